Background: an optimization exercise with open tools, aiming at a short achievable clock period and few clock cycles. Do not read the settings as production practice.
Function was checked by simulation only, so behaviour that the tests miss may differ from the original.
The runs stand in the order in which they began. Some may have run side by side, so a run need not build on the results above it, and the first need not be the original design.
Some runs may be left out. An edit can pass the tests and still lose a function that they never use.

### design.v
package isaPkg;
   localparam int dataWidth    = 32;    
   localparam int regAddrWidth = 5;     
   localparam int opcodeMsb = 31;
   localparam int opcodeLsb = 26;
   localparam int rsMsb     = 25;
   localparam int rsLsb     = 21;
   localparam int rtMsb     = 20;
   localparam int rtLsb     = 16;
   localparam int rdMsb     = 15;
   localparam int rdLsb     = 11;
   localparam int shamtMsb  = 10;
   localparam int shamtLsb  = 6;
   localparam int functMsb  = 5;
   localparam int functLsb  = 0;
   localparam int immMsb    = 15;
   localparam int immLsb    = 0;
   localparam logic [dataWidth-1:0] nopWord = '0;    
   typedef enum logic [5:0]
   {
      rType = 6'b000000,
      lw    = 6'b100011,
      sw    = 6'b101011,
      beq   = 6'b000100
   } opcodeT;
   typedef enum logic [5:0]
   {
      sllF = 6'b000000,
      addF = 6'b100000,
      subF = 6'b100010,
      andF = 6'b100100,
      orF  = 6'b100101
   } functT;
endpackage
package pipelinePkg;
   localparam int          dataDepth     = 64;    
   localparam int          dataAddrWidth = 6;
   localparam logic [31:0] resetPc       = 32'h0000_0000;
   typedef enum logic [2:0]
   {
      aluAdd = 3'b000,
      aluSub = 3'b001,
      aluAnd = 3'b010,
      aluOr  = 3'b011,
      aluSll = 3'b100
   } aluOpT;
   typedef enum logic [1:0]
   {
      memAccess = 2'b00,
      branchCmp = 2'b01,
      rTypeFn   = 2'b10
   } aluClassT;
   typedef enum logic [1:0]
   {
      fromRegister  = 2'b00,
      fromWriteBack = 2'b01,
      fromMemory    = 2'b10
   } forwardT;
endpackage
`timescale 1ns/1ps
import isaPkg::*;
import pipelinePkg::*;
module fetchStage
(
   input  logic                 clock,
   input  logic                 reset,
   input  logic                 stall,
   input  logic                 flush,
   input  logic                 branchTaken,
   input  logic [dataWidth-1:0] branchTarget,
   input  logic [dataWidth-1:0] instruction,
   output logic [dataWidth-1:0] fetchAddress,
   output logic [dataWidth-1:0] idInstruction,
   output logic [dataWidth-1:0] idPcPlus4
);
   logic [dataWidth-1:0] pc;
   logic [dataWidth-1:0] pcPlus4;
   logic [dataWidth-1:0] nextPc;
   assign pcPlus4      = pc + dataWidth'(4);
   assign nextPc       = branchTaken ? branchTarget : pcPlus4;    
   assign fetchAddress = pc;
   always_ff @(posedge clock)
   begin
      if (reset)
      begin
         pc            <= resetPc;
         idInstruction <= nopWord;
      end
      else if (flush)
      begin
         pc            <= nextPc;
         idInstruction <= nopWord;    
      end
      else if (!stall)
      begin
         pc            <= nextPc;
         idInstruction <= instruction;
      end
   end
   always_ff @(posedge clock)
   begin
      if (!stall)
         idPcPlus4 <= pcPlus4;
   end
endmodule
`timescale 1ns/1ps
import isaPkg::*;
import pipelinePkg::*;
module hazardUnit
(
   input  logic [dataWidth-1:0]    idInstruction,
   input  logic                    exMemRead,
   input  logic                    exRegWrite,
   input  logic [regAddrWidth-1:0] exDest,
   input  logic                    memMemRead,
   input  logic [regAddrWidth-1:0] memDest,
   input  logic                    branchTaken,
   output logic                    stall,
   output logic                    flush
);
   isaPkg::opcodeT                  opcode;
   logic [regAddrWidth-1:0] rs;
   logic [regAddrWidth-1:0] rt;
   logic                    usesRt;
   logic                    exHitsRs;
   logic                    exHitsRt;
   logic                    memHits;
   logic                    loadUse;
   logic                    branchWait;
   assign opcode = isaPkg::opcodeT'(idInstruction[opcodeMsb:opcodeLsb]);
   assign rs     = idInstruction[rsMsb:rsLsb];
   assign rt     = idInstruction[rtMsb:rtLsb];
   assign usesRt = (opcode != lw);    
   assign exHitsRs = (exDest != '0) && (exDest == rs);
   assign exHitsRt = (exDest != '0) && (exDest == rt);
   assign memHits  = (memDest != '0) && ((memDest == rs) || (memDest == rt));
   assign loadUse    = exMemRead && (exHitsRs || (usesRt && exHitsRt));
   assign branchWait = (opcode == beq) &&
                       ((exRegWrite && (exHitsRs || exHitsRt)) || (memMemRead && memHits));
   assign stall = loadUse || branchWait;
   assign flush = branchTaken;
endmodule
`timescale 1ns/1ps
import isaPkg::*;
import pipelinePkg::*;
module registerFile
(
   input  logic                    clock,
   input  logic                    reset,
   input  logic [regAddrWidth-1:0] readAddrA,
   input  logic [regAddrWidth-1:0] readAddrB,
   input  logic                    writeEnable,
   input  logic [regAddrWidth-1:0] writeAddr,
   input  logic [dataWidth-1:0]    writeData,
   output logic [dataWidth-1:0]    readDataA,
   output logic [dataWidth-1:0]    readDataB
);
   logic [dataWidth-1:0] registers [2**regAddrWidth];
   always_ff @(posedge clock)
   begin
      if (reset)
      begin
         for (int i = 0; i < 2**regAddrWidth; i++)
            registers[i] <= '0;
      end
      else if (writeEnable && (writeAddr != '0))    
         registers[writeAddr] <= writeData;
   end
   assign readDataA = (writeEnable && (writeAddr == readAddrA) && (readAddrA != '0)) ?
                      writeData : registers[readAddrA];
   assign readDataB = (writeEnable && (writeAddr == readAddrB) && (readAddrB != '0)) ?
                      writeData : registers[readAddrB];
endmodule
`timescale 1ns/1ps
import isaPkg::*;
import pipelinePkg::*;
module decodeStage
(
   input  logic                    clock,
   input  logic                    reset,
   input  logic [dataWidth-1:0]    idInstruction,
   input  logic [dataWidth-1:0]    idPcPlus4,
   input  logic                    stall,
   input  logic [dataWidth-1:0]    readDataA,
   input  logic [dataWidth-1:0]    readDataB,
   input  logic                    memRegWrite,
   input  logic [regAddrWidth-1:0] memDest,
   input  logic [dataWidth-1:0]    memAluResult,
   output logic [regAddrWidth-1:0] readAddrA,
   output logic [regAddrWidth-1:0] readAddrB,
   output logic                    branchTaken,
   output logic [dataWidth-1:0]    branchTarget,
   output logic                    exMemRead,
   output logic                    exRegWrite,
   output logic                    exMemToReg,
   output logic                    exMemWrite,
   output logic                    exAluSrc,
   output pipelinePkg::aluClassT                exAluClass,
   output logic [regAddrWidth-1:0] exRs,
   output logic [regAddrWidth-1:0] exRt,
   output logic [regAddrWidth-1:0] exDest,
   output logic [dataWidth-1:0]    exDataA,
   output logic [dataWidth-1:0]    exDataB,
   output logic [dataWidth-1:0]    exImmediate
);
   isaPkg::opcodeT                  opcode;
   logic [regAddrWidth-1:0] rs;
   logic [regAddrWidth-1:0] rt;
   logic [regAddrWidth-1:0] rd;
   logic [dataWidth-1:0]    immediate;
   logic [dataWidth-1:0]    compareA;
   logic [dataWidth-1:0]    compareB;
   logic                    regDst;
   logic                    aluSrc;
   logic                    memToReg;
   logic                    regWrite;
   logic                    memRead;
   logic                    memWrite;
   logic                    isBranch;
   pipelinePkg::aluClassT                aluClass;
   assign opcode    = isaPkg::opcodeT'(idInstruction[opcodeMsb:opcodeLsb]);
   assign rs        = idInstruction[rsMsb:rsLsb];
   assign rt        = idInstruction[rtMsb:rtLsb];
   assign rd        = idInstruction[rdMsb:rdLsb];
   assign immediate = {{(dataWidth - immMsb - 1){idInstruction[immMsb]}},
                       idInstruction[immMsb:immLsb]};
   assign readAddrA = rs;
   assign readAddrB = rt;
   always_comb
   begin
      {regDst, aluSrc, memToReg, regWrite, memRead, memWrite, isBranch} = '0;
      aluClass = memAccess;
      case (opcode)
         rType:
         begin
            regDst   = 1'b1;
            regWrite = 1'b1;
            aluClass = rTypeFn;
         end
         lw:
         begin
            aluSrc   = 1'b1;
            memToReg = 1'b1;
            regWrite = 1'b1;
            memRead  = 1'b1;
         end
         sw:
         begin
            aluSrc   = 1'b1;
            memWrite = 1'b1;
         end
         beq:
         begin
            isBranch = 1'b1;
            aluClass = branchCmp;
         end
         default: ;    
      endcase
   end
   assign compareA = (memRegWrite && (memDest != '0) && (memDest == rs)) ? memAluResult : readDataA;
   assign compareB = (memRegWrite && (memDest != '0) && (memDest == rt)) ? memAluResult : readDataB;
   assign branchTaken  = isBranch && (compareA == compareB) && !stall;
   assign branchTarget = idPcPlus4 + {immediate[dataWidth-3:0], 2'b00};
   always_ff @(posedge clock)
   begin
      if (reset || stall)
      begin
         {exMemRead, exRegWrite, exMemToReg, exMemWrite, exAluSrc} <= '0;
         exAluClass <= memAccess;
      end
      else
      begin
         {exMemRead, exRegWrite, exMemToReg, exMemWrite, exAluSrc} <=
            {memRead, regWrite, memToReg, memWrite, aluSrc};
         exAluClass <= aluClass;
      end
   end
   always_ff @(posedge clock)
   begin
      exRs        <= rs;
      exRt        <= rt;
      exDest      <= regDst ? rd : rt;    
      exDataA     <= readDataA;
      exDataB     <= readDataB;
      exImmediate <= immediate;           
   end
endmodule
`timescale 1ns/1ps
import isaPkg::*;
import pipelinePkg::*;
module executeStage
(
   input  logic                    clock,
   input  logic                    reset,
   input  logic                    exMemRead,
   input  logic                    exRegWrite,
   input  logic                    exMemToReg,
   input  logic                    exMemWrite,
   input  logic                    exAluSrc,
   input  pipelinePkg::aluClassT                exAluClass,
   input  logic [regAddrWidth-1:0] exRs,
   input  logic [regAddrWidth-1:0] exRt,
   input  logic [regAddrWidth-1:0] exDest,
   input  logic [dataWidth-1:0]    exDataA,
   input  logic [dataWidth-1:0]    exDataB,
   input  logic [dataWidth-1:0]    exImmediate,
   input  logic                    wbWrite,
   input  logic [regAddrWidth-1:0] wbDest,
   input  logic [dataWidth-1:0]    wbData,
   output logic                    memRegWrite,
   output logic                    memMemRead,
   output logic                    memMemWrite,
   output logic                    memMemToReg,
   output logic [regAddrWidth-1:0] memDest,
   output logic [dataWidth-1:0]    memAluResult,
   output logic [dataWidth-1:0]    memStoreData
);
   pipelinePkg::forwardT                    forwardA;
   pipelinePkg::forwardT                    forwardB;
   logic [dataWidth-1:0]       operandA;
   logic [dataWidth-1:0]       storeValue;    
   logic [dataWidth-1:0]       operandB;
   isaPkg::functT                      funct;
   logic [shamtMsb-shamtLsb:0] shamt;
   pipelinePkg::aluOpT                      aluOp;
   logic [dataWidth-1:0]       aluResult;
   always_comb
   begin
      if (exRs == '0)
         forwardA = fromRegister;
      else if (memRegWrite && (memDest == exRs))
         forwardA = fromMemory;
      else if (wbWrite && (wbDest == exRs))
         forwardA = fromWriteBack;
      else
         forwardA = fromRegister;
      if (exRt == '0)
         forwardB = fromRegister;
      else if (memRegWrite && (memDest == exRt))
         forwardB = fromMemory;
      else if (wbWrite && (wbDest == exRt))
         forwardB = fromWriteBack;
      else
         forwardB = fromRegister;
   end
   always_comb
   begin
      case (forwardA)
         fromMemory:    operandA = memAluResult;
         fromWriteBack: operandA = wbData;
         default:       operandA = exDataA;
      endcase
      case (forwardB)
         fromMemory:    storeValue = memAluResult;
         fromWriteBack: storeValue = wbData;
         default:       storeValue = exDataB;
      endcase
   end
   assign operandB = exAluSrc ? exImmediate : storeValue;
   assign funct    = isaPkg::functT'(exImmediate[functMsb:functLsb]);
   assign shamt    = exImmediate[shamtMsb:shamtLsb];
   always_comb
   begin
      case (exAluClass)
         memAccess: aluOp = aluAdd;    
         branchCmp: aluOp = aluSub;
         default:
         begin
            case (funct)
               subF:    aluOp = aluSub;
               andF:    aluOp = aluAnd;
               orF:     aluOp = aluOr;
               sllF:    aluOp = aluSll;
               default: aluOp = aluAdd;
            endcase
         end
      endcase
   end
   always_comb
   begin
      case (aluOp)
         aluSub:  aluResult = operandA - operandB;
         aluAnd:  aluResult = operandA & operandB;
         aluOr:   aluResult = operandA | operandB;
         aluSll:  aluResult = operandB << shamt;    
         default: aluResult = operandA + operandB;
      endcase
   end
   always_ff @(posedge clock)
   begin
      if (reset)
         {memRegWrite, memMemRead, memMemWrite, memMemToReg} <= '0;
      else
         {memRegWrite, memMemRead, memMemWrite, memMemToReg} <=
            {exRegWrite, exMemRead, exMemWrite, exMemToReg};
   end
   always_ff @(posedge clock)
   begin
      memDest      <= exDest;
      memAluResult <= aluResult;
      memStoreData <= storeValue;
   end
endmodule
`timescale 1ns/1ps
import isaPkg::*;
import pipelinePkg::*;
module memoryStage
(
   input  logic                    clock,
   input  logic                    reset,
   input  logic                    memRegWrite,
   input  logic                    memMemRead,
   input  logic                    memMemWrite,
   input  logic                    memMemToReg,
   input  logic [regAddrWidth-1:0] memDest,
   input  logic [dataWidth-1:0]    memAluResult,
   input  logic [dataWidth-1:0]    memStoreData,
   output logic                    wbWrite,
   output logic [regAddrWidth-1:0] wbDest,
   output logic [dataWidth-1:0]    wbData,
   output logic                    storeValid,
   output logic [dataWidth-1:0]    storeAddress,
   output logic [dataWidth-1:0]    storeData
);
   logic [dataWidth-1:0]     dataMemory [dataDepth];
   logic [dataAddrWidth-1:0] wordAddress;
   logic [dataWidth-1:0]     loadData;
   assign wordAddress = memAluResult[dataAddrWidth+1:2];    
   assign loadData    = memMemRead ? dataMemory[wordAddress] : '0;
   always_ff @(posedge clock)
   begin
      if (reset)
      begin
         for (int i = 0; i < dataDepth; i++)
            dataMemory[i] <= dataWidth'(i);    
      end
      else if (memMemWrite)
         dataMemory[wordAddress] <= memStoreData;
   end
   assign storeValid   = memMemWrite;
   assign storeAddress = memAluResult;
   assign storeData    = memStoreData;
   always_ff @(posedge clock)
   begin
      if (reset)
         wbWrite <= 1'b0;
      else
         wbWrite <= memRegWrite && (memDest != '0);    
   end
   always_ff @(posedge clock)
   begin
      wbDest <= memDest;
      wbData <= memMemToReg ? loadData : memAluResult;
   end
endmodule
`timescale 1ns/1ps
import isaPkg::*;
import pipelinePkg::*;
module mipsPipeline
(
   input  logic                    clock,
   input  logic                    reset,
   input  logic [dataWidth-1:0]    instruction,
   output logic [dataWidth-1:0]    fetchAddress,
   output logic                    retireValid,
   output logic [regAddrWidth-1:0] retireRegister,
   output logic [dataWidth-1:0]    retireData,
   output logic                    storeValid,
   output logic [dataWidth-1:0]    storeAddress,
   output logic [dataWidth-1:0]    storeData
);
   logic                    stall;
   logic                    flush;
   logic                    branchTaken;
   logic [dataWidth-1:0]    branchTarget;
   logic [dataWidth-1:0]    idInstruction;
   logic [dataWidth-1:0]    idPcPlus4;
   logic [regAddrWidth-1:0] readAddrA;
   logic [regAddrWidth-1:0] readAddrB;
   logic [dataWidth-1:0]    readDataA;
   logic [dataWidth-1:0]    readDataB;
   logic                    exMemRead;
   logic                    exRegWrite;
   logic                    exMemToReg;
   logic                    exMemWrite;
   logic                    exAluSrc;
   pipelinePkg::aluClassT                exAluClass;
   logic [regAddrWidth-1:0] exRs;
   logic [regAddrWidth-1:0] exRt;
   logic [regAddrWidth-1:0] exDest;
   logic [dataWidth-1:0]    exDataA;
   logic [dataWidth-1:0]    exDataB;
   logic [dataWidth-1:0]    exImmediate;
   logic                    memRegWrite;
   logic                    memMemRead;
   logic                    memMemWrite;
   logic                    memMemToReg;
   logic [regAddrWidth-1:0] memDest;
   logic [dataWidth-1:0]    memAluResult;
   logic [dataWidth-1:0]    memStoreData;
   logic                    wbWrite;
   logic [regAddrWidth-1:0] wbDest;
   logic [dataWidth-1:0]    wbData;
   fetchStage   fetch   (.*);
   hazardUnit   hazard  (.*);
   decodeStage  decode  (.*);
   executeStage execute (.*);
   memoryStage  memory  (.*);
   registerFile regs
   (
      .clock       (clock),
      .reset       (reset),
      .readAddrA   (readAddrA),
      .readAddrB   (readAddrB),
      .writeEnable (wbWrite),
      .writeAddr   (wbDest),
      .writeData   (wbData),
      .readDataA   (readDataA),
      .readDataB   (readDataB)
   );
   assign retireValid    = wbWrite;
   assign retireRegister = wbDest;
   assign retireData     = wbData;
endmodule
### run.sh
#!/bin/bash
# synth_recipe.tcl (not shown) runs the flow's synth.tcl, then flattens the netlist and writes it again
# the make line also repeats each setting of config.mk as NAME=value (left out here)
make -C /OpenROAD-flow-scripts/flow DESIGN_CONFIG=/design/flow/config.mk WORK_HOME=/design/flow/orfs CLKGATE_MAP_FILE= SYNTH_SCRIPT=/design/flow/synth_recipe.tcl finish
### config.mk
export PLATFORM = sky130hd
export DESIGN_NAME = mipsPipeline
export DESIGN_NICKNAME = mipsPipeline
export VERILOG_FILES = /design/flow/design.v
export SDC_FILE = /design/flow/constraint.sdc
export NUM_CORES = 4
export LEC_CHECK = 0
export CAP_MARGIN = 20
export CORE_MARGIN = 2
export CORE_UTILIZATION = 40
export SLEW_MARGIN = 20
### constraint.sdc
create_clock -name core_clock -period 9.0 [get_ports {clock}]
set_input_delay 1.8000 -clock core_clock [delete_from_list [all_inputs] [get_ports {clock}]]
set_output_delay 1.8000 -clock core_clock [all_outputs]
set_load 0.01 [all_outputs]
==> flow_summary.ini, run 1 <==
[detailed_routing]
firstDrtPassIters = 8
initialDrtViolationCount = 16100
detail_route.wl_per_cell_microns = 34.0
via_count = 113000
drc = 0
drt.antenna.violating_nets = 0
detail_route.vias_per_cell = 6.30
detail_route.wirelength_mm = 610

[sta]
timing.setup.tns_ns = 0
worstMarginPinSlew_ns = 1.24
final_min_period_over_clock_period_pct = 83.1
min_cycle_time_layout_ns = 7.48
unrepaired_setup_endpoints_after_global_routing = false
slew_headroom_pct = 16.4
setup_viol_count_final = 0
fmax_mhz = 134
drv_slew = 0
hold_viol = 0
clock_skew_ns = 0.108

[logic_synthesis]
syn_inst = 12500
number_of_enable_flip_flop_cells_after_synthesis = 3104
synthArstFlopShare_pct = 0
synth-warning-count = 5
yosys-top-cells-area = sky130_fd_sc_hd__edfxtp_1, sky130_fd_sc_hd__and2_1, sky130_fd_sc_hd__mux4_2
dominantRegCellSynth = sky130_fd_sc_hd__edfxtp_1
mappedNetlistArea_sq_mm = 0.163
synthTopCellsByCount = sky130_fd_sc_hd__edfxtp_1, sky130_fd_sc_hd__and2_1, sky130_fd_sc_hd__clkbuf_1
synth_cell_types = 107
yosys.area.top_type = sky130_fd_sc_hd__edfxtp_1
synth.most_common_cell = sky130_fd_sc_hd__edfxtp_1
postSynthRegisterBits = 3389
synth-seq-area-share_pct = 60.8
synthesis.area_per_instance_sq_um = 13.0
synth_top_area_share_pct = 57.3

[min_path]
whs_path_depth = 0
worstHoldPathType = reg -> reg
hold_path_startpoint = fetch.idInstruction[0]
worstHoldEndpoint = decode.exImmediate[0]

[setup_path]
rr_startpoint = execute.memDest[2]
worst_path_max_delay_cell = sky130_fd_sc_hd__dfxtp_1
r2r_slack_ns = 1.52
setup.worst_path.class = reg -> reg
critical-path-max-stage-delay_ns = 0.53
crit_path_arrival_time_ns = 8.36
worst-r2r-cell-count = 30
kind_of_end_point_of_the_critical_path = register
worstSetupStartpointType = register
worstPathRequired_ns = 9.88
timing.critical_path.fanout_max = 52
regToRegEndpoint = execute.memAluResult[30]

[floorplan]
core_area_sq_mm = 0.406
start_util_pct = 40.1
die_area_sq_mm = 0.412
io-pin-count = 169
die_y_microns = 642
std_cell_rows = 234
overall_die_width_microns = 642

[outcome]
result_of_the_run = timing/DRC/antenna clean

[placed_design]
final_wtd_congestion = 0.949
dp.final_hpwl_mm = 364
port-buffer-count = 168

[layout]
areaGrowthSynthToFinish_pct = 12.3
layout-drive-gt1-share_pct = 13.7
sequential_cell_area_sq_mm = 0.0990
multi_input_comb_area_sq_mm = 0.0599
n_fill_cell = 35900
layout.nets = 12300

[global_routing]
grt_start_max_net_pins = 93
via_count_of_the_first_global_routing_pass = 110000
met3_usage_pct = 5.76
globalRouteTotalUtil_pct = 28.7
grt_remaining_overflow = 0
grt_antenna_before_repair = 53
grt_most_used_layer = met2
grt_first_pass_wirelength_mm = 852
global_route.usage.met1_pct = 37.3
globalRouteMet2Util_pct = 44.8

[clock_network]
cts.path.max_buffers = 4
cts_made_buffers = 362
post-cts-setup-buffer-count = 0
clkSlewWorstSetupHoldPaths_ns = 0.06
clock_sink_count = 3389
ctsHoldBuffers = 0
cts-resized-gates = 0
cts_root_buf = sky130_fd_sc_hd__clkbuf_16
tritoncts = built
cts-htree-levels = 5
skew_pair_late_insertion_delay_ns = 1.01

[run]
cap_violations = 0
[registers in the layout, indices dropped and copies added (netlist names), 2 cells and up, named ones only]
signal / flops
fetch.idPcPlus4: 32
execute.memDest: 5
execute.memStoreData: 32
memory.wbDest: 5
fetch.idInstruction: 32
decode.exRt: 5
decode.exDataB: 32
memory.wbData: 32
decode.exImmediate: 16
memory.dataMemory: 2048
execute.memAluResult: 32
decode.exAluClass: 2
decode.exDataA: 32
decode.exDest: 5
fetch.pc: 32
regs.registers: 1024
decode.exRs: 5
[area by class of cell]
type / count / share of cell area, %
multi-input combinational: 7739 / 32.8
tap: 5428 / 3.72
clock buffer: 464 / 5.27
timing repair buffer: 594 / 2.85
sequential: 3389 / 54.2
clock inverter: 190 / 0.960
antenna: 19 / 0.0260
inverter: 89 / 0.188
[worst max path at each step]
stage | start | endpoint | slack, ns | cells after the start
2_1_floorplan | execute.memDest[2] | execute.memAluResult[30] | 2.82 | 29
3_3_place_gp | execute.memDest[2] | execute.memAluResult[30] | 1.12 | 30
3_5_place_dp | execute.memDest[2] | execute.memAluResult[30] | 1.60 | 30
4_1_cts | execute.memDest[2] | execute.memAluResult[30] | 1.63 | 30
5_1_grt | execute.memDest[4] | execute.memAluResult[30] | 1.07 | 30
6_report | execute.memDest[2] | execute.memAluResult[30] | 1.52 | 30
[cell families after synthesis]
logic type	count (synthesis)	share of synthesized area, %
adders and majority gates	104	0.763
and+or+nand+nor	4247	15.4
other	1	0.00231
buffers and inverters	1392	3.61
AOI/OAI and AO/OA	2394	10.7
muxes	782	7.84
DFF	3389	60.8
xor gates and xnor gates	180	0.969
[cell usage in the layout, fill, tap and decap left out, types with 201 or more instances in the layout]
master                      netlist  final
sky130_fd_sc_hd__mux2i_1        355    355
sky130_fd_sc_hd__a22oi_1        970    970
sky130_fd_sc_hd__a22o_1         222    222
sky130_fd_sc_hd__mux4_2         385    385
sky130_fd_sc_hd__edfxtp_1      3104   3104
sky130_fd_sc_hd__nor2_1         314    214
sky130_fd_sc_hd__clkbuf_16        0    365
sky130_fd_sc_hd__buf_4           40    399
sky130_fd_sc_hd__nand2_1        285    273
sky130_fd_sc_hd__dfxtp_1        285    221
sky130_fd_sc_hd__a221oi_1       230    230
sky130_fd_sc_hd__or3_1          207    205
sky130_fd_sc_hd__a31oi_1        205    201
sky130_fd_sc_hd__and2_1        2803   2802
[layer usage]
metal	share of wire, %	routed length (microns)
met5	0.044	267
met4	6.4	38800
met3	10	62500
met2	46	278000
met1	38	230000
[critical path, delay by kind of cell (launching register included)]
kind	cells	cell delay, ns
DFF	1	0.53
xor gates and xnor gates	2	0.33
buffers and inverters	3	0.48
adders and majority gates	3	0.93
muxes	1	0.17
and+or+nand+nor	13	2.84
AOI/OAI and AO/OA	8	2.09
[metrics by stage]
step / cells / hold WS (ns) / worst slack (ns) / instance area, sq um / utilization (%)
3_5_place_dp: 17200 / 0.388 / 1.60 / 171000 / 42.2
6_report: 17900 / 0.401 / 1.52 / 183000 / 45.0
4_1_cts: 17900 / 0.394 / 1.63 / 183000 / 45.0
2_1_floorplan: 12500 / 0.326 / 2.82 / 163000 / -
3_3_place_gp: 17200 / 0.391 / 1.12 / 171000 / 42.2
5_1_grt: 17900 / 0.402 / 1.07 / 183000 / 45.0
Testbench counts, summed over its fixed seeds: cycles 18,074.
Power of run 1 is not shown: the default activity estimate is doubtful for this run.
==> run 2, diff against run 1 <==
==> design.v (replaced) <==
package isaPkg;
   localparam int dataWidth    = 32;    
   localparam int regAddrWidth = 5;     
   localparam int opcodeMsb = 31;
   localparam int opcodeLsb = 26;
   localparam int rsMsb     = 25;
   localparam int rsLsb     = 21;
   localparam int rtMsb     = 20;
   localparam int rtLsb     = 16;
   localparam int rdMsb     = 15;
   localparam int rdLsb     = 11;
   localparam int shamtMsb  = 10;
   localparam int shamtLsb  = 6;
   localparam int functMsb  = 5;
   localparam int functLsb  = 0;
   localparam int immMsb    = 15;
   localparam int immLsb    = 0;
   localparam logic [dataWidth-1:0] nopWord = '0;    
   typedef enum logic [5:0]
   {
      rType = 6'b000000,
      lw    = 6'b100011,
      sw    = 6'b101011,
      beq   = 6'b000100
   } opcodeT;
   typedef enum logic [5:0]
   {
      sllF = 6'b000000,
      addF = 6'b100000,
      subF = 6'b100010,
      andF = 6'b100100,
      orF  = 6'b100101
   } functT;
endpackage
package pipelinePkg;
   localparam int          dataDepth     = 64;    
   localparam int          dataAddrWidth = 6;
   localparam logic [31:0] resetPc       = 32'h0000_0000;
   localparam int          shortBits     = 8;     
   typedef enum logic [2:0]
   {
      aluAdd = 3'b000,
      aluSub = 3'b001,
      aluAnd = 3'b010,
      aluOr  = 3'b011,
      aluSll = 3'b100
   } aluOpT;
   typedef enum logic [1:0]
   {
      memAccess = 2'b00,
      branchCmp = 2'b01,
      rTypeFn   = 2'b10
   } aluClassT;
   typedef enum logic [1:0]
   {
      fromRegister  = 2'b00,
      fromWriteBack = 2'b01,
      fromMemory    = 2'b10
   } forwardT;
endpackage
`timescale 1ns/1ps
import isaPkg::*;
import pipelinePkg::*;
module fetchStage
(
   input  logic [dataWidth-1:0]          instruction,
   input  logic [shortBits+1:2]          pcLow,
   input  logic [31:shortBits+2]         pcTop,
   input  logic [31:shortBits+2]         pcTopUp,      
   input  logic [31:shortBits+2]         pcTopDown,    
   input  logic [31:2]                   pcPlus4,
   input  logic                          redirect,
   input  logic [31:2]                   redirectTarget,
   input  logic                          longRedirect,
   input  logic [31:2]                   longTarget,
   input  logic                          stall,
   output logic [31:2]                   pcNext
);
   logic                 always_;
   logic                 short_;
   logic                 taken;
   logic [shortBits+1:2] low;
   logic                 carry;
   logic [31:shortBits+2] top;
   logic [31:2]          held;
   assign always_ = (instruction[31:26] == 6'h04) &&
                    (instruction[25:21] == instruction[20:16]);
   assign short_  = (instruction[15:shortBits-1] == '0) ||
                    (instruction[15:shortBits-1] == '1);
   assign {carry, low} = {1'b0, pcLow} + {1'b0, instruction[shortBits-1:0]} + 1'b1;
   assign top = ({(30-shortBits){!instruction[15] &&  carry}} & pcTopUp) |
                ({(30-shortBits){ instruction[15] && !carry}} & pcTopDown) |
                ({(30-shortBits){instruction[15] == carry}} & pcTop);
   always_comb
   begin
      if (redirect)
         held = redirectTarget;
      else if (longRedirect)
         held = longTarget;
      else if (stall)
         held = {pcTop, pcLow};
      else
         held = pcPlus4;
   end
   assign taken  = always_ && short_ && !(redirect || longRedirect || stall);
   assign pcNext = taken ? {top, low} : held;
endmodule
`timescale 1ns/1ps
import isaPkg::*;
import pipelinePkg::*;
module mipsPipeline
(
   input  logic                    clock,
   input  logic                    reset,
   input  logic [dataWidth-1:0]    instruction,
   output logic [dataWidth-1:0]    fetchAddress,
   output logic                    retireValid,
   output logic [regAddrWidth-1:0] retireRegister,
   output logic [dataWidth-1:0]    retireData,
   output logic                    storeValid,
   output logic [dataWidth-1:0]    storeAddress,
   output logic [dataWidth-1:0]    storeData
);
   logic        resetArrays;
   logic [31:2] pc;
   logic [31:2] pcPlus4;
   logic [31:2] pcNext;
   logic [31:0] dInstr;
   logic        dValid;
   logic [31:2] dPcPlus4;
   logic [31:2] dTarget;
   logic        dLong;         
   logic [31:0] dSelA;         
   logic [31:0] dSelB;         
   logic        eWrites;       
   logic        eLoad;
   logic        eStore;
   logic        eCond;         
   logic        eOpAdd;
   logic        eOpSub;
   logic        eOpAnd;
   logic        eOpOr;
   logic        eOpSll;
   logic [4:0]  eDest;
   logic [4:0]  eShamt;
   logic [31:0] eA;
   logic [31:0] eB;
   logic [31:0] eS;
   logic        eFaS, eFaO, eFaW, eFaR;
   logic        eFbS, eFbO, eFbW, eFbR;
   logic        eFsS, eFsO, eFsW, eFsR;
   logic [31:2] eTarget;
   logic        mWrites;
   logic        mLoad;
   logic        mStore;
   logic [4:0]  mDest;
   logic        mIsSum;
   logic [31:0] mSum;          
   logic [31:0] mOth;          
   logic [31:0] mData;
   logic [63:0] mSel;          
   logic [63:0] mWe;           
   logic [31:0] mAddrOut;      
   logic [31:0] mDataOut;
   logic        wWrites;
   logic [4:0]  wDest;
   logic [31:0] wData;
   logic [31:1] wWe;           
   logic [31:0] wDataOut;      
   logic [31:0] regs [1:31];
   logic [31:0] dmem [dataDepth];
   logic        eRedirect;
   logic        dStall;
   logic        dFuse;
   logic        exEqual;
   logic        redirect;
   logic [31:2] redirectTarget;
   always_ff @(posedge clock)
      resetArrays <= reset;
   logic        fLong;
   logic [31:shortBits+2] pcTopUp, pcTopDown;
   logic [31:2] pcOutN;        
   assign pcPlus4      = pc + 30'd1;
   assign pcTopUp      = pc[31:shortBits+2] + 1'b1;
   assign pcTopDown    = pc[31:shortBits+2] - 1'b1;
   assign fetchAddress = {~pcOutN, 2'b00};
   assign fLong = (instruction[31:26] == 6'h04) &&
                  (instruction[25:21] == instruction[20:16]) &&
                  !((instruction[15:shortBits-1] == '0) || (instruction[15:shortBits-1] == '1));
   logic [5:0]  dOp;
   logic [4:0]  dRs, dRt, dRd, dDest;
   logic [5:0]  dFunct;
   logic [31:0] dImm;
   logic        dIsR, dIsLw, dIsSw, dIsBeq, dIsSll, dSame, dMem;
   logic        dWrites, dUsesRs, dUsesRt, dCond;
   logic [31:0] dRfA, dRfB, dValA, dValB;
   assign dOp    = dInstr[31:26];
   assign dRs    = dInstr[25:21];
   assign dRt    = dInstr[20:16];
   assign dRd    = dInstr[15:11];
   assign dFunct = dInstr[5:0];
   assign dImm   = {{16{dInstr[15]}}, dInstr[15:0]};
   assign dIsR   = (dOp == 6'h00);
   assign dIsLw  = (dOp == 6'h23);
   assign dIsSw  = (dOp == 6'h2B);
   assign dIsBeq = (dOp == 6'h04);
   assign dIsSll = dIsR && (dFunct == 6'h00);
   assign dSame  = (dRs == dRt);
   assign dMem   = dIsLw || dIsSw;
   assign dDest  = dIsR ? dRd : dRt;
   assign dWrites = dValid && (dIsR || dIsLw) && (dDest != 5'd0);
   assign dCond   = dValid && dIsBeq && !dSame;
   assign dUsesRs = dValid && ((dIsR && !dIsSll) || dMem || (dIsBeq && !dSame));
   assign dUsesRt = dValid && (dIsR || dIsSw || (dIsBeq && !dSame));
   assign dTarget = dPcPlus4 + dImm[29:0];
   assign dStall = eLoad && ((dUsesRs && (eDest == dRs)) || (dUsesRt && (eDest == dRt)));
   always_comb
   begin
      dRfA = '0;
      dRfB = '0;
      for (int i = 1; i < 32; i++)
      begin
         dRfA = dRfA | ({32{dSelA[i]}} & regs[i]);
         dRfB = dRfB | ({32{dSelB[i]}} & regs[i]);
      end
   end
   assign dValA = (wWrites && (wDest == dRs)) ? wData : dRfA;
   assign dValB = (wWrites && (wDest == dRt)) ? wData : dRfB;
   assign dFuse = dCond && eWrites && eOpSub &&
                  (((dRs == eDest) && (dRt == 5'd0)) || ((dRt == eDest) && (dRs == 5'd0)));
   logic dFaM, dFaW, dFrM, dFrW;
   assign dFaM = eWrites && (eDest == dRs);
   assign dFaW = !dFaM && mWrites && (mDest == dRs);
   assign dFrM = eWrites && (eDest == dRt);
   assign dFrW = !dFrM && mWrites && (mDest == dRt);
   logic dLongRedirect;
   assign dLongRedirect = dValid && dLong;
   fetchStage fetch
   (
      .instruction    (instruction),
      .pcLow          (pc[shortBits+1:2]),
      .pcTop          (pc[31:shortBits+2]),
      .pcTopUp        (pcTopUp),
      .pcTopDown      (pcTopDown),
      .pcPlus4        (pcPlus4),
      .redirect       (redirect),
      .redirectTarget (redirectTarget),
      .longRedirect   (dLongRedirect),
      .longTarget     (dTarget),
      .stall          (dStall),
      .pcNext         (pcNext)
   );
   always_ff @(posedge clock)
   begin
      if (reset)
      begin
         pc     <= 30'd0;
         pcOutN <= '1;
         dValid <= 1'b0;
      end
      else
      begin
         pc     <= pcNext;
         pcOutN <= ~pcNext;
         dValid <= !(redirect || dLongRedirect);
      end
   end
   always_ff @(posedge clock)
   begin
      if (!dStall)
      begin
         dInstr   <= instruction;
         dPcPlus4 <= pcPlus4;
         dLong    <= fLong;
         for (int i = 0; i < 32; i++)
         begin
            dSelA[i] <= (instruction[25:21] == 5'(i));
            dSelB[i] <= (instruction[20:16] == 5'(i));
         end
      end
   end
   always_ff @(posedge clock)
   begin
      if (reset || dStall || redirect)
      begin
         {eWrites, eLoad, eStore, eCond} <= '0;
      end
      else
      begin
         eWrites <= dWrites;
         eLoad   <= dWrites && dIsLw;
         eStore  <= dValid && dIsSw;
         eCond   <= dCond;
      end
   end
   always_ff @(posedge clock)
   begin
      eOpSll  <= dIsSll;
      eOpAnd  <= dIsR && (dFunct == 6'h24);
      eOpOr   <= dIsR && (dFunct == 6'h25);
      eOpSub  <= (dIsR && (dFunct == 6'h22)) || dIsBeq;
      eOpAdd  <= !(dIsR && ((dFunct == 6'h00) || (dFunct == 6'h24) || (dFunct == 6'h25)));
      eDest   <= dDest;
      eShamt  <= dInstr[10:6];
      eA      <= dValA;
      eB      <= dMem ? dImm : dValB;
      eS      <= dValB;
      eFaS    <= dFaM && eOpAdd;
      eFaO    <= dFaM && !eOpAdd;
      eFaW    <= dFaW;
      eFaR    <= !(dFaM || dFaW);
      eFbS    <= dFrM && eOpAdd && !dMem;
      eFbO    <= dFrM && !eOpAdd && !dMem;
      eFbW    <= dFrW && !dMem;
      eFbR    <= !(dFrM || dFrW) || dMem;
      eFsS    <= dFrM && eOpAdd;
      eFsO    <= dFrM && !eOpAdd;
      eFsW    <= dFrW;
      eFsR    <= !(dFrM || dFrW);
      eTarget <= dTarget;
   end
   logic [31:0] exA, exB, exS, exSum, exShift, exOth;
   logic [32:0] exAdd;
   logic [7:0]  exAddr;
   assign exA = ({32{eFaS}} & mSum) | ({32{eFaO}} & mOth) | ({32{eFaW}} & wData) | ({32{eFaR}} & eA);
   assign exB = ({32{eFbS}} & mSum) | ({32{eFbO}} & mOth) | ({32{eFbW}} & wData) | ({32{eFbR}} & eB);
   assign exS = ({32{eFsS}} & mSum) | ({32{eFsO}} & mOth) | ({32{eFsW}} & wData) | ({32{eFsR}} & eS);
   assign exAdd   = {exA, 1'b1} + {exB ^ {32{eOpSub}}, eOpSub};
   assign exSum   = exAdd[32:1];
   assign exShift = exB << eShamt;
   assign exOth   = ({32{eOpAnd}} & (exA & exB)) |
                    ({32{eOpOr}}  & (exA | exB)) |
                    ({32{eOpSll}} & exShift);
   assign exAddr = exA[7:0] + eB[7:0];
   assign exEqual        = (exA == exB);
   assign eRedirect      = eCond && exEqual;
   assign redirect       = (eCond || dFuse) && exEqual;
   assign redirectTarget = eCond ? eTarget : dTarget;
   always_ff @(posedge clock)
   begin
      if (reset)
      begin
         {mWrites, mLoad, mStore} <= '0;
         mWe      <= '0;
         mAddrOut <= '0;
         mDataOut <= '0;
      end
      else
      begin
         {mWrites, mLoad, mStore} <= {eWrites, eLoad, eStore};
         for (int i = 0; i < dataDepth; i++)
            mWe[i] <= eStore && (exAddr[7:2] == 6'(i));
         mAddrOut <= exSum;
         mDataOut <= exS;
      end
   end
   always_ff @(posedge clock)
   begin
      mDest <= eDest;
      mIsSum <= eOpAdd;
      mSum  <= exSum;
      mOth  <= exOth;
      mData <= exS;
      for (int i = 0; i < dataDepth; i++)
         mSel[i] <= (exAddr[7:2] == 6'(i));
   end
   logic [31:0] mLoadValue;
   always_comb
   begin
      mLoadValue = '0;
      for (int i = 0; i < dataDepth; i++)
         mLoadValue = mLoadValue | ({32{mSel[i]}} & dmem[i]);
   end
   always_ff @(posedge clock)
   begin
      for (int i = 0; i < dataDepth; i++)
      begin
         if (resetArrays)
            dmem[i] <= 32'(i);
         else if (mWe[i])
            dmem[i] <= mData;
      end
   end
   assign storeValid   = mStore;
   assign storeAddress = mAddrOut;
   assign storeData    = mDataOut;
   always_ff @(posedge clock)
   begin
      if (reset)
      begin
         wWrites  <= 1'b0;
         wWe      <= '0;
         wDataOut <= '0;
      end
      else
      begin
         wWrites  <= mWrites;
         for (int i = 1; i < 32; i++)
            wWe[i] <= mWrites && (mDest == 5'(i));
         wDataOut <= mLoad ? mLoadValue : (mIsSum ? mSum : mOth);
      end
   end
   always_ff @(posedge clock)
   begin
      wDest <= mDest;
      wData <= mLoad ? mLoadValue : (mIsSum ? mSum : mOth);
   end
   always_ff @(posedge clock)
   begin
      for (int i = 1; i < 32; i++)
      begin
         if (resetArrays)
            regs[i] <= 32'd0;
         else if (wWe[i])
            regs[i] <= wData;
      end
   end
   assign retireValid    = wWrites;
   assign retireRegister = wDest;
   assign retireData     = wDataOut;
endmodule
==> flow/run.sh (new file) <==
#!/bin/bash
set -o pipefail
bash standard.sh SETUP_SLACK_MARGIN=5.7 finish > standard.log 2>&1
==> standard.sh (new file) <==
#!/bin/bash
# synth_recipe.tcl (not shown) runs the flow's synth.tcl, then flattens the netlist and writes it again
# the make line also repeats each setting of config.mk as NAME=value (left out here)
make -C /OpenROAD-flow-scripts/flow DESIGN_CONFIG=/design/flow/config.mk WORK_HOME=/design/flow/orfs CLKGATE_MAP_FILE= SYNTH_SCRIPT=/design/flow/synth_recipe.tcl "${@:-finish}"
--- a/config.mk
+++ b/config.mk
@@ -7,5 +7,6 @@
 export LEC_CHECK = 0
 export CAP_MARGIN = 20
 export CORE_MARGIN = 2
-export CORE_UTILIZATION = 40
+export CORE_UTILIZATION = 55
 export SLEW_MARGIN = 20
+export SYNTH_HIERARCHICAL = 1
removed: run.sh
==> flow_summary.ini, run 2 <==
[min_path]
hold_path_startpoint = eDest[3]
worstHoldPathType = reg -> reg

[detailed_routing]
drt.antenna.violating_nets = 0
detail_route.wl_per_cell_microns = 38.9
drc = 0
via_count = 146000
detail_route.wirelength_mm = 790
detail_route.vias_per_cell = 7.16
firstDrtPassIters = 15
initialDrtViolationCount = 26500

[floorplan]
core_area_sq_mm = 0.291
io-pin-count = 169
die_y_microns = 546
std_cell_rows = 198
die_area_sq_mm = 0.298
overall_die_width_microns = 546
start_util_pct = 55.4

[logic_synthesis]
yosys-top-cells-area = sky130_fd_sc_hd__dfxtp_1, sky130_fd_sc_hd__mux2i_1, sky130_fd_sc_hd__nor2_1
post_synth_fa_ha_maj_area_fraction_pct = 1.13
mappedNetlistArea_sq_mm = 0.161
number_of_enable_flip_flop_cells_after_synthesis = 125
synth_simple_gate_area_share_pct = 12.7
synth-seq-area-share_pct = 47.7
synth-warning-count = 10
synthesis.area_per_instance_sq_um = 9.72
yosys.area.top_type = sky130_fd_sc_hd__dfxtp_1
synth_compound_area_share_pct = 14.3
synth.most_common_cell = sky130_fd_sc_hd__dfxtp_1
synthArstFlopShare_pct = 0
syn_inst = 16600
dominantRegCellSynth = sky130_fd_sc_hd__dfxtp_1
synth_top_area_share_pct = 45.4
synth_cell_types = 89
combinational_family_with_the_most_area_after_synthesis = multiplexers
postSynthRegisterBits = 3782
synthTopCellsByCount = sky130_fd_sc_hd__dfxtp_1, sky130_fd_sc_hd__nor2_1, sky130_fd_sc_hd__mux2i_1
synth_xor_area_share_pct = 1.13
synth.area.mux_share_pct = 18.7

[global_routing]
grt_antenna_before_repair = 72
met3_usage_pct = 17.2
globalRouteTotalUtil_pct = 50.6
via_count_of_the_first_global_routing_pass = 135000
globalRouteMet2Util_pct = 71.2
grt_first_pass_wirelength_mm = 1070
grt_remaining_overflow = 0
grt_start_max_net_pins = 239
grt_most_used_layer = met2
global_route.usage.met1_pct = 61.9

[sta]
final_min_period_over_clock_period_pct = 41.4
unrepaired_setup_endpoints_after_global_routing = true
clock_skew_ns = 0.0581
slew_headroom_pct = 12.1
drv_slew = 0
worst_slack_ns = 5.27
hold_viol = 0
worstMarginPinSlew_ns = 1.32
setup_viol_count_final = 0
min_cycle_time_layout_ns = 3.73
fmax_mhz = 268

[setup_path]
kind_of_end_point_of_the_critical_path = register
setup.worst_path.class = reg -> reg
rr_startpoint = eFbS
timing.critical_path.fanout_max = 8
worstSetupStartpointType = register
worstPathRequired_ns = 9.80
crit_path_arrival_time_ns = 4.52
setup.worst_path.start = eFbS

[layout]
reg_top3 = dmem x2048, regs x992
layout.nets = 16200
number_of_flip_flops_under_the_largest_register_name = 2048
final_common_cell = sky130_fd_sc_hd__dfxtp_1
areaGrowthSynthToFinish_pct = 12.9
layout-drive-gt1-share_pct = 12.4
layout_common_cells = sky130_fd_sc_hd__dfxtp_1, sky130_fd_sc_hd__nor2_1, sky130_fd_sc_hd__mux2i_1
largest_register = dmem

[clock_network]
tritoncts = built
skew_pair_late_insertion_delay_ns = 1.00
cts.path.max_buffers = 4
cts_made_buffers = 395
cts_root_buf = sky130_fd_sc_hd__clkbuf_16
cts-htree-levels = 5
clkSlewWorstSetupHoldPaths_ns = 0.06
clock_sink_count = 3782

[run]
cap_violations = 0

[placed_design]
port-buffer-count = 166
final_wtd_congestion = 0.980
worst_slack_at_placement_ns = 3.43
dp.final_hpwl_mm = 442

[outcome]
result_of_the_run = timing/DRC/antenna clean
==> run 2: cell types whose count changed after synthesis, moves of 307 or more <==
cell                       before   now
sky130_fd_sc_hd__dfxtp_1      285  3657
sky130_fd_sc_hd__edfxtp_1    3104   125
sky130_fd_sc_hd__nor2_1       314  3277
sky130_fd_sc_hd__and2_1      2803    11
sky130_fd_sc_hd__mux2i_1      355  2920
sky130_fd_sc_hd__mux4_2       385     7
sky130_fd_sc_hd__a22o_1       222   585
sky130_fd_sc_hd__a221oi_1     230   578
sky130_fd_sc_hd__clkbuf_1    1017  1324
==> run 2: Yosys stat by module (local to each module, per instance) <==
module / flops+latches / cell area (sq um) / copies in the design
mipsPipeline: 3782 / 159000 / 1
fetchStage: 0 / 1990 / 1
==> run 2: final cells by class <==
class	count	area, sq um
antenna	39	97.6
tap	3900	4880
fill	24300	109000
timing repair buffer	740	6300
clock inverter	151	1770
multi-input combinational	11000	79200
inverter	189	717
clock buffer	573	11600
sequential	3782	77600
==> run 2: worst paths after layout <==
check	endpoint	slack [ns]	depth (start not counted)
worst max-delay path	mAddrOut[21]	5.27	15
worst min-delay path	mDest[3]	0.40	0
worst max register to register	mAddrOut[21]	5.27	15
worst min register to register	mDest[3]	0.40	0
==> run 2: cell families after synthesis <==
| group | count (synthesis) |
|---|---|
| buf+inv | 1848 |
| flops | 3782 |
| other cells | 1 |
| compound gates | 2864 |
| mux | 2994 |
| xor+xnor | 207 |
| fa+ha+maj | 145 |
| simple gates | 4748 |
==> run 2: per-layer routing <==
| metal | share of wire [%] | vias up |
|---|---|---|
| li1 | - | 58400 |
| met1 | 35 | 70400 |
| met2 | 40 | 12700 |
| met3 | 15 | 4180 |
| met4 | 10 | 56 |
| met5 | 0.051 | - |
==> run 2: per-stage QoR <==
step / hold WS (ns) / TNS, ns / util (%) / cell area (sq um) / cells
2_1_floorplan: 0.350 / -6.67 / - / 161000 / 16600
3_3_place_gp: 0.396 / 0 / 56.8 / 166000 / 19400
3_5_place_dp: 0.398 / 0 / 56.8 / 166000 / 19400
6_report: 0.401 / 0 / 62.5 / 182000 / 20300
5_1_grt: 0.409 / 0 / 62.5 / 182000 / 20300
4_1_cts: 0.403 / 0 / 62.0 / 181000 / 20200
==> run 2: repair_timing <==
action	CTS	global route
hold endpoints to repair	0	0
setup buffers	70	42
resized for setup	870	207
gates cloned	10	4
hold buffers	0	0
pin swaps	58	81
setup endpoints to repair	521	338
==> run 2: critical path: stages, from the launching register on <==
cell	delay, ns
sky130_fd_sc_hd__dfxtp_4	0.40
sky130_fd_sc_hd__buf_12	0.18
sky130_fd_sc_hd__a22o_4	0.26
sky130_fd_sc_hd__a221oi_4	0.21
sky130_fd_sc_hd__buf_4	0.16
sky130_fd_sc_hd__xnor2_2	0.07
sky130_fd_sc_hd__ha_1	0.34
sky130_fd_sc_hd__and3_1	0.15
sky130_fd_sc_hd__a32o_2	0.28
sky130_fd_sc_hd__a41oi_4	0.31
sky130_fd_sc_hd__a41oi_4	0.24
sky130_fd_sc_hd__a21boi_4	0.27
sky130_fd_sc_hd__o31ai_4	0.12
sky130_fd_sc_hd__a221oi_4	0.33
sky130_fd_sc_hd__xnor2_2	0.12
sky130_fd_sc_hd__nor2b_1	0.14
Testbench counts for the RTL of run 2, summed over its fixed seeds: cycles 15,759.
Power of run 2 is not shown: the default activity estimate is doubtful for this run.
==> run 3, diff against run 2 <==
==> design.v (replaced) <==
package isaPkg;
   localparam int dataWidth    = 32;    
   localparam int regAddrWidth = 5;     
   localparam int opcodeMsb = 31;
   localparam int opcodeLsb = 26;
   localparam int rsMsb     = 25;
   localparam int rsLsb     = 21;
   localparam int rtMsb     = 20;
   localparam int rtLsb     = 16;
   localparam int rdMsb     = 15;
   localparam int rdLsb     = 11;
   localparam int shamtMsb  = 10;
   localparam int shamtLsb  = 6;
   localparam int functMsb  = 5;
   localparam int functLsb  = 0;
   localparam int immMsb    = 15;
   localparam int immLsb    = 0;
   localparam logic [dataWidth-1:0] nopWord = '0;    
   typedef enum logic [5:0]
   {
      rType = 6'b000000,
      lw    = 6'b100011,
      sw    = 6'b101011,
      beq   = 6'b000100
   } opcodeT;
   typedef enum logic [5:0]
   {
      sllF = 6'b000000,
      addF = 6'b100000,
      subF = 6'b100010,
      andF = 6'b100100,
      orF  = 6'b100101
   } functT;
endpackage
package pipelinePkg;
   localparam int          dataDepth     = 64;    
   localparam int          dataAddrWidth = 6;
   localparam logic [31:0] resetPc       = 32'h0000_0000;
   localparam int          shortBits     = 7;     
   typedef enum logic [2:0]
   {
      aluAdd = 3'b000,
      aluSub = 3'b001,
      aluAnd = 3'b010,
      aluOr  = 3'b011,
      aluSll = 3'b100
   } aluOpT;
   typedef enum logic [1:0]
   {
      memAccess = 2'b00,
      branchCmp = 2'b01,
      rTypeFn   = 2'b10
   } aluClassT;
   typedef enum logic [1:0]
   {
      fromRegister  = 2'b00,
      fromWriteBack = 2'b01,
      fromMemory    = 2'b10
   } forwardT;
endpackage
`timescale 1ns/1ps
import isaPkg::*;
import pipelinePkg::*;
module fetchStage
(
   input  logic [dataWidth-1:0]          instruction,
   input  logic [shortBits+1:2]          pcLow,
   input  logic [31:shortBits+2]         pcTop,
   input  logic [31:shortBits+2]         pcTopUp,      
   input  logic [31:shortBits+2]         pcTopDown,    
   output logic                          taken,
   output logic [31:2]                   target
);
   logic                 always_;
   logic                 short_;
   logic [shortBits+1:2] low;
   logic                 carry;
   logic [31:shortBits+2] top;
   assign always_ = (instruction[31:26] == 6'h04) &&
                    (instruction[25:21] == instruction[20:16]);
   assign short_  = (instruction[15:shortBits-1] == '0) ||
                    (instruction[15:shortBits-1] == '1);
   logic [shortBits-1:0] g, p, gg, pp, gn, pn;
   logic [shortBits:0]   c;
   always_comb
   begin
      g  = pcLow & instruction[shortBits-1:0];
      p  = pcLow ^ instruction[shortBits-1:0];
      gg = g;
      pp = p;
      for (int d = 1; d < shortBits; d = d * 2)
      begin
         gn = gg;
         pn = pp;
         for (int i = d; i < shortBits; i++)
         begin
            gn[i] = gg[i] | (pp[i] & gg[i-d]);
            pn[i] = pp[i] & pp[i-d];
         end
         gg = gn;
         pp = pn;
      end
      c[0] = 1'b1;
      for (int i = 0; i < shortBits; i++)
         c[i+1] = gg[i] | pp[i];    
   end
   assign low   = p ^ c[shortBits-1:0];
   assign carry = c[shortBits];
   assign top = ({(30-shortBits){!instruction[15] &&  carry}} & pcTopUp) |
                ({(30-shortBits){ instruction[15] && !carry}} & pcTopDown) |
                ({(30-shortBits){instruction[15] == carry}} & pcTop);
   assign taken  = always_ && short_;
   assign target = {top, low};
endmodule
module pcSelect
(
   input  logic        reset,
   input  logic        redirectLate,
   input  logic [31:2] lateTarget,
   input  logic        redirectEarly,
   input  logic [31:2] earlyTarget,
   input  logic        hold,
   input  logic [31:2] pc,
   input  logic        taken,
   input  logic [31:2] target,
   input  logic [31:2] pcPlus4,
   output logic [31:2] pcNext
);
   logic [31:2] sequential;
   logic [31:2] early;
   assign sequential = hold ? pc : (taken ? target : pcPlus4);
   assign early      = redirectEarly ? earlyTarget : sequential;
   assign pcNext     = reset ? 30'd0 : (redirectLate ? lateTarget : early);
endmodule
`timescale 1ns/1ps
module equal32
(
   input  logic [31:0] a,
   input  logic [31:0] b,
   output logic        equal
);
   assign equal = (a == b);
endmodule
`timescale 1ns/1ps
import isaPkg::*;
import pipelinePkg::*;
module mipsPipeline
(
   input  logic                    clock,
   input  logic                    reset,
   input  logic [dataWidth-1:0]    instruction,
   output logic [dataWidth-1:0]    fetchAddress,
   output logic                    retireValid,
   output logic [regAddrWidth-1:0] retireRegister,
   output logic [dataWidth-1:0]    retireData,
   output logic                    storeValid,
   output logic [dataWidth-1:0]    storeAddress,
   output logic [dataWidth-1:0]    storeData
);
   logic        resetArrays;
   logic [31:2] pc;
   logic [31:2] pcOutN;        
   logic [31:0] dInstr;
   logic        dValid;
   logic [31:2] dPc;
   logic [31:shortBits+2] dPcTopUp, dPcTopDown;
   logic        dShort;        
   logic        dLong;         
   logic [31:0] dSelA;         
   logic [31:0] dSelB;         
   logic        xKill;
   logic        xWritesQ, xWrites;         
   logic        xLoadQ, xLoad;
   logic        xStoreQ, xStore;
   logic        xCondEarlyQ, xCondEarly;   
   logic        xCondLateQ, xCondLate;     
   logic        xLongQ, xLong;             
   logic        xSubFreeQ, xSubFree;       
   logic        xOpAdd, xOpSub, xOpAnd, xOpOr, xOpSll;
   logic [4:0]  xDest;
   logic [4:0]  xShamt;
   logic [31:2] xTarget;
   logic [31:0] xA;            
   logic [31:0] xB;            
   logic [31:0] xBx;           
   logic [31:0] xS;            
   logic        xFaP, xFaW, xFaR;
   logic        xFbP, xFbW, xFbR;
   logic        xXbPp, xXbPn, xXbWp, xXbWn, xXbR;
   logic        xCaW, xCbW, xCsW;     
   logic        xHaP, xHbP, xHxPp, xHxPn, xHsP;
   logic        yKill;
   logic        yWritesQ, yWrites;
   logic        yLoad;
   logic        yStoreQ, yStore;
   logic        yCondLateQ, yCondLate;
   logic        yOpAdd, yOpAnd, yOpOr, yOpSll;
   logic [4:0]  yDest;
   logic [4:0]  yShamt;
   logic [31:2] yTarget;
   logic [15:0] yLo;           
   logic        yCarry;        
   logic [15:0] yBlo;          
   logic [31:0] yCapA;         
   logic [31:0] yCapB;
   logic [31:16] yCapBx;
   logic [31:0] yCapS;
   logic        yHaP, yHbP, yHxPp, yHxPn, yHsP;
   logic [63:0] ySel;          
   logic [63:0] yWeQ;          
   logic        wWrites;
   logic [4:0]  wDest;
   logic [31:0] wData;
   logic [31:1] wWe;           
   logic        wStore;        
   logic [31:0] wAddrOut;
   logic [31:0] wStoreOut;
   logic        rValid;        
   logic [4:0]  rRegister;
   logic [31:0] rData;
   logic [31:0] regs [1:31];
   logic [31:0] dmem [dataDepth];
   logic        dStall;
   logic        dFuse;
   logic        redirectEarly;
   logic        redirectLate;
   logic        redirect;
   logic [31:2] earlyTarget;
   always_ff @(posedge clock)
      resetArrays <= reset;
   logic [31:2] pcPlus4;
   logic [31:2] pcNext;
   logic        fTaken;        
   logic [31:2] fTarget;
   logic        fLong;
   logic        fShort;
   logic [31:shortBits+2] pcTopUp, pcTopDown;
   assign pcPlus4      = pc + 30'd1;
   assign pcTopUp      = pc[31:shortBits+2] + 1'b1;
   assign pcTopDown    = pc[31:shortBits+2] - 1'b1;
   assign fetchAddress = {~pcOutN, 2'b00};
   assign fShort = (instruction[15:shortBits-1] == '0) || (instruction[15:shortBits-1] == '1);
   assign fLong  = (instruction[31:26] == 6'h04) &&
                   (instruction[25:21] == instruction[20:16]) && !fShort;
   fetchStage fetch
   (
      .instruction    (instruction),
      .pcLow          (pc[shortBits+1:2]),
      .pcTop          (pc[31:shortBits+2]),
      .pcTopUp        (pcTopUp),
      .pcTopDown      (pcTopDown),
      .taken          (fTaken),
      .target         (fTarget)
   );
   pcSelect nextPc
   (
      .reset          (reset),
      .redirectLate   (redirectLate),
      .lateTarget     (yTarget),
      .redirectEarly  (redirectEarly),
      .earlyTarget    (earlyTarget),
      .hold           (dStall),
      .pc             (pc),
      .taken          (fTaken),
      .target         (fTarget),
      .pcPlus4        (pcPlus4),
      .pcNext         (pcNext)
   );
   always_ff @(posedge clock)
   begin
      pc     <= pcNext;
      pcOutN <= ~pcNext;
      if (reset)
         dValid <= 1'b0;
      else
         dValid <= !redirect;
   end
   always_ff @(posedge clock)
   begin
      if (!dStall)
      begin
         dInstr     <= instruction;
         dPc        <= pc;
         dPcTopUp   <= pcTopUp;
         dPcTopDown <= pcTopDown;
         dShort     <= fShort;
         dLong      <= fLong;
         for (int i = 0; i < 32; i++)
         begin
            dSelA[i] <= (instruction[25:21] == 5'(i));
            dSelB[i] <= (instruction[20:16] == 5'(i));
         end
      end
   end
   logic [5:0]  dOp;
   logic [4:0]  dRs, dRt, dRd, dDest;
   logic [5:0]  dFunct;
   logic [31:0] dImm;
   logic        dIsR, dIsLw, dIsSw, dIsBeq, dIsSll, dSame, dMem, dSubOp;
   logic        dWrites, dUsesRs, dUsesRt, dCond;
   logic [31:0] dRfA, dRfB, dValA, dValB;
   logic [31:2] dTarget;       
   logic [31:2] dTargetS;      
   logic [shortBits+1:2] dLowS;
   logic        dCarryS;
   logic [31:shortBits+2] dTopS;
   assign dOp    = dInstr[31:26];
   assign dRs    = dInstr[25:21];
   assign dRt    = dInstr[20:16];
   assign dRd    = dInstr[15:11];
   assign dFunct = dInstr[5:0];
   assign dImm   = {{16{dInstr[15]}}, dInstr[15:0]};
   assign dIsR   = (dOp == 6'h00);
   assign dIsLw  = (dOp == 6'h23);
   assign dIsSw  = (dOp == 6'h2B);
   assign dIsBeq = (dOp == 6'h04);
   assign dIsSll = dIsR && (dFunct == 6'h00);
   assign dSame  = (dRs == dRt);
   assign dMem   = dIsLw || dIsSw;
   assign dSubOp = dIsR && (dFunct == 6'h22);
   assign dDest  = dIsR ? dRd : dRt;
   assign dWrites = dValid && (dIsR || dIsLw) && (dDest != 5'd0);
   assign dCond   = dValid && dIsBeq && !dSame;
   assign dUsesRs = dValid && ((dIsR && !dIsSll) || dMem);
   assign dUsesRt = dValid && dIsR;
   assign dStall = xLoad && ((dUsesRs && (xDest == dRs)) || (dUsesRt && (xDest == dRt)));
   assign dTarget = dPc + dImm[29:0] + 30'd1;
   assign {dCarryS, dLowS} = {1'b0, dPc[shortBits+1:2]} + {1'b0, dImm[shortBits-1:0]} + 1'b1;
   assign dTopS = ({(30-shortBits){!dImm[15] &&  dCarryS}} & dPcTopUp) |
                  ({(30-shortBits){ dImm[15] && !dCarryS}} & dPcTopDown) |
                  ({(30-shortBits){dImm[15] == dCarryS}} & dPc[31:shortBits+2]);
   assign dTargetS = {dTopS, dLowS};
   always_comb
   begin
      dRfA = '0;
      dRfB = '0;
      for (int i = 1; i < 32; i++)
      begin
         dRfA = dRfA | ({32{dSelA[i]}} & regs[i]);
         dRfB = dRfB | ({32{dSelB[i]}} & regs[i]);
      end
   end
   assign dValA = (wWrites && (wDest == dRs)) ? wData : dRfA;
   assign dValB = (wWrites && (wDest == dRt)) ? wData : dRfB;
   logic dAP, dAW, dBP, dBW;
   assign dAP = xWrites && (xDest == dRs);
   assign dAW = !dAP && yWrites && (yDest == dRs);
   assign dBP = xWrites && (xDest == dRt);
   assign dBW = !dBP && yWrites && (yDest == dRt);
   assign dFuse = dCond && dShort && xSubFree &&
                  (((dRs == xDest) && (dRt == 5'd0)) || ((dRt == xDest) && (dRs == 5'd0)));
   always_ff @(posedge clock)
   begin
      xKill <= redirect;
      if (reset || dStall)
         {xWritesQ, xLoadQ, xStoreQ, xCondEarlyQ, xCondLateQ, xLongQ, xSubFreeQ} <= '0;
      else
      begin
         xWritesQ    <= dWrites;
         xLoadQ      <= dWrites && dIsLw;
         xStoreQ     <= dValid && dIsSw;
         xCondEarlyQ <= dCond && !dAP && !dBP && !dFuse;
         xCondLateQ  <= dCond && (dAP || dBP) && !dFuse;
         xLongQ      <= dValid && dLong;
         xSubFreeQ   <= dWrites && dSubOp && !dAP && !dBP;
      end
   end
   always_ff @(posedge clock)
   begin
      xOpSll  <= dIsSll;
      xOpAnd  <= dIsR && (dFunct == 6'h24);
      xOpOr   <= dIsR && (dFunct == 6'h25);
      xOpSub  <= dSubOp;
      xOpAdd  <= !(dIsR && ((dFunct == 6'h00) || (dFunct == 6'h24) || (dFunct == 6'h25)));
      xDest   <= dDest;
      xShamt  <= dInstr[10:6];
      xTarget <= dTarget;
      xA      <= dValA;
      xB      <= dMem ? dImm : dValB;
      xBx     <= (dMem ? dImm : dValB) ^ {32{dSubOp}};
      xS      <= dValB;
      xFaP    <= dAP;
      xFaW    <= dAW;
      xFaR    <= !(dAP || dAW);
      xFbP    <= dBP && !dMem;
      xFbW    <= dBW && !dMem;
      xFbR    <= !(dBP || dBW) || dMem;
      xXbPp   <= dBP && !dMem && !dSubOp;
      xXbPn   <= dBP && !dMem && dSubOp;
      xXbWp   <= dBW && !dMem && !dSubOp;
      xXbWn   <= dBW && !dMem && dSubOp;
      xXbR    <= !(dBP || dBW) || dMem;
      xCaW    <= dAW;
      xCbW    <= dBW && !dMem;
      xCsW    <= dBW;
      xHaP    <= dAP;
      xHbP    <= dBP && !dMem;
      xHxPp   <= dBP && !dMem && !dSubOp;
      xHxPn   <= dBP && !dMem && dSubOp;
      xHsP    <= dBP;
   end
   assign xWrites    = xWritesQ    && !xKill;
   assign xLoad      = xLoadQ      && !xKill;
   assign xStore     = xStoreQ     && !xKill;
   assign xCondEarly = xCondEarlyQ && !xKill;
   assign xCondLate  = xCondLateQ  && !xKill;
   assign xLong      = xLongQ      && !xKill;
   assign xSubFree   = xSubFreeQ   && !xKill;
   logic [15:0] aLo, bLo, bxLo;
   logic [31:0] capA, capB, capS;
   logic [31:16] capBx;
   logic [17:0] loAdd;
   logic [15:0] loSum, loOth, loRes;
   logic [31:0] loShift;
   logic [7:0]  addr;
   logic        eqEarly;
   assign aLo  = ({16{xFaP}} & yLo) | ({16{xFaW}} & wData[15:0]) | ({16{xFaR}} & xA[15:0]);
   assign bLo  = ({16{xFbP}} & yLo) | ({16{xFbW}} & wData[15:0]) | ({16{xFbR}} & xB[15:0]);
   assign bxLo = ({16{xXbPp}} & yLo) | ({16{xXbPn}} & ~yLo) |
                 ({16{xXbWp}} & wData[15:0]) | ({16{xXbWn}} & ~wData[15:0]) |
                 ({16{xXbR}} & xBx[15:0]);
   assign capA  = xCaW ? wData : xA;
   assign capB  = xCbW ? wData : xB;
   assign capBx = xCbW ? (wData[31:16] ^ {16{xOpSub}}) : xBx[31:16];
   assign capS  = xCsW ? wData : xS;
   assign loAdd   = {1'b0, aLo, 1'b1} + {1'b0, bxLo, xOpSub};
   assign loSum   = loAdd[16:1];
   assign loShift = {16'd0, bLo} << xShamt;
   assign loOth   = ({16{xOpAnd}} & (aLo & bLo)) |
                    ({16{xOpOr}}  & (aLo | bLo)) |
                    ({16{xOpSll}} & loShift[15:0]);
   assign loRes   = xOpAdd ? loSum : loOth;
   logic        loCarry;       
   assign loCarry = loAdd[17];
   assign addr = aLo[7:0] + xB[7:0];
   equal32 compareEarly (.a(capA), .b(capB), .equal(eqEarly));
   assign redirectEarly = ((xCondEarly || dFuse) && eqEarly) || xLong;
   assign earlyTarget   = (xCondEarly || xLong) ? xTarget : dTargetS;
   always_ff @(posedge clock)
   begin
      yKill <= redirectLate;
      if (reset)
      begin
         {yWritesQ, yLoad, yStoreQ, yCondLateQ} <= '0;
         yWeQ <= '0;
      end
      else
      begin
         {yWritesQ, yLoad, yStoreQ, yCondLateQ} <= {xWrites, xLoad, xStore, xCondLate};
         for (int i = 0; i < dataDepth; i++)
            yWeQ[i] <= xStore && (addr[7:2] == 6'(i));
      end
   end
   always_ff @(posedge clock)
   begin
      yOpAdd  <= xOpAdd;
      yOpAnd  <= xOpAnd;
      yOpOr   <= xOpOr;
      yOpSll  <= xOpSll;
      yDest   <= xDest;
      yShamt  <= xShamt;
      yTarget <= xTarget;
      yLo     <= loRes;
      yCarry  <= loCarry;
      yBlo    <= bLo;
      yCapA   <= capA;
      yCapB   <= capB;
      yCapBx  <= capBx;
      yCapS   <= capS;
      yHaP    <= xHaP;
      yHbP    <= xHbP;
      yHxPp   <= xHxPp;
      yHxPn   <= xHxPn;
      yHsP    <= xHsP;
      for (int i = 0; i < dataDepth; i++)
         ySel[i] <= (addr[7:2] == 6'(i));
   end
   assign yWrites   = yWritesQ   && !yKill;
   assign yStore    = yStoreQ    && !yKill;
   assign yCondLate = yCondLateQ && !yKill;
   logic [31:16] aHi, bHi, bxHi;
   logic [31:0]  sFull;
   logic [31:16] hiSum, hiOth, hiRes;
   logic [31:0]  hiShift;
   logic [31:0]  yRes;
   logic [31:0]  loadValue;
   logic [31:0]  wNext;
   logic         eqLate;
   assign aHi  = yHaP ? wData[31:16] : yCapA[31:16];
   assign bHi  = yHbP ? wData[31:16] : yCapB[31:16];
   assign bxHi = ({16{yHxPp}} & wData[31:16]) | ({16{yHxPn}} & ~wData[31:16]) |
                 ({16{!(yHxPp || yHxPn)}} & yCapBx);
   assign sFull = yHsP ? wData : yCapS;
   assign hiSum   = aHi + bxHi + {15'd0, yCarry};
   assign hiShift = {bHi, yBlo} << yShamt;
   assign hiOth   = ({16{yOpAnd}} & (aHi & bHi)) |
                    ({16{yOpOr}}  & (aHi | bHi)) |
                    ({16{yOpSll}} & hiShift[31:16]);
   assign hiRes   = yOpAdd ? hiSum : hiOth;
   assign yRes    = {hiRes, yLo};
   equal32 compareLate
   (
      .a     (yHaP ? wData : yCapA),
      .b     (yHbP ? wData : yCapB),
      .equal (eqLate)
   );
   assign redirectLate = yCondLate && eqLate;
   assign redirect     = redirectEarly || redirectLate;
   always_comb
   begin
      loadValue = '0;
      for (int i = 0; i < dataDepth; i++)
         loadValue = loadValue | ({32{ySel[i]}} & dmem[i]);
   end
   assign wNext = yLoad ? loadValue : yRes;
   always_ff @(posedge clock)
   begin
      for (int i = 0; i < dataDepth; i++)
      begin
         if (resetArrays)
            dmem[i] <= 32'(i);
         else if (yWeQ[i] && !yKill)
            dmem[i] <= sFull;
      end
   end
   always_ff @(posedge clock)
   begin
      if (reset)
      begin
         wWrites <= 1'b0;
         wWe     <= '0;
         wStore  <= 1'b0;
      end
      else
      begin
         wWrites <= yWrites;
         for (int i = 1; i < 32; i++)
            wWe[i] <= yWrites && (yDest == 5'(i));
         wStore  <= yStore;
      end
   end
   always_ff @(posedge clock)
   begin
      wDest     <= yDest;
      wData     <= wNext;
      wAddrOut  <= {hiSum, yLo};
      wStoreOut <= sFull;
   end
   always_ff @(posedge clock)
   begin
      for (int i = 1; i < 32; i++)
      begin
         if (resetArrays)
            regs[i] <= 32'd0;
         else if (wWe[i])
            regs[i] <= wData;
      end
   end
   always_ff @(posedge clock)
   begin
      if (reset)
         rValid <= 1'b0;
      else
         rValid <= wWrites;
      rRegister <= wDest;
      rData     <= wData;
   end
   assign retireValid    = rValid;
   assign retireRegister = rRegister;
   assign retireData     = rData;
   assign storeValid     = wStore;
   assign storeAddress   = wAddrOut;
   assign storeData      = wStoreOut;
endmodule
==> flow/run.sh (replaced) <==
#!/bin/bash
set -o pipefail
bash standard.sh SETUP_SLACK_MARGIN=5.7 MATCH_CELL_FOOTPRINT=0 \
   "BUFFER_PORTS_ARGS=-buffer_cell sky130_fd_sc_hd__buf_4" finish > standard.log 2>&1
--- a/config.mk
+++ b/config.mk
@@ -7,6 +7,6 @@
 export LEC_CHECK = 0
 export CAP_MARGIN = 20
 export CORE_MARGIN = 2
-export CORE_UTILIZATION = 55
+export CORE_UTILIZATION = 45
 export SLEW_MARGIN = 20
 export SYNTH_HIERARCHICAL = 1
==> flow_summary.ini, run 3 <==
[sta]
clock_skew_ns = 0.0598
timing.setup.tns_ns = 0
setup_viol_count_final = 0
slew_headroom_pct = 9.95
drv_slew = 0
hold_viol = 0
min_cycle_time_layout_ns = 3.55
final_min_period_over_clock_period_pct = 39.4
worstMarginPinSlew_ns = 1.34
fmax_mhz = 282
unrepaired_setup_endpoints_after_global_routing = true

[floorplan]
overall_die_width_microns = 605
die_area_sq_mm = 0.366
std_cell_rows = 220
start_util_pct = 45.2
die_y_microns = 605
io-pin-count = 169
core_area_sq_mm = 0.359

[logic_synthesis]
mappedNetlistArea_sq_mm = 0.162
dominantRegCellSynth = sky130_fd_sc_hd__dfxtp_1
synth_cell_types = 82
postSynthRegisterBits = 3965
synthArstFlopShare_pct = 0
synth_top_area_share_pct = 46.8
synthesis.area_per_instance_sq_um = 9.45
synth.most_common_cell = sky130_fd_sc_hd__dfxtp_1
synth-warning-count = 10
yosys.area.top_type = sky130_fd_sc_hd__dfxtp_1
yosys-top-cells-area = sky130_fd_sc_hd__dfxtp_1, sky130_fd_sc_hd__a211oi_1, sky130_fd_sc_hd__nor2_1
synthTopCellsByCount = sky130_fd_sc_hd__dfxtp_1, sky130_fd_sc_hd__nor2_1, sky130_fd_sc_hd__a211oi_1
synth-seq-area-share_pct = 49.9
number_of_enable_flip_flop_cells_after_synthesis = 171
syn_inst = 17200

[detailed_routing]
drc = 0
firstDrtPassIters = 15
drt.antenna.violating_nets = 0
via_count = 150000
detail_route.wl_per_cell_microns = 37.1
initialDrtViolationCount = 27000
detail_route.wirelength_mm = 808
detail_route.vias_per_cell = 6.90

[setup_path]
setup.worst_path.class = reg -> reg
crit_path_arrival_time_ns = 4.28
r2r_slack_ns = 5.45
worst_path_max_delay_cell = sky130_fd_sc_hd__a21oi_2
ordered_cell_list_for_the_critical_path = buf_4 > buf_4 > a22oi_1 > nand4_1 > nor4_1 > a21oi_2
regToRegEndpoint = wData[11]
critical-path-max-stage-delay_ns = 1.02
worst-r2r-cell-count = 6
worst_path_most_repeated_cell = sky130_fd_sc_hd__buf_4
kind_of_end_point_of_the_critical_path = register
worstPathRequired_ns = 9.73
rr_startpoint = ySel[53]
crit_end = wData[11]
setup.worst_path.start = ySel[53]
timing.critical_path.fanout_max = 16
worstSetupStartpointType = register

[clock_network]
clock_sink_count = 3965
skew_pair_late_insertion_delay_ns = 1.01
cts_made_buffers = 412
tritoncts = built
cts-htree-levels = 5
cts_root_buf = sky130_fd_sc_hd__clkbuf_16
cts.path.max_buffers = 4
clkSlewWorstSetupHoldPaths_ns = 0.06

[layout]
layout_common_cells = sky130_fd_sc_hd__dfxtp_1, sky130_fd_sc_hd__nor2_1, sky130_fd_sc_hd__a211oi_1
final_common_cell = sky130_fd_sc_hd__dfxtp_1
reg_top3 = dmem x2048, regs x992
sequential_cell_area_sq_mm = 0.0817
areaGrowthSynthToFinish_pct = 15.2
largest_register = dmem
layout.nets = 16700
layout-drive-gt1-share_pct = 13.7
multi_input_comb_area_sq_mm = 0.0764
n_fill_cell = 32800
number_of_flip_flops_under_the_largest_register_name = 2048

[outcome]
result_of_the_run = timing/DRC/antenna clean

[run]
cap_violations = 0

[global_routing]
grt_antenna_before_repair = 68
via_count_of_the_first_global_routing_pass = 134000
grt_first_pass_wirelength_mm = 1090
grt_remaining_overflow = 0
grt_start_max_net_pins = 227
globalRouteTotalUtil_pct = 42.0

[placed_design]
dp.final_hpwl_mm = 459
final_wtd_congestion = 1.02
port-buffer-count = 166

[min_path]
worstHoldPathType = reg -> reg
run 3: Yosys stat by module, one instance, submodules excluded:
module,times used,cells inside,flip-flops and latches,cell area [sq um]
fetchStage,1,104,0,739
equal32,2,43,0,347
mipsPipeline,1,16800,3965,160000
pcSelect,1,145,0,1100
run 3: layout make-up:
cell class | instances | area share, %
flip-flops and latches | 3965 | 43.7
multi-input cells | 11200 | 40.8
inverters | 198 | 0.408
diodes | 76 | 0.102
clock buffers | 576 | 6.47
clock inverters | 180 | 1.07
well taps | 4773 | 3.19
repair buffers | 826 | 4.19
run 3: critical path: cells and delay by family (launching register included):
kind,cells,cell delay (ns)
flip-flops,1,0.71
AO/OA/AOI/OAI,2,1.16
AND/OR/NAND/NOR,2,0.28
buffers and inverters,2,1.08
run 3: repair_timing:
| item | 4_1_cts | 5_1_grt |
|---|---|---|
| gates resized for setup | 461 | 262 |
| hold buffers | 0 | 0 |
| setup buffers | 90 | 68 |
| setup endpoints to repair | 444 | 327 |
| gates cloned | 20 | 16 |
| pin swaps | 32 | 81 |
run 3: cell families (layout without fill, tap and decap cells):
kind of cell	count (synthesis)	count (layout)	synth area share (%)
simple gates	4827	4832	12.5
compound gates	4621	4621	22.0
flops	3965	3965	49.9
buf+inv	2044	1780	4.79
mux	1341	1341	8.51
xor+xnor	293	293	1.58
fa+ha+maj	84	84	0.666
other cells	1	78	0.00231
run 3: metal layers:
layer / vias up / GRT usage (%) / part of all wire [%]
met4: 48 / 31.2 / 9.3
li1: 61800 / - / -
met2: 12500 / 59.2 / 40
met1: 72000 / 53.2 / 36
met5: - / 0.379 / 0.051
met3: 3744 / 14.0 / 14
run 3: worst min path at each step:
stage | start | end | slack, ns | depth (start not counted)
2_1_floorplan | xHsP | yHsP | 0.31 | 0
3_3_place_gp | xHsP | yHsP | 0.31 | 0
3_5_place_dp | xHsP | yHsP | 0.31 | 0
4_1_cts | xHsP | yHsP | 0.32 | 0
5_1_grt | xHsP | yHsP | 0.34 | 0
6_report | xHsP | yHsP | 0.32 | 0
run 3: metrics by stage:
step	worst slack, ns	util [%]	std cells	instance area, sq um	hold slack (ns)
4_1_cts	5.57	51.4	21600	184000	0.325
5_1_grt	5.45	52.0	21700	187000	0.336
6_report	5.45	52.1	21800	187000	0.324
2_1_floorplan	3.93	-	17200	162000	0.310
3_3_place_gp	3.58	46.7	20700	168000	0.314
3_5_place_dp	3.58	46.7	20700	168000	0.312
Testbench counts for the RTL of run 3, summed over its fixed seeds: cycles 15,720.
Power of run 3 is not shown: the default activity estimate is doubtful for this run.

## what the ideal ports hide
Ports are ideal in the flow. The routed layouts listed here were re-timed in OpenROAD.
Step 1 sets driving cells, clkbuf_16 on the clock port and buf_2 on the other inputs (assumed; they add their load-dependent delay and slew).
Step 2 times the ports against the registers' clock, not the clock port: input delays grow and output delays shrink by t, the midpoint of the rising clock arrivals with the driver on.
Slacks: no drivers / after step 1 / after step 2; pairs: no drivers / after step 1.
run	shift t [ns]	setup WS [ns]	clock arrival spread, ns	slew at the worst register clock pin (ns)
run 1	1.079	1.524 / 1.524 / 1.524	0.115 / 0.115	0.07 / 0.07
run 2	1.087	5.275 / 5.275 / 4.453	0.061 / 0.062	0.07 / 0.07
run 3	1.104	5.451 / 5.451 / 4.641	0.062 / 0.062	0.07 / 0.07
After both steps setup and hold are still met in every run listed. The setup slack of run 2, which loses most, moves by 0.000 ns with the drivers and by -0.822 ns with both steps.
